Background: an optimization exercise with open tools, aiming at a short achievable clock period and few clock cycles per item. Do not read the settings as production practice.
The RTL was checked by simulation tests, not by an equivalence proof against the original design.
Order is by start time. A run may have started before the one above it ended, and the first run may already hold edits.
Not every run is shown, and edits may drop behaviour that the tests do not exercise.
Power and IR drop assume default switching activity.

<file path="design/flow/design.v">
module axi4_burst_ram_slave #(
  parameter int DATA_BYTES      = 4,
  parameter int ADDR_BYTES      = 1,
  parameter int NUM_ID_BITS_P   = 4,
  parameter int NUM_USER_BITS_P = 4
) (
  input  logic                       aclk,
  input  logic                       aresetn,
  input  logic                       awvalid,
  output logic                       awready,
  input  logic [ADDR_BYTES*8-1:0]    awaddr,
  input  logic [7:0]                 awlen,
  input  logic [2:0]                 awsize,
  input  logic [1:0]                 awburst,
  input  logic [NUM_ID_BITS_P-1:0]   awid,
  input  logic [NUM_USER_BITS_P-1:0] awuser,
  input  logic [3:0]                 awcache,
  input  logic [2:0]                 awprot,
  input  logic                       awlock,
  input  logic [3:0]                 awregion,
  input  logic [3:0]                 awqos,
  input  logic                       wvalid,
  output logic                       wready,
  input  logic [DATA_BYTES*8-1:0]    wdata,
  input  logic [DATA_BYTES-1:0]      wstrb,
  input  logic                       wlast,
  input  logic [NUM_USER_BITS_P-1:0] wuser,
  output logic                       bvalid,
  input  logic                       bready,
  output logic [1:0]                 bresp,
  output logic [NUM_ID_BITS_P-1:0]   bid,
  output logic [NUM_USER_BITS_P-1:0] buser,
  input  logic                       arvalid,
  output logic                       arready,
  input  logic [ADDR_BYTES*8-1:0]    araddr,
  input  logic [7:0]                 arlen,
  input  logic [2:0]                 arsize,
  input  logic [1:0]                 arburst,
  input  logic [NUM_ID_BITS_P-1:0]   arid,
  input  logic [NUM_USER_BITS_P-1:0] aruser,
  input  logic [3:0]                 arcache,
  input  logic [2:0]                 arprot,
  input  logic                       arlock,
  input  logic [3:0]                 arregion,
  input  logic [3:0]                 arqos,
  output logic                       rvalid,
  input  logic                       rready,
  output logic [DATA_BYTES*8-1:0]    rdata,
  output logic [1:0]                 rresp,
  output logic                       rlast,
  output logic [NUM_ID_BITS_P-1:0]   rid,
  output logic [NUM_USER_BITS_P-1:0] ruser
);
  localparam int AW = ADDR_BYTES * 8;
  localparam int DW = DATA_BYTES * 8;
  localparam int LB = $clog2(DATA_BYTES);
  localparam int NW = (2 ** AW) / DATA_BYTES;
  typedef enum logic [1:0] {W_IDLE, W_DATA, W_RESP} w_state_t;
  typedef enum logic       {R_IDLE, R_DATA}         r_state_t;
  function automatic logic [AW-1:0] next_addr(input logic [AW-1:0] a, input logic [7:0] len,
                                              input logic [1:0] burst);
    logic [AW-1:0] mask;
    mask = (AW'(len) + AW'(1)) * AW'(DATA_BYTES) - AW'(1);
    case (burst)
      2'b00:   next_addr = a;
      2'b10:   next_addr = (a & ~mask) | ((a + AW'(DATA_BYTES)) & mask);
      default: next_addr = a + AW'(DATA_BYTES);
    endcase
  endfunction
  function automatic logic burst_err(input logic [7:0] len, input logic [2:0] size,
                                     input logic [1:0] burst);
    logic wrap_bad;
    wrap_bad  = (burst == 2'b10) && !(len == 8'd1 || len == 8'd3 || len == 8'd7 || len == 8'd15);
    burst_err = (burst == 2'b11) || (size != 3'(LB)) || wrap_bad;
  endfunction
  logic [DW-1:0] mem [NW];
  w_state_t                 w_state, w_state_nx;
  logic [AW-1:0]            w_addr;
  logic [7:0]               w_len, w_cnt;
  logic [1:0]               w_burst;
  logic [NUM_ID_BITS_P-1:0] w_id;
  logic                     w_cfg_err, w_last_err;
  logic                     aw_rdy, w_rdy, b_vld, aw_hs, w_hs;
  r_state_t                 r_state, r_state_nx;
  logic [AW-1:0]            r_addr;
  logic [7:0]               r_len, r_cnt;
  logic [1:0]               r_burst;
  logic [NUM_ID_BITS_P-1:0] r_id;
  logic                     r_err;
  logic                     ar_rdy, r_vld, ar_hs, r_hs;
  assign aw_hs = aw_rdy & awvalid;
  assign w_hs  = w_rdy  & wvalid;
  assign ar_hs = ar_rdy & arvalid;
  assign r_hs  = r_vld  & rready;
  always_ff @(posedge aclk or negedge aresetn) begin
    if (!aresetn) w_state <= W_IDLE;
    else          w_state <= w_state_nx;
  end
  always_comb begin
    w_state_nx = w_state;
    aw_rdy     = 1'b0;
    w_rdy      = 1'b0;
    b_vld      = 1'b0;
    case (w_state)
      W_IDLE: begin
        aw_rdy = 1'b1;
        if (awvalid) w_state_nx = W_DATA;
      end
      W_DATA: begin
        w_rdy = 1'b1;
        if (wvalid && w_cnt == w_len) w_state_nx = W_RESP;
      end
      W_RESP: begin
        b_vld = 1'b1;
        if (bready) w_state_nx = W_IDLE;
      end
      default: w_state_nx = W_IDLE;
    endcase
  end
  always_ff @(posedge aclk or negedge aresetn) begin
    if (!aresetn) begin
      w_addr     <= '0;
      w_len      <= '0;
      w_cnt      <= '0;
      w_burst    <= '0;
      w_id       <= '0;
      w_cfg_err  <= 1'b0;
      w_last_err <= 1'b0;
    end else if (aw_hs) begin
      w_addr     <= awaddr;
      w_len      <= awlen;
      w_cnt      <= '0;
      w_burst    <= awburst;
      w_id       <= awid;
      w_cfg_err  <= burst_err(awlen, awsize, awburst);
      w_last_err <= 1'b0;
    end else if (w_hs) begin
      w_addr <= next_addr(w_addr, w_len, w_burst);
      w_cnt  <= w_cnt + 8'd1;
      if (wlast != (w_cnt == w_len)) w_last_err <= 1'b1;
    end
  end
  always_ff @(posedge aclk) begin
    if (w_hs && !w_cfg_err) begin
      for (int i = 0; i < DATA_BYTES; i++) begin
        if (wstrb[i]) mem[w_addr[AW-1:LB]][i*8 +: 8] <= wdata[i*8 +: 8];
      end
    end
  end
  assign awready = aw_rdy;
  assign wready  = w_rdy;
  assign bvalid  = b_vld;
  assign bresp   = (b_vld && (w_cfg_err || w_last_err)) ? 2'b10 : 2'b00;
  assign bid     = b_vld ? w_id : '0;
  assign buser   = '0;
  always_ff @(posedge aclk or negedge aresetn) begin
    if (!aresetn) r_state <= R_IDLE;
    else          r_state <= r_state_nx;
  end
  always_comb begin
    r_state_nx = r_state;
    ar_rdy     = 1'b0;
    r_vld      = 1'b0;
    case (r_state)
      R_IDLE: begin
        ar_rdy = 1'b1;
        if (arvalid) r_state_nx = R_DATA;
      end
      R_DATA: begin
        r_vld = 1'b1;
        if (rready && r_cnt == r_len) r_state_nx = R_IDLE;
      end
      default: r_state_nx = R_IDLE;
    endcase
  end
  always_ff @(posedge aclk or negedge aresetn) begin
    if (!aresetn) begin
      r_addr  <= '0;
      r_len   <= '0;
      r_cnt   <= '0;
      r_burst <= '0;
      r_id    <= '0;
      r_err   <= 1'b0;
    end else if (ar_hs) begin
      r_addr  <= araddr;
      r_len   <= arlen;
      r_cnt   <= '0;
      r_burst <= arburst;
      r_id    <= arid;
      r_err   <= burst_err(arlen, arsize, arburst);
    end else if (r_hs) begin
      r_addr <= next_addr(r_addr, r_len, r_burst);
      r_cnt  <= r_cnt + 8'd1;
    end
  end
  assign arready = ar_rdy;
  assign rvalid  = r_vld;
  assign rdata   = (r_vld && !r_err) ? mem[r_addr[AW-1:LB]] : '0;
  assign rresp   = (r_vld && r_err) ? 2'b10 : 2'b00;
  assign rlast   = r_vld && (r_cnt == r_len);
  assign rid     = r_vld ? r_id : '0;
  assign ruser   = '0;
  logic unused_sideband;
  assign unused_sideband = ^{awuser, awcache, awprot, awlock, awregion,
                             awqos, wuser, aruser, arcache, arprot,
                             arlock, arregion, arqos};
endmodule
</file>
<file path="design/flow/run.sh">
#!/bin/bash
# synth_recipe.tcl (not shown) runs the flow's synth.tcl, then flattens the netlist and writes it again
# the make line also repeats each setting of config.mk as NAME=value (left out here)
make -C /OpenROAD-flow-scripts/flow DESIGN_CONFIG=/design/flow/config.mk WORK_HOME=/design/flow/orfs CLKGATE_MAP_FILE= SYNTH_SCRIPT=/design/flow/synth_recipe.tcl finish
</file>
<file path="design/flow/config.mk">
export PLATFORM = sky130hd
export DESIGN_NAME = axi4_burst_ram_slave
export DESIGN_NICKNAME = axi4_burst_ram_slave
export VERILOG_FILES = /design/flow/design.v
export SDC_FILE = /design/flow/constraint.sdc
export NUM_CORES = 4
export LEC_CHECK = 0
export CAP_MARGIN = 20
export CORE_MARGIN = 2
export CORE_UTILIZATION = 30
export SLEW_MARGIN = 20
</file>
<file path="design/flow/constraint.sdc">
create_clock -name core_clock -period 5.5 [get_ports {aclk}]
set_input_delay 1.1000 -clock core_clock [delete_from_list [all_inputs] [get_ports {aclk}]]
set_output_delay 1.1000 -clock core_clock [all_outputs]
set_load 0.01 [all_outputs]
</file>
==> impl_results.md, run 1 <==
- Largest net degree at the start of global routing: 65
- Arrival time at the worst endpoint: 4290 ps
- Final Cycle Share: 98.08%
- # fillers: 25.17k
- Vias in the first global route: 40.66k
- H-Tree Level Count: 4
- Core box area: 0.2734 mm2
- FF/Latch Area: 0.06306 mm2
- Sw frac: 30.22%
- Gate power share: 29.6%
- Max_cap viols: 0
- Highest Signal Layer: met5
- CP Launch Type: flip-flop
- Pins Over Slew Limit: 0
- Yosys Warn Count: 1
- Worst setup EP type: primary output
- Worst R2R Setup Slack: 1420 ps
- Final hold viol count: 0
- Cells after Synth: 3859
- Fin Clk Skew: 76.14 ps
- Sequential share of the synthesized area: 76.51%
- Worst skew pair latency: 880 ps
- Post-synth cell types: 52
- Internal: 31.97 mW
- DR WL met2: 99.40 mm
- Post-CTS Hold Fix Bufs: 0
- Clock share of power: 30.6%
- Post-Route M1 WL: 87.80 mm
- Initial Utilization: 30.14%
- Cts bufs inserted: 210
- Initial antenna violation count: 21
- Fin crit period: 5394 ps
- EDFF count, synth: 2048
- Commonest cells after routing, fill and taps aside: edfxtp_1 (2048), mux4_2 (599), nor2_1 (307)
- Pwr/cell area: 477.6 mW/mm2
- Net switching power: 13.84 mW
- Leading cell type in the layout, fill and taps excluded: edfxtp_1
- Drt wl/cell: 26.94 um
- Die ar.: 0.2789 mm2
- Initial DRC count: 4807
- DIE HEIGHT: 528.1 um
- Final setup violation count: 0
- Async set-or-reset flop fraction in the synthesized netlist: 2.938%
- Die X: 528.1 um
- Synth Cell Area: 0.08240 mm2
- Capturing point of the worst reg2reg path: mem[9][22]
- WP data required: 4400 ps
- GRT Util Overall: 15.23%
- Area Overhead vs Synth: 16.42%
- Drc violations: 0
- Sequential share of power: 39.8%
- Mean Syn Cell Area: 21.35 um2
- CTS root buf: clkbuf_16
- HP Class: in -> async
- Detailed Routing Iterations Pass 1: 8
- Worst vdd ir: 0.3101 mV
- Final core utilization: 35.09%
- Row cnt: 192
- Multi-input gate area: 0.01839 mm2
- Fin nets: 4330
- Detailed-route wire length: 214.8 mm
- Clock sink count: 2110
- Via density: 5.042
- Crit Path Class: reg -> out
- Path depth of the worst reg2reg path: 3
- Dpl hpwl: 134.1 mm
- Primary FF master, synth: edfxtp_1
- Total gr overflow: 0
- Synthesized flop and latch total: 2110
- Met3 routed WL: 20.15 mm
- Clock Tree Buf Depth: 3
- Routed vias: 40.20k
- Global placement routability congestion: 0.8000
- Slew @ Worst Pin: 1187 ps
- TritonCTS clock tree: built
- Max_slew headroom: 20.69%
- Worst-path clk slew: 70 ps
- Status: no timing/DRC/antenna violations
- First-pass GRT wire length: 304.4 mm
- PortBufs: 137
- Fin cells: 7974
- Placed cell count: 7555
- Crit-path max FO: 29
- Io pins: 196
- Leak pwr: 29.55 nW
- Post-route ant nets: 0
- Share of cells above drive strength 1: 26.14%
- Peak Freq: 0.1854 GHz
==> how the worst max path moves through the flow <==
stage                   start   endpoint
finish              r_addr[2]  rdata[27]
global route        r_addr[2]  rdata[19]
CTS                 r_addr[2]  rdata[16]
detailed placement  r_addr[2]  rdata[17]
global placement    r_addr[2]  rdata[17]
floorplan           r_addr[2]  rdata[29]
==> area by class of cell <==
| class | instances | share of cell area (%) |
|---|---|---|
| well taps | 3589 | 4.681 |
| clock buffers | 255 | 5.676 |
| diodes | 24 | 0.06260 |
| clock inverters | 132 | 1.372 |
| repair buffers | 335 | 3.268 |
| inverters | 8 | 0.03652 |
| flip-flops and latches | 2110 | 65.74 |
| multi-input cells | 1521 | 19.17 |
==> state kept, by name, summed over array words and instances, names as in the netlist, 2 cells and up, named ones only <==
name and cells:
w_len 8, w_cnt 8, r_len 8, mem 2048, w_state 2, r_burst 2, w_burst 2, r_cnt 8
r_id 4, w_id 4
==> Yosys cell counts, types with 22 or more instances <==
cell / n / area [um2]
edfxtp_1: 2048 / 61500
mux4_2: 599 / 13490
nor2_1: 311 / 1167
nand2_1: 212 / 795.8
clkbuf_1: 117 / 439.2
buf_2: 62 / 310.3
dfrtp_1: 62 / 1551
mux2i_1: 54 / 540.5
a211oi_1: 41 / 307.8
a22oi_1: 34 / 255.2
buf_1: 28 / 105.1
a21oi_1: 27 / 135.1
xor2_1: 26 / 227.7
o22ai_1: 24 / 150.1
o21ai_0: 22 / 110.1
==> metal layers <==
layer | GRT usage [%] | up-vias
met4 | 5.506 | 38
met3 | 4.713 | 363
met5 | 0.2944 | -
met2 | 23.33 | 1663
met1 | 20.35 | 21470
li1 | - | 16670
==> cell families (layout without fill, tap and decap cells) <==
logic type,Yosys count,after routing,share of synthesized area (%)
AND/OR/NAND/NOR,621,621,3.148
multiplexers,654,654,17.04
buffers and inverters,237,730,1.288
other,1,34,0.004551
XOR/XNOR,37,37,0.3933
flip-flops,2110,2110,76.51
AO/OA/AOI/OAI,193,193,1.520
adder cells (fa/ha/maj),6,6,0.09110
==> stage by stage <==
step / cell area, um2 / total power, mW / hold WS, ps / worst slack [ps] / setup TNS [ps]
after floorplan: 82440 / 26.73 / 437.4 / 2238 / 0
after global placement: 88920 / 32.13 / 461.2 / 545.2 / 0
after detailed placement: 88920 / 32.17 / 459.8 / 548.8 / 0
after CTS: 95820 / 46.31 / 344.8 / 1.880 / 0
after global routing: 95880 / 47.48 / 400.1 / -16.92 / -64.91
final: 95930 / 45.81 / 361.7 / 105.6 / 0
==> power groups by stage <==
| stage | Clock (mW) | Combinational (mW) | Sequential (mW) |
|---|---|---|---|
| after CTS | 14.3 | 13.8 | 18.2 |
| final | 14.0 | 13.6 | 18.2 |
| after global placement | 0 | 13.5 | 18.6 |
| after floorplan | 0 | 8.44 | 18.3 |
| after global routing | 14.9 | 14.3 | 18.2 |
| after detailed placement | 0 | 13.5 | 18.7 |
==> critical path, cell delays in order (launching register included) <==
cell	delay, ps
dfrtp_4	460
buf_12	170
buf_12	140
buf_12	230
mux4_2	600
mux4_2	480
a22oi_1	480
nand2_1	240
clkdlybuf4s50_1	550
==> timing repair <==
action                                 CTS  global route
endpoints found under the hold margin    0             0
resized for setup                        8             3
setup buffers                            9             0
setup endpoints to repair               28             4
Testbench counts, summed over its fixed seeds: cycles 16,453, beats 26,619.
==> run 2: changes to the inputs <==
==> design/flow/design.v (replaced) <==
module axi4_burst_ram_slave #(
  parameter int DATA_BYTES      = 4,
  parameter int ADDR_BYTES      = 1,
  parameter int NUM_ID_BITS_P   = 4,
  parameter int NUM_USER_BITS_P = 4
) (
  input  logic                       aclk,
  input  logic                       aresetn,
  input  logic                       awvalid,
  output logic                       awready,
  input  logic [ADDR_BYTES*8-1:0]    awaddr,
  input  logic [7:0]                 awlen,
  input  logic [2:0]                 awsize,
  input  logic [1:0]                 awburst,
  input  logic [NUM_ID_BITS_P-1:0]   awid,
  input  logic [NUM_USER_BITS_P-1:0] awuser,
  input  logic [3:0]                 awcache,
  input  logic [2:0]                 awprot,
  input  logic                       awlock,
  input  logic [3:0]                 awregion,
  input  logic [3:0]                 awqos,
  input  logic                       wvalid,
  output logic                       wready,
  input  logic [DATA_BYTES*8-1:0]    wdata,
  input  logic [DATA_BYTES-1:0]      wstrb,
  input  logic                       wlast,
  input  logic [NUM_USER_BITS_P-1:0] wuser,
  output logic                       bvalid,
  input  logic                       bready,
  output logic [1:0]                 bresp,
  output logic [NUM_ID_BITS_P-1:0]   bid,
  output logic [NUM_USER_BITS_P-1:0] buser,
  input  logic                       arvalid,
  output logic                       arready,
  input  logic [ADDR_BYTES*8-1:0]    araddr,
  input  logic [7:0]                 arlen,
  input  logic [2:0]                 arsize,
  input  logic [1:0]                 arburst,
  input  logic [NUM_ID_BITS_P-1:0]   arid,
  input  logic [NUM_USER_BITS_P-1:0] aruser,
  input  logic [3:0]                 arcache,
  input  logic [2:0]                 arprot,
  input  logic                       arlock,
  input  logic [3:0]                 arregion,
  input  logic [3:0]                 arqos,
  output logic                       rvalid,
  input  logic                       rready,
  output logic [DATA_BYTES*8-1:0]    rdata,
  output logic [1:0]                 rresp,
  output logic                       rlast,
  output logic [NUM_ID_BITS_P-1:0]   rid,
  output logic [NUM_USER_BITS_P-1:0] ruser
);
  localparam int AW = ADDR_BYTES * 8;
  localparam int DW = DATA_BYTES * 8;
  localparam int LB = $clog2(DATA_BYTES);
  localparam int NW = (2 ** AW) / DATA_BYTES;
  localparam int WA = AW - LB;             
  localparam int IW = NUM_ID_BITS_P;
  function automatic logic [WA-1:0] next_word(input logic [WA-1:0] a, input logic [WA-1:0] m);
    next_word = (a & ~m) | ((a + WA'(1)) & m);
  endfunction
  function automatic logic [WA-1:0] burst_mask(input logic [7:0] len, input logic [1:0] burst);
    case (burst)
      2'b00:   burst_mask = '0;
      2'b10:   burst_mask = len[WA-1:0];
      default: burst_mask = '1;
    endcase
  endfunction
  function automatic logic burst_err(input logic [7:0] len, input logic [2:0] size,
                                     input logic [1:0] burst);
    logic wrap_bad;
    wrap_bad  = (burst == 2'b10) && !(len == 8'd1 || len == 8'd3 || len == 8'd7 || len == 8'd15);
    burst_err = (burst == 2'b11) || (size != 3'(LB)) || wrap_bad;
  endfunction
  function automatic logic [NW-1:0] onehot(input logic [WA-1:0] a);
    onehot = '0;
    onehot[a] = 1'b1;
  endfunction
  typedef struct packed {
    logic [WA-1:0] addr;
    logic [7:0]    len;
    logic          last;    
    logic [WA-1:0] mask;
    logic [IW-1:0] id;
    logic          err;
  } desc_t;
  logic [DW-1:0] mem [NW];
  desc_t      awq_d0, awq_d1, aw_in;
  logic       awq_v0, awq_v1, awq_v1_nx;
  logic       aw_rdy, aw_hs, awq_pop;
  logic          wa_v, wa_last, wa_err, wa_lerr;
  logic [WA-1:0] wa_addr, wa_mask;
  logic [7:0]    wa_rem;
  logic [IW-1:0] wa_id;
  logic          w_rdy, w_hs, wa_v_nx, wa_load, wa_done;
  logic [IW-1:0] bq_id0, bq_id1;
  logic          bq_e0, bq_e1, bq_v0, bq_v1, bq_v0_nx, bq_v1_nx, b_push, b_pop, b_err_in;
  logic            wp_we;
  logic [DATA_BYTES-1:0] wp_be;
  logic [WA-1:0]   wp_addr;
  logic [NW-1:0]   wp_row;
  logic [DW-1:0]   wp_data;
  assign aw_hs = awvalid & aw_rdy;
  assign w_hs  = wvalid & w_rdy;
  assign aw_in.addr = awaddr[AW-1:LB];
  assign aw_in.len  = awlen;
  assign aw_in.last = (awlen == 8'd0);
  assign aw_in.mask = burst_mask(awlen, awburst);
  assign aw_in.id   = awid;
  assign aw_in.err  = burst_err(awlen, awsize, awburst);
  assign wa_done = w_hs & wa_last;
  assign wa_load = (!wa_v || wa_done) && awq_v0;
  assign awq_pop = wa_load;
  assign wa_v_nx = wa_load | (wa_v & ~wa_done);
  always_comb begin
    if (awq_pop) awq_v1_nx = awq_v1 & aw_hs;
    else         awq_v1_nx = awq_v1 | (aw_hs & awq_v0);
  end
  always_ff @(posedge aclk or negedge aresetn) begin
    if (!aresetn) begin
      awq_v0 <= 1'b0;
      awq_v1 <= 1'b0;
      aw_rdy <= 1'b0;
    end else begin
      awq_v1 <= awq_v1_nx;
      awq_v0 <= awq_pop ? (awq_v1 | aw_hs) : (awq_v0 | aw_hs);
      aw_rdy <= ~awq_v1_nx;
    end
  end
  always_ff @(posedge aclk) begin
    if (awq_pop) begin
      if (awq_v1) awq_d0 <= awq_d1;
      else if (aw_hs) awq_d0 <= aw_in;
      if (awq_v1 && aw_hs) awq_d1 <= aw_in;
    end else if (aw_hs) begin
      if (!awq_v0) awq_d0 <= aw_in;
      else         awq_d1 <= aw_in;
    end
  end
  always_ff @(posedge aclk or negedge aresetn) begin
    if (!aresetn) begin
      wa_v  <= 1'b0;
      w_rdy <= 1'b0;
    end else begin
      wa_v  <= wa_v_nx;
      w_rdy <= wa_v_nx & ~bq_v1_nx;
    end
  end
  always_ff @(posedge aclk) begin
    if (wa_load) begin
      wa_addr <= awq_d0.addr;
      wa_rem  <= awq_d0.len;
      wa_last <= awq_d0.last;
      wa_mask <= awq_d0.mask;
      wa_id   <= awq_d0.id;
      wa_err  <= awq_d0.err;
      wa_lerr <= 1'b0;
    end else if (w_hs) begin
      wa_addr <= next_word(wa_addr, wa_mask);
      wa_rem  <= wa_rem - 8'd1;
      wa_last <= (wa_rem == 8'd1);
      if (wlast) wa_lerr <= 1'b1;
    end
  end
  always_ff @(posedge aclk) begin
    wp_we   <= w_hs & ~wa_err;
    wp_be   <= (w_hs & ~wa_err) ? wstrb : '0;
    wp_addr <= wa_addr;
    wp_row  <= onehot(wa_addr);
    wp_data <= wdata;
  end
  always_ff @(posedge aclk) begin
    for (int i = 0; i < NW; i++) begin
      for (int b = 0; b < DATA_BYTES; b++) begin
        if (wp_row[i] && wp_be[b]) mem[i][b*8 +: 8] <= wp_data[b*8 +: 8];
      end
    end
  end
  assign b_push   = wa_done;
  assign b_err_in = wa_err | wa_lerr | ~wlast;
  assign b_pop    = bq_v0 & bready;
  always_comb begin
    if (b_pop) begin
      bq_v0_nx = bq_v1 | b_push;
      bq_v1_nx = bq_v1 & b_push;
    end else begin
      bq_v0_nx = bq_v0 | b_push;
      bq_v1_nx = bq_v1 | (bq_v0 & b_push);
    end
  end
  always_ff @(posedge aclk or negedge aresetn) begin
    if (!aresetn) begin
      bq_v0 <= 1'b0;
      bq_v1 <= 1'b0;
    end else begin
      bq_v0 <= bq_v0_nx;
      bq_v1 <= bq_v1_nx;
    end
  end
  always_ff @(posedge aclk) begin
    if (b_pop) begin
      if (bq_v1) begin
        bq_id0 <= bq_id1;
        bq_e0  <= bq_e1;
      end else if (b_push) begin
        bq_id0 <= wa_id;
        bq_e0  <= b_err_in;
      end
      if (bq_v1 && b_push) begin
        bq_id1 <= wa_id;
        bq_e1  <= b_err_in;
      end
    end else if (b_push) begin
      if (!bq_v0) begin
        bq_id0 <= wa_id;
        bq_e0  <= b_err_in;
      end else begin
        bq_id1 <= wa_id;
        bq_e1  <= b_err_in;
      end
    end
  end
  assign awready = aw_rdy;
  assign wready  = w_rdy;
  assign bvalid  = bq_v0;
  assign bresp   = {bq_e0, 1'b0};
  assign bid     = bq_id0;
  assign buser   = '0;
  localparam int NG = 8;                   
  localparam int GB = $clog2(NG);          
  localparam int LW = WA - GB;             
  localparam int NL = NW / NG;             
  desc_t      arq_d0, arq_d1, ar_in;
  logic       arq_v0, arq_v1, arq_v1_nx;
  logic       ar_rdy, ar_hs, arq_pop;
  logic          f_v, f_last, f_err;
  logic [WA-1:0] f_addr, f_mask, f_addr_nx;
  logic [7:0]    f_rem;
  logic [IW-1:0] f_id;
  logic [NL-1:0] f_lsel;                   
  logic          f_load, f_mv, f_done;
  logic          n_v, n_last, n_err;
  logic [WA-1:0] n_addr;
  logic [IW-1:0] n_id;
  logic [DW-1:0] n_dat [NG];
  logic          n_free;
  logic          o_v, o_last, o_err;
  logic [WA-1:0] o_addr;
  logic [IW-1:0] o_id;
  logic [DW-1:0] o_data;
  logic          o_take;
  assign ar_hs = arvalid & ar_rdy;
  assign ar_in.addr = araddr[AW-1:LB];
  assign ar_in.len  = arlen;
  assign ar_in.last = (arlen == 8'd0);
  assign ar_in.mask = burst_mask(arlen, arburst);
  assign ar_in.id   = arid;
  assign ar_in.err  = burst_err(arlen, arsize, arburst);
  assign o_take  = ~o_v | rready;
  assign n_free  = ~n_v | o_take;
  assign f_mv    = f_v & n_free;
  assign f_done  = f_mv & f_last;
  assign f_load  = (!f_v || f_done) && arq_v0;
  assign arq_pop = f_load;
  assign f_addr_nx = next_word(f_addr, f_mask);
  always_comb begin
    if (arq_pop) arq_v1_nx = arq_v1 & ar_hs;
    else         arq_v1_nx = arq_v1 | (ar_hs & arq_v0);
  end
  always_ff @(posedge aclk or negedge aresetn) begin
    if (!aresetn) begin
      arq_v0 <= 1'b0;
      arq_v1 <= 1'b0;
      ar_rdy <= 1'b0;
    end else begin
      arq_v1 <= arq_v1_nx;
      arq_v0 <= arq_pop ? (arq_v1 | ar_hs) : (arq_v0 | ar_hs);
      ar_rdy <= ~arq_v1_nx;
    end
  end
  always_ff @(posedge aclk) begin
    if (arq_pop) begin
      if (arq_v1) arq_d0 <= arq_d1;
      else if (ar_hs) arq_d0 <= ar_in;
      if (arq_v1 && ar_hs) arq_d1 <= ar_in;
    end else if (ar_hs) begin
      if (!arq_v0) arq_d0 <= ar_in;
      else         arq_d1 <= ar_in;
    end
  end
  always_ff @(posedge aclk or negedge aresetn) begin
    if (!aresetn) f_v <= 1'b0;
    else          f_v <= f_load | (f_v & ~f_done);
  end
  always_ff @(posedge aclk) begin
    if (f_load) begin
      f_addr <= arq_d0.addr;
      f_rem  <= arq_d0.len;
      f_last <= arq_d0.last;
      f_mask <= arq_d0.mask;
      f_id   <= arq_d0.id;
      f_err  <= arq_d0.err;
      f_lsel <= arq_d0.err ? '0 : NL'(1) << arq_d0.addr[LW-1:0];
    end else if (f_mv) begin
      f_addr <= f_addr_nx;
      f_rem  <= f_rem - 8'd1;
      f_last <= (f_rem == 8'd1);
      f_lsel <= f_err ? '0 : NL'(1) << f_addr_nx[LW-1:0];
    end
  end
  logic wc_we;
  assign wc_we = w_hs & ~wa_err;
  logic [DW-1:0] f_rd [NG];
  always_comb begin
    for (int g = 0; g < NG; g++) begin
      logic [DW-1:0] m;
      logic          wp_hit, wc_hit;
      m = '0;
      for (int l = 0; l < NL; l++) m = m | (mem[g*NL + l] & {DW{f_lsel[l]}});
      wp_hit = (wp_addr == {GB'(g), f_addr[LW-1:0]}) & ~f_err;
      wc_hit = wc_we & (wa_addr == {GB'(g), f_addr[LW-1:0]}) & ~f_err;
      for (int b = 0; b < DATA_BYTES; b++) begin
        f_rd[g][b*8 +: 8] = (wc_hit && wstrb[b]) ? wdata[b*8 +: 8] :
                            (wp_hit && wp_be[b]) ? wp_data[b*8 +: 8] : m[b*8 +: 8];
      end
    end
  end
  always_ff @(posedge aclk or negedge aresetn) begin
    if (!aresetn)    n_v <= 1'b0;
    else if (n_free) n_v <= f_v;
  end
  always_ff @(posedge aclk) begin
    if (n_free) begin
      n_addr <= f_addr;
      n_last <= f_last;
      n_id   <= f_id;
      n_err  <= f_err;
    end
    for (int g = 0; g < NG; g++) begin
      if (n_free) begin
        n_dat[g] <= f_rd[g];
      end else begin
        for (int b = 0; b < DATA_BYTES; b++) begin
          if (wc_we && wstrb[b] && !n_err && wa_addr == {GB'(g), n_addr[LW-1:0]})
            n_dat[g][b*8 +: 8] <= wdata[b*8 +: 8];
        end
      end
    end
  end
  logic [DW-1:0] n_rd;
  always_comb begin
    n_rd = n_dat[n_addr[WA-1:LW]];
    for (int b = 0; b < DATA_BYTES; b++) begin
      if (wc_we && wstrb[b] && !n_err && wa_addr == n_addr) n_rd[b*8 +: 8] = wdata[b*8 +: 8];
    end
  end
  always_ff @(posedge aclk or negedge aresetn) begin
    if (!aresetn)    o_v <= 1'b0;
    else if (o_take) o_v <= n_v;
  end
  always_ff @(posedge aclk) begin
    if (o_take) begin
      o_addr <= n_addr;
      o_last <= n_last;
      o_id   <= n_id;
      o_err  <= n_err;
      o_data <= n_rd;
    end else begin
      for (int b = 0; b < DATA_BYTES; b++) begin
        if (wc_we && wstrb[b] && !o_err && wa_addr == o_addr) o_data[b*8 +: 8] <= wdata[b*8 +: 8];
      end
    end
  end
  assign arready = ar_rdy;
  assign rvalid  = o_v;
  assign rdata   = o_data;
  assign rresp   = {o_err, 1'b0};
  assign rlast   = o_last;
  assign rid     = o_id;
  assign ruser   = '0;
  logic unused_sideband;
  assign unused_sideband = ^{awuser, awcache, awprot, awlock, awregion,
                             awqos, wuser, aruser, arcache, arprot,
                             arlock, arregion, arqos};
endmodule
==> design/flow/flow/run.sh (new file) <==
#!/bin/bash
# Standard ORFS layout, but let the resizer size cells across footprints (the platform sets
# MATCH_CELL_FOOTPRINT=1, which keeps the port buffers as slow delay buffers).
set -euo pipefail
cp standard.sh standard_used.sh.log
bash standard.sh MATCH_CELL_FOOTPRINT=0 finish > flow_make.log 2>&1
==> design/flow/standard.sh (new file) <==
#!/bin/bash
# synth_recipe.tcl (not shown) runs the flow's synth.tcl, then flattens the netlist and writes it again
# the make line also repeats each setting of config.mk as NAME=value (left out here)
make -C /OpenROAD-flow-scripts/flow DESIGN_CONFIG=/design/flow/config.mk WORK_HOME=/design/flow/orfs CLKGATE_MAP_FILE= SYNTH_SCRIPT=/design/flow/synth_recipe.tcl "${@:-finish}"
--- a/design/flow/config.mk
+++ b/design/flow/config.mk
@@ -6,6 +6,8 @@
 export NUM_CORES = 4
 export LEC_CHECK = 0
+export ABC_CLOCK_PERIOD_IN_PS = 2000
 export CAP_MARGIN = 20
 export CORE_MARGIN = 2
-export CORE_UTILIZATION = 30
+export CORE_UTILIZATION = 50
+export SETUP_SLACK_MARGIN = 3.3
 export SLEW_MARGIN = 20
removed: design/flow/run.sh
==> run 2 against run 1 <==
  * Still clean on timing, DRC and antenna
  * Power rose by 25%
  * Die area fell by 25%
  * Clock skew fell by 32 ps
  * Hold slack improved by 55 ps
  * Combinational power rose by 4%
  * Highest routed layer unchanged
  * Sequential share of layout area fell by 2.0 points
  * Critical path type unchanged
  * Synthesized cell count rose by 64%
==> impl_results.md, run 2 <==
- CP Launch Type: flip-flop
- Synth area leader: edfxtp_1
- Crit-path max FO: 1
- Gate power share: 24.8%
- Worst R2R Setup Slack: 2690 ps
- Sequential share of the synthesized area: 76.45%
- FF/Latch Area: 0.07861 mm2
- Xor/xnor share of the synthesized area: 0.3896%
- Worst skew pair latency: 930 ps
- Final hold viol count: 0
- Adder-cell share of the synthesized area: 0.1096%
- Top Family by Delay on Critical Path: flip-flops
- CTS root buf: clkbuf_16
- Fin crit period: 2901 ps
- Mean Syn Cell Area: 16.22 um2
- Pwr/cell area: 464.0 mW/mm2
- Path depth of the worst reg2reg path: 10
- Final Cycle Share: 52.74%
- Die ar.: 0.2092 mm2
- Detailed Routing Iterations Pass 1: 7
- Worst vdd ir: 0.5985 mV
- Post-synth cell types: 62
- Slowest cell on crit path: edfxtp_1
- Fin nets: 6864
- Met3 Usage GRT: 8.198%
- RSZ-0062 raised after global routing: true
- M1 GR Usage: 41.25%
- Clock Tree Buf Depth: 4
- Post-route ant nets: 0
- Critical R2R Launch: f_addr[2]
- Most frequent cell after synthesis: edfxtp_1
- Setup WS post-layout: 2599 ps
- Worst Min Path Start: arq_d0[4]
- Routed vias: 62.69k
- Simple-gate share of the synthesized area: 6.453%
- Final setup violation count: 0
- Leak pwr: 40.10 nW
- Largest net degree at the start of global routing: 129
- Vias in the first global route: 59.11k
- Area Overhead vs Synth: 20.07%
- Arrival time at the worst endpoint: 1800 ps
- Synthesized flop and latch total: 2654
- Net switching power: 17.85 mW
- Global placement routability congestion: 0.8866
- Largest family of logic cells by synthesized area: compound AO/OA/AOI/OAI gates
- Crit Path Class: reg -> out
- Commonest cells after routing, fill and taps aside: edfxtp_1 (2534), a22oi_1 (1040), nand2_1 (382)
- Drt wl/cell: 33.40 um
- Drc violations: 0
- Share of cells above drive strength 1: 21.58%
- Row cnt: 166
- Primary FF master, synth: edfxtp_1
- Yosys top cell area share: 74.05%
- Via density: 6.471
- Multi-input gate area: 0.02575 mm2
- First-pass GRT wire length: 445.8 mm
- GRT Util Overall: 30.02%
- Detailed-route wire length: 323.6 mm
- Fin Clk Skew: 44.59 ps
- Clock share of power: 32.4%
- Most area-consuming cells after synthesis: edfxtp_1 (74%), a22oi_1 (7.6%), mux2i_1 (2.8%), dfxtp_1 (2.1%), nand4_1 (1.7%)
- Max_cap viols: 0
- Pins Over Slew Limit: 0
- Initial DRC count: 8512
- Peak Freq: 0.3447 GHz
- Leading cell type in the layout, fill and taps excluded: edfxtp_1
- Synth top cells by count: edfxtp_1 (2534), a22oi_1 (1043), nand2_1 (445)
- Initial Utilization: 50.28%
- Sequential share of power: 42.8%
- Initial antenna violation count: 38
- GR Layer Usage met2: 44.35%
- Grt peak-use layer: met2
- Worst Hold Path Cells: 0
- Flip-flop count of the largest register after layout: 2048
- Capturing point of the worst reg2reg path: n_dat[1][25]
- Final TNS setup: 0 ps
- Critical Path, Cell by Cell: buf_2
- Slew @ Worst Pin: 1381 ps
- Yosys Warn Count: 4
- Sw frac: 31.18%
- TritonCTS clock tree: built
- Io pins: 196
- Buf/Inv on CP: 1
- Dpl hpwl: 183.2 mm
- Largest registers: mem: 2048 flops, n_dat: 256 flops, wp_row: 64 flops
- Total gr overflow: 0
- WP data required: 4400 ps
- Max incr delay on CP: 640 ps
- H-Tree Level Count: 5
- Max_slew headroom: 7.812%
- Synth Cell Area: 0.1028 mm2
- Setup WS pre-CTS: 1299 ps
- HP Class: reg -> reg
- EDFF count, synth: 2534
- PortBufs: 137
- Internal: 39.40 mW
- Cts bufs inserted: 285
- Worst-path clk slew: 60 ps
- Worst setup EP type: primary output
- Async set-or-reset flop fraction in the synthesized netlist: 0.4898%
- Mux share of post-synthesis cell area: 3.907%
- Clock sink count: 2654
- Compound-gate portion of the synthesized area: 10.75%
- Status: no timing/DRC/antenna violations
- Final core utilization: 60.37%
- WHS Endpoint: f_id[3]
- Cells after Synth: 6334
- DIE HEIGHT: 457.3 um
- Core box area: 0.2044 mm2
- Die X: 457.3 um
- # fillers: 14.92k
[run 2: changes by cell type after synthesis, sizes merged, moves of 41 or more]
cell	previous run	this run
a211oi	41	0
a22oi	34	1043
and2	14	263
clkbuf	117	309
dfrtp	62	13
dfxtp	0	107
edfxtp	2048	2534
mux2	1	53
mux2i	54	283
mux4	599	26
nand2	212	446
nand4	8	275
nor2	311	120
o21ai	43	349
[run 2: power by group through the flow]
| stage | clock [mW] | sequential, mW | combinational [mW] |
|---|---|---|---|
| finish | 18.5 | 24.5 | 14.2 |
| global route | 19.5 | 24.5 | 14.7 |
| CTS | 18.7 | 24.5 | 12.7 |
| detailed placement | 0 | 24.9 | 11.2 |
| global placement | 0 | 24.9 | 11.1 |
| floorplan | 0 | 24.4 | 6.83 |
[run 2: worst max-delay path by stage]
| stage | from | endpoint | slack [ps] | cells after the start |
|---|---|---|---|---|
| 2_1_floorplan | rready | arq_d0[0] | 2290 | 11 |
| 4_1_cts | o_data[20] | rdata[20] | 2570 | 1 |
| 6_report | o_data[22] | rdata[22] | 2600 | 1 |
| 3_5_place_dp | rready | arq_d0[3] | 1300 | 10 |
| 5_1_grt | o_data[22] | rdata[22] | 2620 | 1 |
| 3_3_place_gp | rready | arq_d0[3] | 1340 | 10 |
[run 2: through the flow]
step	area (um2)	instances	hold slack, ps	power [mW]
after floorplan	103400	6343	342.7	31.20
after global placement	107300	8843	401.1	36.04
after detailed placement	107300	8843	404.5	36.14
after CTS	120500	9538	417.7	55.86
after global routing	123200	9622	425.8	58.77
final	123400	9688	416.4	57.25
[run 2: cell type report]
| class | count | share of cell area [%] |
|---|---|---|
| inverter | 21 | 0.08417 |
| tap | 2688 | 2.726 |
| sequential | 2654 | 63.72 |
| multi-input combinational | 3223 | 20.87 |
| clock buffer | 366 | 6.317 |
| timing repair buffer | 529 | 5.229 |
| clock inverter | 117 | 0.8610 |
| antenna | 87 | 0.1765 |
| timing repair inverter | 3 | 0.02028 |
[run 2: timing repair]
item | 4_1_cts | 5_1_grt
hold endpoints to repair | 0 | 0
setup buffers | 184 | 56
resized for setup | 535 | 427
pin swaps | 144 | 142
setup endpoints to repair | 856 | 744
cloned | 28 | 7
hold buffers | 0 | 0
[run 2: cell families after synthesis]
logic type,Yosys count
AO/OA/AOI/OAI,1542
XOR/XNOR,44
adder cells (fa/ha/maj),9
buffers and inverters,474
flip-flops,2654
multiplexers,362
other,1
AND/OR/NAND/NOR,1248
[run 2: layer usage]
| layer | up-vias | routed length (um) | share of wire, % |
|---|---|---|---|
| met2 | 3809 | 145600 | 45 |
| met4 | 10 | 16670 | 5.1 |
| met3 | 742 | 35590 | 11 |
| met5 | - | 72 | 0.022 |
| met1 | 31910 | 125700 | 39 |
| li1 | 26220 | - | - |
Testbench counts for the RTL of run 2, summed over its fixed seeds: cycles 13,582, beats 26,619.
==> run 3: changes to the inputs <==
--- a/design/flow/design.v
+++ b/design/flow/design.v
@@ -58,4 +58,8 @@
   localparam int WA = AW - LB;             
   localparam int IW = NUM_ID_BITS_P;
+  localparam int NG = 8;                   
+  localparam int GB = $clog2(NG);          
+  localparam int LW = WA - GB;             
+  localparam int NL = NW / NG;             
   function automatic logic [WA-1:0] next_word(input logic [WA-1:0] a, input logic [WA-1:0] m);
     next_word = (a & ~m) | ((a + WA'(1)) & m);
@@ -74,7 +78,6 @@
     burst_err = (burst == 2'b11) || (size != 3'(LB)) || wrap_bad;
   endfunction
-  function automatic logic [NW-1:0] onehot(input logic [WA-1:0] a);
-    onehot = '0;
-    onehot[a] = 1'b1;
+  function automatic logic [NW-1:0] row_sel(input logic [WA-1:0] a, input logic err);
+    row_sel = err ? '0 : NW'(1) << a;
   endfunction
   typedef struct packed {
@@ -91,17 +94,16 @@
   logic       aw_rdy, aw_hs, awq_pop;
   logic          wa_v, wa_last, wa_err, wa_lerr;
-  logic [WA-1:0] wa_addr, wa_mask;
+  logic [WA-1:0] wa_addr, wa_mask, wa_addr_nx;
+  logic [NW-1:0] wa_row;                   
   logic [7:0]    wa_rem;
   logic [IW-1:0] wa_id;
   logic          w_rdy, w_hs, wa_v_nx, wa_load, wa_done;
+  logic [DATA_BYTES-1:0] w_be;             
   logic [IW-1:0] bq_id0, bq_id1;
   logic          bq_e0, bq_e1, bq_v0, bq_v1, bq_v0_nx, bq_v1_nx, b_push, b_pop, b_err_in;
-  logic            wp_we;
-  logic [DATA_BYTES-1:0] wp_be;
-  logic [WA-1:0]   wp_addr;
-  logic [NW-1:0]   wp_row;
-  logic [DW-1:0]   wp_data;
+  logic          bq0_from1, bq0_fromin, bq0_hold;
   assign aw_hs = awvalid & aw_rdy;
   assign w_hs  = wvalid & w_rdy;
+  assign w_be  = {DATA_BYTES{w_hs}} & wstrb;
   assign aw_in.addr = awaddr[AW-1:LB];
   assign aw_in.len  = awlen;
@@ -110,8 +112,9 @@
   assign aw_in.id   = awid;
   assign aw_in.err  = burst_err(awlen, awsize, awburst);
-  assign wa_done = w_hs & wa_last;
-  assign wa_load = (!wa_v || wa_done) && awq_v0;
-  assign awq_pop = wa_load;
-  assign wa_v_nx = wa_load | (wa_v & ~wa_done);
+  assign wa_done    = w_hs & wa_last;
+  assign wa_load    = (!wa_v || wa_done) && awq_v0;
+  assign awq_pop    = wa_load;
+  assign wa_v_nx    = wa_load | (wa_v & ~wa_done);
+  assign wa_addr_nx = next_word(wa_addr, wa_mask);
   always_comb begin
     if (awq_pop) awq_v1_nx = awq_v1 & aw_hs;
@@ -151,4 +154,5 @@
     if (wa_load) begin
       wa_addr <= awq_d0.addr;
+      wa_row  <= row_sel(awq_d0.addr, awq_d0.err);
       wa_rem  <= awq_d0.len;
       wa_last <= awq_d0.last;
@@ -158,5 +162,6 @@
       wa_lerr <= 1'b0;
     end else if (w_hs) begin
-      wa_addr <= next_word(wa_addr, wa_mask);
+      wa_addr <= wa_addr_nx;
+      wa_row  <= row_sel(wa_addr_nx, wa_err);
       wa_rem  <= wa_rem - 8'd1;
       wa_last <= (wa_rem == 8'd1);
@@ -165,14 +170,7 @@
   end
   always_ff @(posedge aclk) begin
-    wp_we   <= w_hs & ~wa_err;
-    wp_be   <= (w_hs & ~wa_err) ? wstrb : '0;
-    wp_addr <= wa_addr;
-    wp_row  <= onehot(wa_addr);
-    wp_data <= wdata;
-  end
-  always_ff @(posedge aclk) begin
     for (int i = 0; i < NW; i++) begin
       for (int b = 0; b < DATA_BYTES; b++) begin
-        if (wp_row[i] && wp_be[b]) mem[i][b*8 +: 8] <= wp_data[b*8 +: 8];
+        if (wa_row[i] && w_be[b]) mem[i][b*8 +: 8] <= wdata[b*8 +: 8];
       end
     end
@@ -190,4 +188,7 @@
     end
   end
+  assign bq0_from1  = b_pop & bq_v1;
+  assign bq0_fromin = b_push & (b_pop ? ~bq_v1 : ~bq_v0);
+  assign bq0_hold   = ~bq0_from1 & ~bq0_fromin;
   always_ff @(posedge aclk or negedge aresetn) begin
     if (!aresetn) begin
@@ -200,24 +201,9 @@
   end
   always_ff @(posedge aclk) begin
-    if (b_pop) begin
-      if (bq_v1) begin
-        bq_id0 <= bq_id1;
-        bq_e0  <= bq_e1;
-      end else if (b_push) begin
-        bq_id0 <= wa_id;
-        bq_e0  <= b_err_in;
-      end
-      if (bq_v1 && b_push) begin
-        bq_id1 <= wa_id;
-        bq_e1  <= b_err_in;
-      end
-    end else if (b_push) begin
-      if (!bq_v0) begin
-        bq_id0 <= wa_id;
-        bq_e0  <= b_err_in;
-      end else begin
-        bq_id1 <= wa_id;
-        bq_e1  <= b_err_in;
-      end
+    bq_id0 <= ({IW{bq0_from1}} & bq_id1) | ({IW{bq0_fromin}} & wa_id) | ({IW{bq0_hold}} & bq_id0);
+    bq_e0  <= (bq0_from1 & bq_e1) | (bq0_fromin & b_err_in) | (bq0_hold & bq_e0);
+    if (b_push && (b_pop ? bq_v1 : bq_v0)) begin
+      bq_id1 <= wa_id;
+      bq_e1  <= b_err_in;
     end
   end
@@ -228,8 +214,4 @@
   assign bid     = bq_id0;
   assign buser   = '0;
-  localparam int NG = 8;                   
-  localparam int GB = $clog2(NG);          
-  localparam int LW = WA - GB;             
-  localparam int NL = NW / NG;             
   desc_t      arq_d0, arq_d1, ar_in;
   logic       arq_v0, arq_v1, arq_v1_nx;
@@ -239,9 +221,11 @@
   logic [7:0]    f_rem;
   logic [IW-1:0] f_id;
-  logic [NL-1:0] f_lsel;                   
+  logic [NL-1:0] f_lsel, f_lsel_nx;       
   logic          f_load, f_mv, f_done;
   logic          n_v, n_last, n_err;
   logic [WA-1:0] n_addr;
   logic [IW-1:0] n_id;
+  logic [NL-1:0] n_lsel;
+  logic [NG-1:0] n_hsel;                   
   logic [DW-1:0] n_dat [NG];
   logic          n_free;
@@ -258,10 +242,10 @@
   assign ar_in.id   = arid;
   assign ar_in.err  = burst_err(arlen, arsize, arburst);
-  assign o_take  = ~o_v | rready;
-  assign n_free  = ~n_v | o_take;
-  assign f_mv    = f_v & n_free;
-  assign f_done  = f_mv & f_last;
-  assign f_load  = (!f_v || f_done) && arq_v0;
-  assign arq_pop = f_load;
+  assign o_take    = ~o_v | rready;
+  assign n_free    = ~n_v | o_take;
+  assign f_mv      = f_v & n_free;
+  assign f_done    = f_mv & f_last;
+  assign f_load    = (!f_v || f_done) && arq_v0;
+  assign arq_pop   = f_load;
   assign f_addr_nx = next_word(f_addr, f_mask);
   always_comb begin
@@ -294,4 +278,8 @@
     else          f_v <= f_load | (f_v & ~f_done);
   end
+  always_comb begin
+    if (f_load)    f_lsel_nx = arq_d0.err ? '0 : NL'(1) << arq_d0.addr[LW-1:0];
+    else           f_lsel_nx = f_err ? '0 : NL'(1) << f_addr_nx[LW-1:0];
+  end
   always_ff @(posedge aclk) begin
     if (f_load) begin
@@ -302,29 +290,24 @@
       f_id   <= arq_d0.id;
       f_err  <= arq_d0.err;
-      f_lsel <= arq_d0.err ? '0 : NL'(1) << arq_d0.addr[LW-1:0];
     end else if (f_mv) begin
       f_addr <= f_addr_nx;
       f_rem  <= f_rem - 8'd1;
       f_last <= (f_rem == 8'd1);
-      f_lsel <= f_err ? '0 : NL'(1) << f_addr_nx[LW-1:0];
     end
   end
-  logic wc_we;
-  assign wc_we = w_hs & ~wa_err;
-  logic [DW-1:0] f_rd [NG];
+  always_ff @(posedge aclk or negedge aresetn) begin
+    if (!aresetn)              f_lsel <= '0;
+    else if (f_load || f_mv)   f_lsel <= f_lsel_nx;
+  end
+  logic [NG-1:0] m_f, m_n;                 
+  logic          m_no, m_o;                
   always_comb begin
     for (int g = 0; g < NG; g++) begin
-      logic [DW-1:0] m;
-      logic          wp_hit, wc_hit;
-      m = '0;
-      for (int l = 0; l < NL; l++) m = m | (mem[g*NL + l] & {DW{f_lsel[l]}});
-      wp_hit = (wp_addr == {GB'(g), f_addr[LW-1:0]}) & ~f_err;
-      wc_hit = wc_we & (wa_addr == {GB'(g), f_addr[LW-1:0]}) & ~f_err;
-      for (int b = 0; b < DATA_BYTES; b++) begin
-        f_rd[g][b*8 +: 8] = (wc_hit && wstrb[b]) ? wdata[b*8 +: 8] :
-                            (wp_hit && wp_be[b]) ? wp_data[b*8 +: 8] : m[b*8 +: 8];
-      end
+      m_f[g] = |(wa_row[g*NL +: NL] & f_lsel);
+      m_n[g] = |(wa_row[g*NL +: NL] & n_lsel);
     end
+    m_no = |(m_n & n_hsel);
   end
+  assign m_o = (wa_addr == o_addr) & ~wa_err & ~o_err;
   always_ff @(posedge aclk or negedge aresetn) begin
     if (!aresetn)    n_v <= 1'b0;
@@ -338,12 +321,24 @@
       n_err  <= f_err;
     end
+  end
+  always_ff @(posedge aclk or negedge aresetn) begin
+    if (!aresetn) begin
+      n_lsel <= '0;
+      n_hsel <= '0;
+    end else if (n_free) begin
+      n_lsel <= f_lsel;
+      n_hsel <= f_err ? '0 : NG'(1) << f_addr[WA-1:LW];
+    end
+  end
+  always_ff @(posedge aclk) begin
     for (int g = 0; g < NG; g++) begin
-      if (n_free) begin
-        n_dat[g] <= f_rd[g];
-      end else begin
-        for (int b = 0; b < DATA_BYTES; b++) begin
-          if (wc_we && wstrb[b] && !n_err && wa_addr == {GB'(g), n_addr[LW-1:0]})
-            n_dat[g][b*8 +: 8] <= wdata[b*8 +: 8];
-        end
+      logic [DW-1:0] m;
+      m = '0;
+      for (int l = 0; l < NL; l++) m = m | (mem[g*NL + l] & {DW{f_lsel[l]}});
+      for (int b = 0; b < DATA_BYTES; b++) begin
+        if (n_free)
+          n_dat[g][b*8 +: 8] <= (m_f[g] && w_be[b]) ? wdata[b*8 +: 8] : m[b*8 +: 8];
+        else if (m_n[g] && w_be[b])
+          n_dat[g][b*8 +: 8] <= wdata[b*8 +: 8];
       end
     end
@@ -351,23 +346,28 @@
   logic [DW-1:0] n_rd;
   always_comb begin
-    n_rd = n_dat[n_addr[WA-1:LW]];
-    for (int b = 0; b < DATA_BYTES; b++) begin
-      if (wc_we && wstrb[b] && !n_err && wa_addr == n_addr) n_rd[b*8 +: 8] = wdata[b*8 +: 8];
-    end
+    n_rd = '0;
+    for (int g = 0; g < NG; g++) n_rd = n_rd | (n_dat[g] & {DW{n_hsel[g]}});
   end
   always_ff @(posedge aclk or negedge aresetn) begin
-    if (!aresetn)    o_v <= 1'b0;
-    else if (o_take) o_v <= n_v;
-  end
-  always_ff @(posedge aclk) begin
-    if (o_take) begin
-      o_addr <= n_addr;
-      o_last <= n_last;
-      o_id   <= n_id;
-      o_err  <= n_err;
-      o_data <= n_rd;
+    if (!aresetn) begin
+      o_v    <= 1'b0;
+      o_addr <= '0;
+      o_last <= 1'b0;
+      o_id   <= '0;
+      o_err  <= 1'b0;
+      o_data <= '0;
     end else begin
+      if (o_take) begin
+        o_v    <= n_v;
+        o_addr <= n_addr;
+        o_last <= n_last;
+        o_id   <= n_id;
+        o_err  <= n_err;
+      end
       for (int b = 0; b < DATA_BYTES; b++) begin
-        if (wc_we && wstrb[b] && !o_err && wa_addr == o_addr) o_data[b*8 +: 8] <= wdata[b*8 +: 8];
+        if (o_take)
+          o_data[b*8 +: 8] <= (m_no && w_be[b]) ? wdata[b*8 +: 8] : n_rd[b*8 +: 8];
+        else if (m_o && w_be[b])
+          o_data[b*8 +: 8] <= wdata[b*8 +: 8];
       end
     end
--- a/design/flow/config.mk
+++ b/design/flow/config.mk
@@ -10,4 +10,6 @@
 export CORE_MARGIN = 2
 export CORE_UTILIZATION = 50
+export CTS_CLUSTER_DIAMETER = 80
+export CTS_CLUSTER_SIZE = 25
 export SETUP_SLACK_MARGIN = 3.3
 export SLEW_MARGIN = 20
==> run 3 against run 2 <==
  * Still clean on timing, DRC and antenna
  * Clock power fell by 39%
  * Critical path depth rose by 1
  * Sequential power rose by 8%
  * Via count rose by 1.1%
  * Worst setup slack improved by 270 ps
  * Final area fell by 4.6%
  * Count of clock-buffer cells in the layout fell by 201
  * Combinational power rose by 35%
  * Die area fell by 2.8%
  * Sequential share of layout area rose by 3.0 points
  * Global-route usage rose by 2.3 points
  * Critical path type unchanged
  * Largest cell class unchanged
  * Largest power group unchanged
  * Highest routed layer unchanged
==> impl_results.md, run 3 <==
- Sequential share of the synthesized area: 78.58%
- Peak Freq: 0.3800 GHz
- Mean Syn Cell Area: 16.33 um2
- CTS root buf: clkbuf_16
- Post-route ant nets: 0
- Initial DRC count: 9808
- Clock sink count: 2628
- WP depth: 2
- Max incr delay on CP: 430 ps
- Global placement routability congestion: 0.9151
- Synth top cells by count: edfxtp_1 (2541), a22oi_1 (1165), nand2_1 (413)
- Initial Utilization: 50.16%
- Routed vias: 63.35k
- HP Class: in -> async
- Share of cells above drive strength 1: 26.35%
- Pwr/cell area: 483.6 mW/mm2
- Die ar.: 0.2033 mm2
- Critical Path, Cell by Cell: buf_12 -> buf_6
- Multi-input gate area: 0.02384 mm2
- Drc violations: 0
- Final core utilization: 59.13%
- Final TNS setup: 0 ps
- Largest net degree at the start of global routing: 67
- CP Launch Type: flip-flop
- Dpl hpwl: 181.3 mm
- Most frequent cell after synthesis: edfxtp_1
- Hold WS: 219.6 ps
- Crit Path Class: reg -> out
- Critical R2R Launch: wa_row[4]
- Worst setup EP type: primary output
- Async set-or-reset flop fraction in the synthesized netlist: 3.082%
- Final setup violation count: 0
- Area Overhead vs Synth: 17.89%
- Final non-filler cell area: 0.1177 mm2
- Detailed-route wire length: 340.8 mm
- DIE HEIGHT: 450.8 um
- Row cnt: 164
- Worst-path clk slew: 100 ps
- Leading cell type in the layout, fill and taps excluded: edfxtp_1
- Flip-flop count of the largest register after layout: 2048
- Final Cycle Share: 47.84%
- Fin nets: 6657
- Max_slew headroom: 19.48%
- Placed cell area: 0.1056 mm2
- Via density: 6.830
- Synth Cell Area: 0.09983 mm2
- Arrival time at the worst endpoint: 1530 ps
- Status: no timing/DRC/antenna violations
- Clock Tree Buf Depth: 3
- RSZ-0062 raised after global routing: true
- Cells after Synth: 6112
- Most area-consuming cells after synthesis: edfxtp_1 (76%), a22oi_1 (8.8%), dfrtp_1 (2.0%), nand4_1 (1.7%), and2_1 (1.6%)
- First-pass GRT wire length: 460.7 mm
- Io pins: 196
- Largest registers: mem: 2048 flops, n_dat: 256 flops, wa_row: 64 flops
- Drt wl/cell: 36.74 um
- TritonCTS clock tree: built
- H-Tree Level Count: 4
- Vias in the first global route: 58.68k
- Slowest cell on crit path: dfrtp_2
- # fillers: 14.95k
- Max_cap viols: 0
- Total chip power: 56.92 mW
- Post-synth cell types: 64
- Primary FF master, synth: edfxtp_1
- Slew @ Worst Pin: 1208 ps
- Top Family by Delay on Critical Path: flip-flops
- GRT Util Overall: 32.34%
- Path depth of the worst reg2reg path: 8
- Die X: 450.8 um
- Synth area leader: edfxtp_1
- Final hold viol count: 0
- Detailed Routing Iterations Pass 1: 8
- Total gr overflow: 0
- EDFF count, synth: 2541
- Commonest cells after routing, fill and taps aside: edfxtp_1 (2541), a22oi_1 (1102), nand2_1 (310)
- Yosys Warn Count: 3
- Leak pwr: 37.51 nW
- Fin crit period: 2631 ps
- Worst skew pair latency: 840 ps
- PortBufs: 137
- Initial antenna violation count: 39
- Worst vdd ir: 0.3158 mV
- Core box area: 0.1990 mm2
- Worst Setup SP: o_data[8]
- Cts bufs inserted: 132
- Crit-path max FO: 2
- FF/Latch Area: 0.07852 mm2
- WP data required: 4400 ps
- Yosys top cell area share: 76.43%
- Synthesized flop and latch total: 2628
- Fin Clk Skew: 32.45 ps
- Pins Over Slew Limit: 0
- Buf/Inv on CP: 2
[run 3: final timing paths]
| path | to | slack [ps] |
|---|---|---|
| setup / recovery | rdata[8] | 2870 |
| hold / removal | f_lsel[2] | 220 |
| setup reg to reg | o_data[11] | 3030 |
| hold reg to reg | wa_id[3] | 420 |
| max in group asynchronous | o_data[12] | 3920 |
| min in group core_clock | wa_id[3] | 420 |
[run 3: layout make-up]
type | instances | area share, %
repair buffers | 640 | 6.522
well taps | 2656 | 2.824
flip-flops and latches | 2628 | 66.72
diodes | 32 | 0.06804
multi-input cells | 3056 | 20.26
clock inverters | 44 | 0.3795
repair inverters | 1 | 0.006379
inverters | 54 | 0.1892
clock buffers | 165 | 3.037
[run 3: logic make-up after synthesis]
group | after synthesis | synth area share (%)
AND/OR/NAND/NOR | 1172 | 6.125
buffers and inverters | 458 | 1.842
adder cells (fa/ha/maj) | 6 | 0.07520
flip-flops | 2628 | 78.58
AO/OA/AOI/OAI | 1762 | 12.49
multiplexers | 56 | 0.6292
XOR/XNOR | 29 | 0.2544
other | 1 | 0.003756
[run 3: per-stage QoR]
stage / std cells / worst slack (ps)
2_1_floorplan: 6121 / 2614
3_5_place_dp: 8647 / 1280
4_1_cts: 9146 / 2826
6_report: 9276 / 2869
5_1_grt: 9254 / 2842
3_3_place_gp: 8646 / 1332
[run 3: per-layer routing]
metal / GRT usage [%] / routed length, um / vias up
li1: - / - / 25550
met1: 43.49 / 127600 / 32830
met2: 47.39 / 151100 / 4141
met3: 10.10 / 41960 / 807
met4: 16.59 / 19560 / 36
met5: 1.965 / 510 / -
[run 3: power by group]
part	internal [mW]	switching [mW]	total, mW	leakage (nW)
clock network	4.91	6.37	11.3	1.96
logic	6.36	12.8	19.1	11.2
registers	25.0	1.51	26.5	24.4
total	36.3	20.7	56.9	37.5
[run 3: repair_timing]
item	in CTS	in global routing
resized for setup	602	586
gates cloned	54	28
hold buffers	0	0
endpoints found under the hold margin	0	0
endpoints found under the setup margin	3049	690
pin swaps	113	134
setup buffers	236	70
Testbench counts for the RTL of run 3, summed over its fixed seeds: cycles 13,582, beats 26,619.
==> run 4: changes to the inputs <==
--- a/design/flow/design.v
+++ b/design/flow/design.v
@@ -96,14 +96,20 @@
   logic [WA-1:0] wa_addr, wa_mask, wa_addr_nx;
   logic [NW-1:0] wa_row;                   
+  logic [NW-1:0] wa_rowb;                  
+  logic [WA-1:0] wa_addr_d;
+  logic          wa_err_d, w_rdy_d;
   logic [7:0]    wa_rem;
   logic [IW-1:0] wa_id;
   logic          w_rdy, w_hs, wa_v_nx, wa_load, wa_done;
-  logic [DATA_BYTES-1:0] w_be;             
+  logic [DATA_BYTES-1:0] w_vb;             
+  logic [DATA_BYTES-1:0] w_hb;             
   logic [IW-1:0] bq_id0, bq_id1;
   logic          bq_e0, bq_e1, bq_v0, bq_v1, bq_v0_nx, bq_v1_nx, b_push, b_pop, b_err_in;
+  logic          b_vld;                    
   logic          bq0_from1, bq0_fromin, bq0_hold;
-  assign aw_hs = awvalid & aw_rdy;
-  assign w_hs  = wvalid & w_rdy;
-  assign w_be  = {DATA_BYTES{w_hs}} & wstrb;
+  assign aw_hs = awvalid & ~awq_v1;
+  assign w_hs  = wvalid & wa_v & ~bq_v1;
+  assign w_vb  = {DATA_BYTES{wvalid}} & wstrb;
+  assign w_hb  = {DATA_BYTES{w_hs}} & wstrb;
   assign aw_in.addr = awaddr[AW-1:LB];
   assign aw_in.len  = awlen;
@@ -142,11 +148,18 @@
     end
   end
+  assign w_rdy_d   = wa_v_nx & ~bq_v1_nx;
+  assign wa_addr_d = wa_load ? awq_d0.addr : w_hs ? wa_addr_nx : wa_addr;
+  assign wa_err_d  = wa_load ? awq_d0.err : wa_err;
   always_ff @(posedge aclk or negedge aresetn) begin
     if (!aresetn) begin
-      wa_v  <= 1'b0;
-      w_rdy <= 1'b0;
+      wa_v   <= 1'b0;
+      w_rdy  <= 1'b0;
+      wa_row  <= '0;
+      wa_rowb <= '0;
     end else begin
-      wa_v  <= wa_v_nx;
-      w_rdy <= wa_v_nx & ~bq_v1_nx;
+      wa_v   <= wa_v_nx;
+      w_rdy  <= w_rdy_d;
+      wa_row  <= w_rdy_d ? row_sel(wa_addr_d, wa_err_d) : '0;
+      wa_rowb <= row_sel(wa_addr_d, wa_err_d);
     end
   end
@@ -154,5 +167,4 @@
     if (wa_load) begin
       wa_addr <= awq_d0.addr;
-      wa_row  <= row_sel(awq_d0.addr, awq_d0.err);
       wa_rem  <= awq_d0.len;
       wa_last <= awq_d0.last;
@@ -163,5 +175,4 @@
     end else if (w_hs) begin
       wa_addr <= wa_addr_nx;
-      wa_row  <= row_sel(wa_addr_nx, wa_err);
       wa_rem  <= wa_rem - 8'd1;
       wa_last <= (wa_rem == 8'd1);
@@ -172,5 +183,5 @@
     for (int i = 0; i < NW; i++) begin
       for (int b = 0; b < DATA_BYTES; b++) begin
-        if (wa_row[i] && w_be[b]) mem[i][b*8 +: 8] <= wdata[b*8 +: 8];
+        if (wa_row[i] && w_vb[b]) mem[i][b*8 +: 8] <= wdata[b*8 +: 8];
       end
     end
@@ -195,7 +206,9 @@
       bq_v0 <= 1'b0;
       bq_v1 <= 1'b0;
+      b_vld <= 1'b0;
     end else begin
       bq_v0 <= bq_v0_nx;
       bq_v1 <= bq_v1_nx;
+      b_vld <= (b_vld & bready) ? (bq_v1 | b_push) : (b_vld | b_push);   
     end
   end
@@ -210,5 +223,5 @@
   assign awready = aw_rdy;
   assign wready  = w_rdy;
-  assign bvalid  = bq_v0;
+  assign bvalid  = b_vld;
   assign bresp   = {bq_e0, 1'b0};
   assign bid     = bq_id0;
@@ -231,9 +244,10 @@
   logic          n_free;
   logic          o_v, o_last, o_err;
+  logic          r_vld;                    
   logic [WA-1:0] o_addr;
   logic [IW-1:0] o_id;
   logic [DW-1:0] o_data;
   logic          o_take;
-  assign ar_hs = arvalid & ar_rdy;
+  assign ar_hs = arvalid & ~arq_v1;        
   assign ar_in.addr = araddr[AW-1:LB];
   assign ar_in.len  = arlen;
@@ -304,6 +318,6 @@
   always_comb begin
     for (int g = 0; g < NG; g++) begin
-      m_f[g] = |(wa_row[g*NL +: NL] & f_lsel);
-      m_n[g] = |(wa_row[g*NL +: NL] & n_lsel);
+      m_f[g] = |(wa_rowb[g*NL +: NL] & f_lsel);
+      m_n[g] = |(wa_rowb[g*NL +: NL] & n_lsel);
     end
     m_no = |(m_n & n_hsel);
@@ -338,6 +352,6 @@
       for (int b = 0; b < DATA_BYTES; b++) begin
         if (n_free)
-          n_dat[g][b*8 +: 8] <= (m_f[g] && w_be[b]) ? wdata[b*8 +: 8] : m[b*8 +: 8];
-        else if (m_n[g] && w_be[b])
+          n_dat[g][b*8 +: 8] <= (m_f[g] && w_hb[b]) ? wdata[b*8 +: 8] : m[b*8 +: 8];
+        else if (m_n[g] && w_hb[b])
           n_dat[g][b*8 +: 8] <= wdata[b*8 +: 8];
       end
@@ -367,6 +381,6 @@
       for (int b = 0; b < DATA_BYTES; b++) begin
         if (o_take)
-          o_data[b*8 +: 8] <= (m_no && w_be[b]) ? wdata[b*8 +: 8] : n_rd[b*8 +: 8];
-        else if (m_o && w_be[b])
+          o_data[b*8 +: 8] <= (m_no && w_hb[b]) ? wdata[b*8 +: 8] : n_rd[b*8 +: 8];
+        else if (m_o && w_hb[b])
           o_data[b*8 +: 8] <= wdata[b*8 +: 8];
       end
@@ -374,5 +388,9 @@
   end
   assign arready = ar_rdy;
-  assign rvalid  = o_v;
+  always_ff @(posedge aclk or negedge aresetn) begin
+    if (!aresetn)              r_vld <= 1'b0;
+    else if (!r_vld || rready) r_vld <= n_v;
+  end
+  assign rvalid  = r_vld;
   assign rdata   = o_data;
   assign rresp   = {o_err, 1'b0};
==> design/flow/flow/run.sh (replaced) <==
#!/bin/bash
# Standard ORFS layout with two changes:
# - the port buffers are buf_4 (not the delay buffer buffer_ports picks) and the resizer may
#   size cells across footprints (the platform sets MATCH_CELL_FOOTPRINT=1);
# - after global placement the I/O pins are placed again, next to the registers that drive
#   the outputs, with the port buffers and those registers beside their pins (flow/repin.tcl).
set -euo pipefail
cp standard.sh standard_used.sh.log
export RES=$PWD/orfs/results/sky130hd/axi4_burst_ram_slave/base
bash standard.sh MATCH_CELL_FOOTPRINT=0 "BUFFER_PORTS_ARGS=-buffer_cell sky130_fd_sc_hd__buf_4" $RES/3_3_place_gp.odb > flow_make1.log 2>&1
IO_PLACER_H=met3 IO_PLACER_V=met2 openroad -no_init -exit flow/repin.tcl > flow_repin.log 2>&1
bash standard.sh MATCH_CELL_FOOTPRINT=0 "BUFFER_PORTS_ARGS=-buffer_cell sky130_fd_sc_hd__buf_4" finish > flow_make2.log 2>&1
==> design/flow/flow/repin.tcl (new file) <==
# Re-place the I/O pins after global placement, next to the registers that drive the outputs,
# and put each port buffer (and each output register) beside its pin.
set plat $::env(FLOW_HOME)/platforms/sky130hd
read_lef $plat/lef/sky130_fd_sc_hd.tlef
read_lef $plat/lef/sky130_fd_sc_hd_merged.lef
read_liberty $plat/lib/sky130_fd_sc_hd__tt_025C_1v80.lib
set res $::env(RES)
read_db $res/3_3_place_gp.odb
read_sdc $res/2_floorplan.sdc

set block [ord::get_db_block]
set core [$block getCoreArea]
set cx0 [$core xMin]; set cy0 [$core yMin]; set cx1 [$core xMax]; set cy1 [$core yMax]

proc clampx {x} { global cx0 cx1; expr {max($cx0 + 2000, min($cx1 - 12000, $x))} }
proc clampy {y} { global cy0 cy1; expr {max($cy0 + 2000, min($cy1 - 6000, $y))} }

# the output port buffers and the registers driving them
set moves {}
foreach bt [$block getBTerms] {
  if {[$bt getIoType] != "OUTPUT"} continue
  set net [$bt getNet]
  set buf ""
  foreach it [$net getITerms] { if {[$it isOutputSignal]} { set buf [$it getInst] } }
  if {$buf == ""} continue
  set reg ""
  foreach it [$buf getITerms] {
    if {[$it isInputSignal]} {
      set n2 [$it getNet]
      if {$n2 == "NULL"} continue
      foreach it2 [$n2 getITerms] {
        if {[$it2 isOutputSignal] && [[[$it2 getInst] getMaster] isSequential]} { set reg [$it2 getInst] }
      }
    }
  }
  if {$reg == ""} continue
  # buffer to the register, so that place_pins puts the pin on the nearest edge
  set l [$reg getLocation]
  $buf setLocation [lindex $l 0] [lindex $l 1]
  lappend moves [list $bt $buf $reg]
}

place_pins -hor_layers $::env(IO_PLACER_H) -ver_layers $::env(IO_PLACER_V)

foreach m $moves {
  lassign $m bt buf reg
  set bb [$bt getBBox]
  set px [expr {([$bb xMin] + [$bb xMax]) / 2}]
  set py [expr {([$bb yMin] + [$bb yMax]) / 2}]
  set x [clampx $px]; set y [clampy $py]
  $buf setLocation $x $y
  # register just inside the buffer
  set dx 0; set dy 0
  if {$px <= $cx0} { set dx 8000 } elseif {$px >= $cx1} { set dx -8000 } elseif {$py <= $cy0} { set dy 5440 } else { set dy -5440 }
  $reg setLocation [clampx [expr {$x + $dx}]] [clampy [expr {$y + $dy}]]
}

# input port buffers next to their pins
foreach bt [$block getBTerms] {
  if {[$bt getIoType] != "INPUT"} continue
  set net [$bt getNet]
  if {$net == "NULL"} continue
  if {[$net getSigType] == "CLOCK"} continue
  set bb [$bt getBBox]
  set px [expr {([$bb xMin] + [$bb xMax]) / 2}]
  set py [expr {([$bb yMin] + [$bb yMax]) / 2}]
  foreach it [$net getITerms] {
    set inst [$it getInst]
    if {[string match "input*" [$inst getName]]} { $inst setLocation [clampx $px] [clampy $py] }
  }
}

write_db $res/3_3_place_gp.odb
--- a/design/flow/config.mk
+++ b/design/flow/config.mk
@@ -9,7 +9,9 @@
 export CAP_MARGIN = 20
 export CORE_MARGIN = 2
-export CORE_UTILIZATION = 50
+export CORE_UTILIZATION = 65
 export CTS_CLUSTER_DIAMETER = 80
 export CTS_CLUSTER_SIZE = 25
+export PLACE_DENSITY = 0.72
 export SETUP_SLACK_MARGIN = 3.3
 export SLEW_MARGIN = 20
+export TNS_END_PERCENT = 20
==> run 4 against run 3 <==
  * Now fails the layout checks on antenna rules
  * Final cell count shrank 6.7%
  * First-iteration DRC count rose by 19%
  * Clock power about the same
  * Non-clock buffer count fell by 5
  * Core utilization is 17 points higher
  * Worst setup slack better by 37 ps
  * Flip-flop and latch count increased by 66
  * Largest power group unchanged
  * Highest routed layer unchanged
==> impl_results.md, run 4 <==
- Synth area leader: edfxtp_1
- Clock sink count: 2694
- Largest registers: mem: 2048 flops, n_dat: 256 flops
- Worst skew pair latency: 820 ps
- Peak Freq: 0.3855 GHz
- Core box area: 0.1557 mm2
- Final TNS setup: 0 ps
- Fin Clk Skew: 29.35 ps
- Die X: 399.2 um
- EDFF count, synth: 2470
- Primary FF master, synth: edfxtp_1
- Post-synth cell types: 65
- Clock Tree Buf Depth: 3
- Worst-path clk slew: 100 ps
- TritonCTS clock tree: built
- Max_slew headroom: 24.11%
- Final hold viol count: 0
- Largest net degree at the start of global routing: 119
- Gate power share: 29.8%
- Cts bufs inserted: 131
- HP Class: in -> async
- Leading cell type in the layout, fill and taps excluded: edfxtp_1
- PortBufs: 137
- Hold WS: 356.6 ps
- Worst vdd ir: 0.4840 mV
- Crit-path max FO: 5
- Global placement routability congestion: 0.9499
- H-Tree Level Count: 4
- Failed Checks: antenna rules
- Crit Path Class: reg -> reg
- Post-route ant nets: 1
- Most frequent cell after synthesis: edfxtp_1
- Row cnt: 145
- Dpl hpwl: 162.5 mm
- Yosys top cell area share: 73.05%
- Drt wl/cell: 37.59 um
- Total gr overflow: 0
- # fillers: 8441
- Total chip power: 52.81 mW
- Detailed-route wire length: 325.3 mm
- DIE HEIGHT: 399.2 um
- Synth top cells by count: edfxtp_1 (2470), a221oi_1 (542), a22o_1 (542)
- Async set-or-reset flop fraction in the synthesized netlist: 7.832%
- Fin crit period: 2594 ps
- Mean Syn Cell Area: 16.75 um2
- Sequential share of power: 49.1%
- Cells after Synth: 6060
- Final core utilization: 76.18%
- Drc violations: 0
- Synthesized flop and latch total: 2694
- RSZ-0062 raised after global routing: true
- Pwr/cell area: 445.3 mW/mm2
- Final setup violation count: 0
- WP data required: 6190 ps
- Routed vias: 65.30k
- Commonest cells after routing, fill and taps aside: edfxtp_1 (2470), a22o_1 (542), a221oi_1 (453)
- Initial antenna violation count: 50
- Sw frac: 32.97%
- Leak pwr: 39.12 nW
- Most area-consuming cells after synthesis: edfxtp_1 (73%), dfrtp_1 (5.2%), a221oi_1 (4.7%), a22o_1 (4.7%), a31oi_1 (1.6%)
- Slew @ Worst Pin: 1138 ps
- Net switching power: 17.41 mW
- CP Launch Type: flip-flop
- CTS root buf: clkbuf_16
- Clock share of power: 21.1%
- Initial DRC count: 11.72k
- Max_cap viols: 0
- First-pass GRT wire length: 442.0 mm
- Flip-flop count of the largest register after layout: 2048
- Pins Over Slew Limit: 0
- Initial Utilization: 65.23%
- Share of cells above drive strength 1: 22.13%
- Placed cell count: 7874
- Internal: 35.40 mW
- Synth Cell Area: 0.1015 mm2
- Io pins: 196
- Vias in the first global route: 59.27k
- Worst setup EP type: flip-flop
- GRT Util Overall: 39.66%
- Status: complete, but fails checks
- Final Cycle Share: 47.17%
- Die ar.: 0.1594 mm2
- Detailed Routing Iterations Pass 1: 9
- Arrival time at the worst endpoint: 3280 ps
- Yosys Warn Count: 3
- Fin nets: 6520
- Sequential share of the synthesized area: 78.51%
- Fin cells: 8653
- Via density: 7.547
- Area Overhead vs Synth: 16.79%
run 4: cell types whose count changed in the layout (fill, tap and decap cells not counted), sizes merged, moves of 71 or more:
cell / previous run / this run
nand4: 272 / 13
a22o: 31 / 542
and2: 259 / 9
buf: 516 / 601
a31oi: 2 / 260
nor2: 79 / 426
and3: 17 / 260
diode: 32 / 141
edfxtp: 2541 / 2470
a22oi: 1167 / 139
nand2: 419 / 157
a221oi: 63 / 544
dfrtp: 81 / 211
o21ai: 322 / 71
run 4: through the flow:
| stage | setup WS, ps | cell area [um2] |
|---|---|---|
| after floorplan | 2661 | 102400 |
| after CTS | 2968 | 115400 |
| final | 2906 | 118600 |
| after detailed placement | 1257 | 104600 |
| after global routing | 2902 | 118300 |
| after global placement | 1312 | 104600 |
run 4: final timing paths:
path	start	endpoint	slack, ps	cells after the start
min in group core_clock	awq_d0[6]	wa_mask[1]	430	0
worst min register to register	awq_d0[6]	wa_mask[1]	430	0
worst max-delay path	n_lsel[4]	o_data[29]	2910	12
worst max register to register	n_lsel[4]	o_data[29]	2910	12
worst min-delay path	aresetn	o_data[18]	360	1
max in group asynchronous	aresetn	wa_rowb[8]	3800	2
run 4: cell type report:
| class | instances | area (um2) | share of cell area, % |
|---|---|---|---|
| timing repair buffer | 635 | 7532 | 6.352 |
| inverter | 31 | 165.2 | 0.1393 |
| clock inverter | 31 | 277.8 | 0.2342 |
| clock buffer | 180 | 3674 | 3.098 |
| sequential | 2694 | 79800 | 67.29 |
| tap | 2058 | 2575 | 2.171 |
| multi-input combinational | 2881 | 24190 | 20.40 |
| antenna | 141 | 352.8 | 0.2975 |
| timing repair inverter | 2 | 17.52 | 0.01477 |
run 4: power by group through the flow:
| stage | clock network [mW] | registers (mW) | logic [mW] |
|---|---|---|---|
| after floorplan | 0 | 25.5 | 6.95 |
| after global placement | 0 | 26.5 | 10.3 |
| after detailed placement | 0 | 26.6 | 10.5 |
| after CTS | 11.1 | 25.8 | 13.8 |
| after global routing | 11.7 | 26.0 | 16.1 |
| final | 11.1 | 25.9 | 15.7 |
run 4: routing by layer:
metal | part of all wire (%) | GRT usage (%) | vias up | wire [um]
met5 | 0.086 | 0 | - | 279
met4 | 5.9 | 20.16 | 30 | 19050
met3 | 16 | 15.86 | 1077 | 52930
met2 | 44 | 55.37 | 5853 | 141900
met1 | 34 | 54.45 | 32710 | 111200
li1 | - | - | 25640 | -
run 4: repair_timing:
item / CTS / global route
hold buffers: 0 / 0
pin swaps: 111 / 76
setup buffers: 270 / 108
gates resized for setup: 671 / 360
gates cloned: 41 / 8
endpoints found under the setup margin: 2270 / 928
run 4: logic make-up after synthesis:
| family | Yosys count | synth area share [%] |
|---|---|---|
| compound gates | 1737 | 13.66 |
| xor+xnor | 25 | 0.2157 |
| fa+ha+maj | 6 | 0.07394 |
| buf+inv | 502 | 1.988 |
| flops | 2694 | 78.51 |
| mux | 56 | 0.6174 |
| other cells | 1 | 0.003693 |
| simple gates | 1039 | 4.934 |
run 4: worst max-delay path: stages (launching register included):
cell	delay, ps
dfrtp_2	460
buf_12	150
a22oi_1	240
and4_4	290
o22ai_4	70
a221oi_4	230
buf_4	170
buf_8	130
buf_12	110
buf_8	120
buf_4	110
a2111oi_2	60
a211oi_2	330
Testbench counts for the RTL of run 4, summed over its fixed seeds: cycles 13,582, beats 26,619.
==> run 5: changes to the inputs <==
==> design/flow/flow/run.sh (replaced) <==
#!/bin/bash
# Standard ORFS layout with two changes:
# - the port buffers are buf_4 (not the delay buffer buffer_ports picks) and the resizer may
#   size cells across footprints (the platform sets MATCH_CELL_FOOTPRINT=1);
# - after global placement the I/O pins are placed again, next to the registers that drive
#   the outputs, with the port buffers and those registers beside their pins (flow/repin.tcl);
# - more rounds of antenna repair after detailed routing (MAX_REPAIR_ANTENNAS_ITER_DRT).
set -euo pipefail
cp standard.sh standard_used.sh.log
export RES=$PWD/orfs/results/sky130hd/axi4_burst_ram_slave/base
bash standard.sh MATCH_CELL_FOOTPRINT=0 "BUFFER_PORTS_ARGS=-buffer_cell sky130_fd_sc_hd__buf_4" $RES/3_3_place_gp.odb > flow_make1.log 2>&1
IO_PLACER_H=met3 IO_PLACER_V=met2 openroad -no_init -exit flow/repin.tcl > flow_repin.log 2>&1
bash standard.sh MATCH_CELL_FOOTPRINT=0 "BUFFER_PORTS_ARGS=-buffer_cell sky130_fd_sc_hd__buf_4" MAX_REPAIR_ANTENNAS_ITER_DRT=15 finish > flow_make2.log 2>&1
--- a/design/flow/config.mk
+++ b/design/flow/config.mk
@@ -9,8 +9,7 @@
 export CAP_MARGIN = 20
 export CORE_MARGIN = 2
-export CORE_UTILIZATION = 65
+export CORE_UTILIZATION = 50
 export CTS_CLUSTER_DIAMETER = 80
 export CTS_CLUSTER_SIZE = 25
-export PLACE_DENSITY = 0.72
 export SETUP_SLACK_MARGIN = 3.3
 export SLEW_MARGIN = 20
==> run 5 against run 4 <==
  * Area after synthesis unchanged
  * Sequential power about the same
  * Global-route usage decreased by 8.0 points
  * Count of clock-buffer cells in the layout increased by 10
  * Final cell count increased by 6.8%
  * Critical endpoint is now o_data[9]
  * Highest routed layer unchanged
  * Register-to-register slack got worse by 70 ps
  * The run now finishes clean
  * Combinational power increased by 3%
  * Clock skew increased by 19 ps
  * Wire length increased by 4.1%
  * Synthesized cell count unchanged
  * First-iteration DRC count decreased by 9.9%
  * Clock power increased by 6%
==> impl_results.md, run 5 <==
- Io pins: 196
- Yosys top cell area share: 73.05%
- Pins Over Slew Limit: 0
- Drt wl/cell: 36.67 um
- Largest net degree at the start of global routing: 126
- Final Cycle Share: 48.44%
- Fin nets: 6508
- Internal: 36.02 mW
- Leak pwr: 39.29 nW
- Post-synth cell types: 65
- Sequential share of power: 48.0%
- Most area-consuming cells after synthesis: edfxtp_1 (73%), dfrtp_1 (5.2%), a221oi_1 (4.7%), a22o_1 (4.7%), a31oi_1 (1.6%)
- Cts bufs inserted: 135
- DIE HEIGHT: 454.6 um
- Slew @ Worst Pin: 1299 ps
- Arrival time at the worst endpoint: 3330 ps
- Detailed Routing Iterations Pass 1: 6
- Fin Clk Skew: 47.90 ps
- Synthesized flop and latch total: 2694
- Total chip power: 53.98 mW
- # fillers: 14.77k
- Status: no timing/DRC/antenna violations
- Routed vias: 64.05k
- Final setup violation count: 0
- Worst-path clk slew: 100 ps
- Area Overhead vs Synth: 17.85%
- Synth top cells by count: edfxtp_1 (2470), a221oi_1 (542), a22o_1 (542)
- CP Launch Type: flip-flop
- Synth Cell Area: 0.1015 mm2
- Initial antenna violation count: 54
- PortBufs: 137
- Async set-or-reset flop fraction in the synthesized netlist: 7.832%
- CTS root buf: clkbuf_16
- Primary FF master, synth: edfxtp_1
- Die ar.: 0.2067 mm2
- Clock Tree Buf Depth: 3
- Met3 Usage GRT: 8.335%
- H-Tree Level Count: 4
- WP data required: 6170 ps
- Worst skew pair latency: 860 ps
- Yosys Warn Count: 3
- First-pass GRT wire length: 457.1 mm
- Fin crit period: 2664 ps
- Initial Utilization: 50.29%
- RSZ-0062 raised after global routing: true
- Largest registers: mem: 2048 flops, n_dat: 256 flops
- Worst vdd ir: 0.4156 mV
- Crit Path Class: reg -> reg
- Drc violations: 0
- Post-route ant nets: 0
- Cells after Synth: 6060
- GR Layer Usage met2: 46.69%
- HP Class: in -> async
- Core box area: 0.2019 mm2
- Worst setup EP type: flip-flop
- Global placement routability congestion: 0.9047
- Dpl hpwl: 170.0 mm
- Grt peak-use layer: met2
- Die X: 454.6 um
- M1 GR Usage: 43.86%
- Pwr/cell area: 451.1 mW/mm2
- Max_cap viols: 0
- Post-CTS Hold Fix Bufs: 0
- Flip-flop count of the largest register after layout: 2048
- Final TNS setup: 0 ps
- GRT Util Overall: 31.63%
- Crit-path max FO: 8
- Initial DRC count: 10.56k
- Commonest cells after routing, fill and taps aside: edfxtp_1 (2470), a22o_1 (542), a221oi_1 (446)
- Most frequent cell after synthesis: edfxtp_1
- Synth area leader: edfxtp_1
- Leading cell type in the layout, fill and taps excluded: edfxtp_1
- Clock share of power: 22.0%
- Net switching power: 17.96 mW
- Vias in the first global route: 58.41k
- Final hold viol count: 0
- Gate power share: 30.1%
- EDFF count, synth: 2470
- Clock sink count: 2694
- Row cnt: 165
- Mean Syn Cell Area: 16.75 um2
- Via density: 6.933
- Sw frac: 33.28%
- Peak Freq: 0.3753 GHz
- Sequential share of the synthesized area: 78.51%
- Total gr overflow: 0
- Detailed-route wire length: 338.8 mm
- TritonCTS clock tree: built
- Share of cells above drive strength 1: 22.22%
- Max_slew headroom: 13.41%
[run 5: cell counts after synthesis]
Identical to the previous run, type by type.
[run 5: worst max-delay path, stage by stage (launching register included)]
cell	delay (ps)
dfrtp_2	520
buf_6	180
a22oi_1	90
and4_4	230
o22a_1	220
o221a_4	190
buf_12	160
clkbuf_16	170
a21o_4	290
a211oi_2	440
[run 5: power groups by stage]
| stage | logic (mW) | clock network [mW] | registers (mW) |
|---|---|---|---|
| after floorplan | 6.95 | 0 | 25.5 |
| after global placement | 10.6 | 0 | 26.6 |
| final | 16.2 | 11.8 | 25.9 |
| after detailed placement | 10.8 | 0 | 26.5 |
| after CTS | 13.9 | 11.8 | 25.8 |
| after global routing | 16.8 | 12.5 | 26.0 |
[run 5: logic make-up (layout without fill, tap and decap cells)]
kind of cell,after synthesis,in the layout,synth area share (%)
muxes,56,56,0.6174
buffers and inverters,502,881,1.988
xor gates and xnor gates,25,25,0.2157
AOI/OAI and AO/OA,1737,1740,13.66
and+or+nand+nor,1039,1046,4.934
adders and majority gates,6,6,0.07394
DFF,2694,2694,78.51
other,1,119,0.003693
[run 5: metal layers]
layer  wire (um)  part of all wire (%)
met1      127400                    38
met2      151800                    45
met3       42470                    13
met4       17030                   5.0
met5         102                 0.030
[run 5: final cells by class]
cell class                 count  area, um2  area share (%)
timing repair buffer         616       7577           6.332
clock buffer                 190       3826           3.198
antenna                      109      272.8          0.2279
timing repair inverter         3      28.78         0.02405
sequential                  2694      79790           66.68
inverter                      31      181.4          0.1516
tap                         2672       3343           2.794
clock inverter                41      464.2          0.3879
multi-input combinational   2883      24180           20.21
[run 5: what timing repair did]
item	in CTS	in global routing
setup endpoints to repair	2366	2112
gates cloned	50	21
pin swaps	67	113
resized for setup	543	527
setup buffers	221	113
[run 5: final timing paths]
| kind | startpoint | to | slack [ps] | cells past startpoint |
|---|---|---|---|---|
| setup / recovery | n_lsel[4] | o_data[9] | 2840 | 9 |
| hold / removal | aresetn | f_lsel[1] | 330 | 1 |
| setup reg to reg | n_lsel[4] | o_data[9] | 2840 | 9 |
| hold reg to reg | arq_d0[2] | f_id[1] | 420 | 0 |
| max in group asynchronous | aresetn | o_data[9] | 3900 | 2 |
| min in group core_clock | arq_d0[2] | f_id[1] | 420 | 0 |
[run 5: stage by stage]
step | util, % | setup WS, ps | cells | hold WS [ps] | instance area (um2)
floorplan | - | 2661 | 6069 | 400.3 | 102400
global placement | 52.22 | 1414 | 8494 | 401.1 | 105400
detailed placement | 52.22 | 1273 | 8494 | 404.5 | 105400
CTS | 57.17 | 2904 | 8996 | 339.2 | 115400
global route | 59.16 | 2884 | 9151 | 382.8 | 119400
finish | 59.27 | 2836 | 9239 | 332.1 | 119700
==> run 6: changes to the inputs <==
==> design/flow/flow/run.sh (replaced) <==
#!/bin/bash
# Standard ORFS layout with these changes:
# - the port buffers are buf_4 (not the delay buffer buffer_ports picks) and the resizer may
#   size cells across footprints (the platform sets MATCH_CELL_FOOTPRINT=1);
# - more rounds of antenna repair after detailed routing (MAX_REPAIR_ANTENNAS_ITER_DRT).
set -euo pipefail
cp standard.sh standard_used.sh.log
bash standard.sh MATCH_CELL_FOOTPRINT=0 "BUFFER_PORTS_ARGS=-buffer_cell sky130_fd_sc_hd__buf_4" MAX_REPAIR_ANTENNAS_ITER_DRT=15 finish > flow_make.log 2>&1
removed: design/flow/flow/repin.tcl
==> run 6 against run 5 <==
  * Still clean
  * Final area increased by 0.75%
  * Maximum frequency decreased by 1.2%
  * Wire length increased by 1.6%
  * Largest power group unchanged
==> impl_results.md, run 6 <==
- Leading cell type in the layout, fill and taps excluded: edfxtp_1
- Slowest cell on crit path: dfrtp_4
- Simple-gate share of the synthesized area: 4.934%
- Largest family of logic cells by synthesized area: compound AO/OA/AOI/OAI gates
- Post-CTS Hold Fix Bufs: 0
- RSZ-0062 raised after global routing: true
- Critical Path, Cell by Cell: buf_6
- Synth area leader: edfxtp_1
- Global placement routability congestion: 0.9047
- Initial antenna violation count: 61
- Drc violations: 0
- Vias in the first global route: 58.41k
- EDFF count, synth: 2470
- Total gr overflow: 0
- Top Family by Delay on Critical Path: flip-flops
- First-pass GRT wire length: 460.4 mm
- Pwr/cell area: 450.6 mW/mm2
- Most frequent cell after synthesis: edfxtp_1
- Arrival time at the worst endpoint: 1600 ps
- Final TNS setup: 0 ps
- Yosys Warn Count: 3
- Synth Cell Area: 0.1015 mm2
- Compound-gate portion of the synthesized area: 13.66%
- Area Overhead vs Synth: 18.74%
- Final hold viol count: 0
- Initial DRC count: 10.38k
- Worst-path clk slew: 100 ps
- Dpl hpwl: 171.8 mm
- Core box area: 0.2019 mm2
- Placed cell count: 8494
- Cells after Synth: 6060
- Drt wl/cell: 37.38 um
- Worst Setup SP: o_data[21]
- Detailed-route wire length: 344.2 mm
- Final non-filler cell area: 0.1206 mm2
- Pins Over Slew Limit: 0
- Initial Utilization: 50.29%
- Peak Freq: 0.3710 GHz
- Most area-consuming cells after synthesis: edfxtp_1 (73%), dfrtp_1 (5.2%), a221oi_1 (4.7%), a22o_1 (4.7%), a31oi_1 (1.6%)
- H-Tree Level Count: 4
- Die ar.: 0.2067 mm2
- Worst vdd ir: 0.3323 mV
- Crit-path max FO: 2
- Cts bufs inserted: 135
- Post-route ant nets: 0
- Adder-cell share of the synthesized area: 0.07394%
- Clock Tree Buf Depth: 3
- GRT Util Overall: 31.93%
- Routed vias: 64.23k
- Async set-or-reset flop fraction in the synthesized netlist: 7.832%
- Max incr delay on CP: 590 ps
- Fin cells: 9210
- Status: no timing/DRC/antenna violations
- Xor/xnor share of the synthesized area: 0.2157%
- Leak pwr: 39.41 nW
- Mean Syn Cell Area: 16.75 um2
- Largest registers: mem: 2048 flops, n_dat: 256 flops
- HP Class: in -> async
- Detailed Routing Iterations Pass 1: 8
- Fin nets: 6498
- Die X: 454.6 um
- Critical R2R Launch: wa_addr[1]
- Commonest cells after routing, fill and taps aside: edfxtp_1 (2470), a22o_1 (541), a221oi_1 (431)
- Max_cap viols: 0
- Final core utilization: 59.71%
- Crit Path Class: reg -> out
- Synthesized flop and latch total: 2694
- WP data required: 4400 ps
- Hold WS: 341.8 ps
- Fin Clk Skew: 33.40 ps
- Synth top cells by count: edfxtp_1 (2470), a221oi_1 (542), a22o_1 (542)
- Largest net degree at the start of global routing: 126
- Clock sink count: 2694
- Post-synth cell types: 65
- Primary FF master, synth: edfxtp_1
- Final Cycle Share: 49.01%
- Share of cells above drive strength 1: 24.53%
- Fin crit period: 2696 ps
- Max_slew headroom: 11.90%
- DIE HEIGHT: 454.6 um
- # fillers: 14.71k
- Row cnt: 165
- Total chip power: 54.32 mW
- Via density: 6.974
- TritonCTS clock tree: built
- Final setup violation count: 0
- Mux share of post-synthesis cell area: 0.6174%
- Setup WS pre-CTS: 1297 ps
- CP Launch Type: flip-flop
- Io pins: 196
- Setup WS post-layout: 2804 ps
- Yosys top cell area share: 73.05%
- PortBufs: 137
- Placed cell area: 0.1054 mm2
- Worst setup EP type: primary output
- Worst skew pair latency: 840 ps
- Sequential share of the synthesized area: 78.51%
- Slew @ Worst Pin: 1321 ps
- Buf/Inv on CP: 1
- CTS root buf: clkbuf_16
- Flip-flop count of the largest register after layout: 2048
==> run 6: changes by cell type in the layout (fill, tap and decap cells not counted), moves of 14 or more <==
cell	previous run	this run
a221oi_1	446	431
a31oi_1	195	151
dfrtp_1	179	165
nor2_4	53	120
a31oi_2	28	50
clkbuf_1	41	27
a2111oi_4	29	9
buf_4	293	245
a31oi_4	38	59
nor2_2	25	46
nor2_1	349	261
buf_6	138	165
==> run 6: final timing paths <==
path	to	slack, ps	depth (start not counted)
max	rdata[21]	2800	1
min	f_lsel[2]	340	1
max reg2reg	o_data[23]	2970	10
min reg2reg	n_id[3]	430	0
max in group asynchronous	o_data[5]	3880	2
min in group core_clock	n_id[3]	430	0
==> run 6: kinds of logic after synthesis <==
family,count (synthesis)
and+or+nand+nor,1039
DFF,2694
muxes,56
AOI/OAI and AO/OA,1737
other,1
adders and majority gates,6
xor gates and xnor gates,25
buffers and inverters,502
==> run 6: layout make-up <==
cell class / instances / area [um2] / area share [%]
inverters: 31 / 168.9 / 0.1401
repair buffers: 605 / 7749 / 6.427
repair inverters: 2 / 17.52 / 0.01453
diodes: 104 / 260.3 / 0.2159
clock inverters: 42 / 498.0 / 0.4130
well taps: 2672 / 3343 / 2.773
flip-flops and latches: 2694 / 79800 / 66.19
multi-input cells: 2885 / 24960 / 20.71
clock buffers: 175 / 3760 / 3.119
==> run 6: power by group <==
group          total (mW)  internal, mW  switching, mW
clock                11.8          5.26           6.52
combinational        16.5          6.36           10.2
sequential           26.0          24.6           1.44
total                54.3          36.2           18.1
==> run 6: metal layers <==
layer,wire length [um],track usage [%]
met5,340,0
met2,151600,46.74
met1,128800,44.78
met3,44300,8.448
met4,19230,14.96
==> run 6: timing repair <==
action | CTS | global route
endpoints found under the setup margin | 2366 | 2120
setup buffers | 220 | 85
gates cloned | 63 | 27
pin swaps | 85 | 118
hold endpoints to repair | 0 | 0
resized for setup | 648 | 671

-- re-timing with driven ports --
How much do the figures lean on ideal ports? The routed layouts below were timed once more, with nothing changed but the port constraints. Step 1 assumes that a clkbuf_16 drives the clock port and a buf_2 every other input. Step 2 moves the port delays by t, midway between the first and last clock arrival at a register: inputs arrive t later, outputs are due t later. That takes back most of the time a late clock gives input paths. Three values: ideal, step 1, step 2; two values: the first two.
run	shift t [ns]	slack for setup (ns)	worst hold slack (ns)	worst setup path after step 2
run 1	0.935	0.106 / 0.021 / 0.906	0.362 / 0.309 / 0.469	input to register
run 2	1.018	2.599 / 2.499 / 2.098	0.416 / 0.416 / 0.416	input to register
run 3	0.924	2.869 / 2.771 / 2.247	0.220 / 0.151 / 0.422	input to register
run 4	0.891	2.906 / 2.757 / 1.866	0.357 / 0.317 / 0.425	input to register
run 5	0.928	2.836 / 2.836 / 2.237	0.332 / 0.284 / 0.424	input to register
run 6	0.911	2.804 / 2.718 / 2.139	0.342 / 0.303 / 0.426	input to register
The setup slack of run 4, which loses most, moves by -0.149 ns with the drivers and by -1.040 ns with both steps.
